Background: an optimization exercise with open tools, aiming at small area, a short achievable clock period and few clock cycles per item. Do not read the settings as production practice.
RTL that was checked went through simulation tests only; none was proved equivalent to the original.
Runs are listed by start time; runs that overlapped did not see each other's results, and the first one shown may already differ from the original design.
Not every run is shown, and edits may drop behaviour that the tests do not exercise.
Function not checked in runs 2 and 3: the RTL went through the layout flow alone.

File: flow/run.sh
#!/bin/bash
# synth_recipe.tcl (not shown) runs the flow's synth.tcl, then flattens the netlist and writes it again
# the make line also repeats each setting of config.mk as NAME=value (left out here)
make -C /OpenROAD-flow-scripts/flow DESIGN_CONFIG=/design/flow/config.mk WORK_HOME=/design/flow/orfs CLKGATE_MAP_FILE= SYNTH_SCRIPT=/design/flow/synth_recipe.tcl finish
File: flow/config.mk
export PLATFORM = sky130hd
export DESIGN_NAME = cordic_atanh_vec
export DESIGN_NICKNAME = cordic_atanh_vec
export VERILOG_FILES = /design/flow/design.v
export SDC_FILE = /design/flow/constraint.sdc
export NUM_CORES = 4
export LEC_CHECK = 0
export CAP_MARGIN = 20
export CORE_MARGIN = 2
export CORE_UTILIZATION = 40
export SLEW_MARGIN = 20
File: flow/constraint.sdc
create_clock -name core_clock -period 5.0 [get_ports {clk}]
set_input_delay 1.0000 -clock core_clock [delete_from_list [all_inputs] [get_ports {clk}]]
set_output_delay 1.0000 -clock core_clock [all_outputs]
set_load 0.01 [all_outputs]
File: flow/design.v
module cordic_atanh_vec (
   input  logic        clk,
   input  logic        rst,
   input  logic        i_start,
   input  logic [31:0] i_xIn,
   input  logic        i_funcSelect,
   output logic        o_busy,
   output logic        o_done,
   output logic [32:0] o_result,
   output logic        o_clamped
);
   function automatic int stageShift(input int k);
      case (k)
         0:       stageShift = 1;
         1:       stageShift = 2;
         2:       stageShift = 3;
         3, 4:    stageShift = 4;
         5:       stageShift = 5;
         6:       stageShift = 6;
         7:       stageShift = 7;
         8:       stageShift = 8;
         9:       stageShift = 9;
         10:      stageShift = 10;
         11:      stageShift = 11;
         12:      stageShift = 12;
         13, 14:  stageShift = 13;
         default: stageShift = 14;
      endcase
   endfunction
   function automatic logic [16:0] stageAngle(input int k);
      case (k)
         0:       stageAngle = 17'd9000;
         1:       stageAngle = 17'd4185;
         2:       stageAngle = 17'd2059;
         3, 4:    stageAngle = 17'd1025;
         5:       stageAngle = 17'd512;
         6:       stageAngle = 17'd256;
         7:       stageAngle = 17'd128;
         8:       stageAngle = 17'd64;
         9:       stageAngle = 17'd32;
         10:      stageAngle = 17'd16;
         11:      stageAngle = 17'd8;
         12:      stageAngle = 17'd4;
         13, 14:  stageAngle = 17'd2;
         default: stageAngle = 17'd1;
      endcase
   endfunction
   function automatic int yTop(input int k);
      case (k)
         0:       yTop = 14;
         1, 2:    yTop = 13;
         3:       yTop = 12;
         4:       yTop = 11;
         5:       yTop = 10;
         6:       yTop = 9;
         7:       yTop = 8;
         8:       yTop = 7;
         9:       yTop = 6;
         10, 11:  yTop = 5;
         12, 13:  yTop = 4;
         default: yTop = 3;
      endcase
   endfunction
   logic        r_busy;
   logic        r_done;
   logic [15:0] r_step;      
   logic [14:0] r_x;
   logic [14:0] r_y;
   logic [16:0] r_z;
   logic        r_func;
   logic        r_hi;
   logic        r_lo;
   logic        w_accept;
   logic signed [31:0] w_arg;
   logic [14:0] w_argLow;
   logic        w_hi;
   logic        w_lo;
   assign w_accept = i_start & ~r_busy & ~r_done;
   always_comb begin
      w_arg    = i_funcSelect ? i_xIn : (i_xIn << 1) - 32'd16384;
      w_argLow = w_arg[14:0];
      w_hi     = w_arg > 32'sd13107;
      w_lo     = w_arg < -32'sd13107;
   end
   logic [14:0] w_xs;       
   logic [14:0] w_ys;       
   logic [16:0] w_ang;      
   logic [14:0] w_xMask;
   logic signed [14:0] w_yExt;
   logic        w_pos;      
   logic [13:0] w_ySum;
   logic [14:0] w_xSum;
   logic [16:0] w_zSum;
   always_comb begin
      w_xs  = '0;
      w_ys  = '0;
      w_ang = '0;
      for (int k = 0; k < 16; k++) begin
         w_xMask = (k < 2) ? r_x : {1'b0, r_x[13:0]};
         w_yExt  = r_y;
         for (int j = 0; j < 15; j++)
            if (j > yTop(k)) w_yExt[j] = r_y[14];
         if (r_step[k]) begin
            w_xs  = w_xs  | (w_xMask >> stageShift(k));
            w_ys  = w_ys  | 15'(w_yExt >>> stageShift(k));
            w_ang = w_ang | stageAngle(k);
         end
      end
      if (!r_func) w_ang = w_ang << 1;
      w_pos  = ~r_y[14];
      w_ySum = w_pos ? r_y[13:0] - w_xs[13:0] : r_y[13:0] + w_xs[13:0];
      w_xSum = w_pos ? r_x - w_ys : r_x + w_ys;
      w_zSum = w_pos ? r_z + w_ang : r_z - w_ang;
   end
   always_ff @(posedge clk) begin
      if (!r_busy) begin
         r_x    <= 15'd16384;
         r_y    <= w_argLow;
         r_z    <= '0;
         r_func <= i_funcSelect;
         r_hi   <= w_hi;
         r_lo   <= w_lo;
      end else if (r_step[0] && r_hi) begin
         r_x <= 15'd9831;
         r_y <= 15'd4915;
         r_z <= r_func ? 17'd9000 : 17'd18000;
      end else if (r_step[0] && r_lo) begin
         r_x <= 15'd9830;
         r_y <= -15'sd4915;
         r_z <= r_func ? -17'sd9000 : -17'sd18000;
      end else begin
         r_x <= w_xSum;
         r_y <= {w_ySum[13], w_ySum};
         r_z <= w_zSum;
      end
   end
   always_ff @(posedge clk or posedge rst) begin
      if (rst) begin
         r_busy <= 1'b0;
         r_done <= 1'b0;
         r_step <= '0;
      end else begin
         r_step <= {r_step[14:0], w_accept};
         r_busy <= w_accept | (r_busy & ~r_step[15]);
         r_done <= r_step[15];
      end
   end
   assign o_busy    = r_busy;
   assign o_done    = r_done;
   assign o_result  = {{16{r_z[16]}}, r_z};
   assign o_clamped = r_hi | r_lo;
endmodule
==> results.json, run 1 <==
{
  "first_iter_violations": 566,
  "vias": 6926,
  "cts_tree": "built",
  "path_max_fanout": 5,
  "synthTopCellsByArea": "dfxtp_1, ha_1, dfrtp_1",
  "syn_area_um2": 6990,
  "antenna_left": 0,
  "hold_class": "reg -> reg",
  "max_clock_freq_mhz": 214,
  "gp_congestion": 0.873,
  "timing.rr.start": "r_step[3]",
  "start_util_pct": 40.7,
  "postSynthAreaPerCell_um2": 7.78,
  "yosysTopAreaCellShare_pct": 13.5,
  "drc": 0,
  "worstHoldStart": "r_done",
  "slowest_delay_ns": 0.39,
  "yosys_warnings": 1,
  "die_w_um": 136,
  "finalCritPeriodShare_pct": 93.5,
  "skew_ns": 0.00510,
  "wl_um": 20400,
  "dpl_cell_area_um2": 7710,
  "root_buffer": "clkbuf_16",
  "pre_cts_ws_ns": 0.119,
  "async_flop_share_pct": 26.5,
  "area_delta_synth_final_pct": 14.9,
  "finalInstanceArea_um2": 8030,
  "maxSlewViolCount": 0,
  "synthFlopType": "dfxtp_1",
  "final_util_pct": 46.7,
  "yosysMostFrequentCell": "a21oi_1",
  "num_antenna_cells": 0,
  "yosys.area.top_type": "dfxtp_1",
  "synth_edf_count": 3,
  "holdWs_ns": 0.442,
  "crit_type": "reg -> reg",
  "postCtsHoldBufs": 0,
  "cp.arrival_ns": 4.88,
  "cts_max_path_buffers": 2,
  "cpMaxStageDelayCell": "a2111oi_2",
  "row_count": 48,
  "syn_inst": 898,
  "antenna_found_initial": 0,
  "grt_pass1_wl_um": 32700,
  "gr-total-overflow": 0,
  "setup_slack_ns": 0.324,
  "detailed_place_hpwl_um": 15000,
  "end_kind": "flip-flop",
  "dr.pass1.iters": 5,
  "via_per_inst": 6.01,
  "cap_violations": 0,
  "pin_count": 72,
  "finalSetupViolCount": 0,
  "layout-drive-gt1-share_pct": 6.47,
  "grt_usage_pct": 22.2,
  "cp_cell_sequence": "or2_1 > nor3_2 > nand2b_1 > o21ai_0 > ha_1 > nand2_1 > nor2_1 > nand2_1 > o311ai_0 > a21oi_1 > a221o_1 > ha_1 > and3_1 > and3_1 > a21o_1 > a211oi_2 > nor4_1 > a2111oi_2 > xnor2_1 > a21oi_1",
  "synth-seq-area-share_pct": 21.2,
  "die_h_um": 136,
  "cp.required_ns": 5.20,
  "wl_per_cell_um": 17.7,
  "portBuffers": 71,
  "ys_types": 77,
  "htree_levels": 3,
  "cts.sinks": 68,
  "synth_seq_cells": 68,
  "grt_pass1_vias": 6495,
  "crit_start": "r_step[3]",
  "synth_commonest_cells": "a21oi_1, o21ai_0, nor2_1, nand2_1, xnor2_1",
  "clk_pin_slew_ns": 0.06,
  "grt_max_degree": 41,
  "numCtsBuffers": 9,
  "relSlewSlack_pct": 26.9,
  "syn_nets": 984,
  "fp.dieArea_um2": 18500,
  "core_um2": 17200,
  "post-route-min-period_ns": 4.68,
  "worst_pin_slew_ns": 1.10,
  "nNetsFinal": 1009,
  "clk_latency_ns": 0.35,
  "hold_viol_final": 0,
  "run_status": "finished clean",
  "startpoint_type": "flip-flop"
}
-- layout by cell type, fill, tap and decap left out, types with 5 or more instances in the layout --
master,count
ha_1,47
or3_1,11
and2_1,6
o21bai_1,7
and3_1,18
xnor2_1,49
or2_2,7
dfrtp_1,18
nand2b_1,10
nand4_1,10
nor2b_1,8
a222oi_1,19
nor2_1,59
nor3_1,27
clkdlybuf4s50_1,71
xor2_1,27
a31oi_1,23
a21o_1,13
a21boi_0,6
o211ai_1,10
a221oi_1,7
a21oi_1,71
dfxtp_1,46
nand3_1,17
mux2i_1,16
inv_1,32
o31ai_1,7
nor4_1,12
nand2_1,51
clkbuf_16,9
a211oi_1,9
o21ai_0,63
buf_4,17
a22oi_1,28
a41oi_1,5
-- logic make-up after synthesis --
kind of cell / count (synthesis) / synth area share, %
fa+ha+maj: 50 / 9.28
buf+inv: 106 / 7.41
simple gates: 270 / 20.5
xor+xnor: 76 / 9.53
compound gates: 308 / 29.2
mux: 20 / 2.94
flops: 68 / 21.2
-- path summary, 6_finish.rpt --
check / to / slack, ns / depth (start not counted)
min reg2reg: r_step[0] / 0.44 / 1
min in group asynchronous: r_step[0] / 1.05 / 2
min: r_step[0] / 0.44 / 1
max in group asynchronous: r_step[8] / 3.53 / 2
max: r_z[16] / 0.32 / 20
max reg2reg: r_z[16] / 0.32 / 20
-- flip-flops by register name, indices dropped and copies added (netlist names) --
signal,cells
r_x,15
r_lo,1
r_busy,1
r_step,16
r_func,1
r_z,17
r_done,1
r_hi,1
r_y,15
-- final cells by class --
class / instances / area [µm²]
Sequential cell: 68 / 1480
Timing Repair Buffer: 88 / 838
Fill cell: 1782 / 9150
Clock buffer: 10 / 239
Multi-Input combinational cell: 724 / 5000
Inverter: 32 / 120
Clock inverter: 6 / 63.8
Tap cell: 225 / 282
-- per-stage QoR --
step / std cells / TNS, ns
after floorplan: 898 / 0
after global placement: 1137 / 0
after detailed placement: 1137 / 0
after CTS: 1153 / 0
after global routing: 1153 / -0.0190
final: 1153 / 0
-- critical path, delay by kind of cell (launching register included) --
family | cells | cell delay (ns)
flip-flops | 1 | 0.37
adder cells (fa/ha/maj) | 2 | 0.53
AND/OR/NAND/NOR | 9 | 1.51
AO/OA/AOI/OAI | 8 | 1.96
XOR/XNOR | 1 | 0.16
-- layer usage --
| layer | up-vias | track usage (%) | part of all wire [%] |
|---|---|---|---|
| met5 | - | 0 | 0 |
| met2 | 240 | 35.1 | 44 |
| met4 | 0 | 8.33 | 2.4 |
| li1 | 3413 | - | - |
| met3 | 32 | 3.58 | 5.8 |
| met1 | 3241 | 30.3 | 48 |
-- timing repair --
| action | 4_1_cts | 5_1_grt |
|---|---|---|
| setup buffers | 0 | 0 |
| gates resized for setup | 0 | 4 |
| endpoints found under the setup margin | 0 | 1 |
Testbench counts, summed over its fixed seeds: cycles 23,032, items 1,280.
Power of run 1 is not shown: the default activity estimate is doubtful for this run.
==> run 2, diff against run 1 <==
--- a/flow/design.v
+++ b/flow/design.v
@@ -45,4 +45,19 @@
          default: stageAngle = 17'd1;
       endcase
+   endfunction
+   function automatic logic [16:0] addKS(input logic [16:0] a, input logic [16:0] b,
+                                         input logic cin);
+      logic [16:0] g, p, gg, pp;
+      g  = a & b;
+      p  = a ^ b;
+      gg = g;
+      pp = p;
+      gg[0] = g[0] | (p[0] & cin);
+      for (int d = 1; d < 17; d = d * 2)
+         for (int i = 16; i >= d; i--) begin
+            gg[i] = gg[i] | (pp[i] & gg[i-d]);
+            pp[i] = pp[i] & pp[i-d];
+         end
+      addKS = p ^ {gg[15:0], cin};
    endfunction
    function automatic int yTop(input int k);
@@ -109,7 +124,7 @@
       if (!r_func) w_ang = w_ang << 1;
       w_pos  = ~r_y[14];
-      w_ySum = w_pos ? r_y[13:0] - w_xs[13:0] : r_y[13:0] + w_xs[13:0];
-      w_xSum = w_pos ? r_x - w_ys : r_x + w_ys;
-      w_zSum = w_pos ? r_z + w_ang : r_z - w_ang;
+      w_ySum = 14'(addKS(17'(r_y[13:0]), 17'(w_xs[13:0] ^ {14{w_pos}}), w_pos));
+      w_xSum = 15'(addKS(17'(r_x), 17'(w_ys ^ {15{w_pos}}), w_pos));
+      w_zSum = addKS(r_z, w_ang ^ {17{~w_pos}}, ~w_pos);
    end
    always_ff @(posedge clk) begin
--- a/flow/config.mk
+++ b/flow/config.mk
@@ -8,4 +8,5 @@
 export CAP_MARGIN = 20
 export CORE_MARGIN = 2
-export CORE_UTILIZATION = 40
+export CORE_UTILIZATION = 50
+export SETUP_SLACK_MARGIN = 2.5
 export SLEW_MARGIN = 20
==> run 2 against run 1 <==
Compared with the run above:
- still clean on timing, DRC and antenna
- cell count decreased by 3.4%
- maximum frequency increased by 27%
- non-clock buffer count grew 106
- cell area up 13%
- register-to-register slack better by 1.0 ns
- via count is 0.77% lower
- global-route usage rose by 8.8 points
- critical path depth down 5
- first-iteration DRC count up 54%
- clock-buffer cell count decreased by 1
- utilization is 26 points higher
- critical endpoint is now r_x[14]
==> results.json, run 2 <==
{
  "worst_pin_slew_ns": 0.973,
  "cp_cell_sequence": "or2_4 > a222oi_1 > and3_1 > mux2_4 > inv_2 > fa_2 > nor2b_1 > o21ai_2 > a21boi_2 > o211ai_1 > a21boi_1 > o31a_1 > o21a_1 > or3_1 > a31o_1",
  "grt_usage_pct": 31.0,
  "synthFlopType": "dfxtp_1",
  "via_per_inst": 6.17,
  "run_status": "finished clean",
  "yosys_warnings": 1,
  "grt_max_degree": 34,
  "crit_buf_inv": 1,
  "first_iter_violations": 874,
  "cpMaxStageDelayCell": "dfrtp_1",
  "synth_seq_cells": 68,
  "num_antenna_cells": 0,
  "final_common_cell": "buf_4",
  "top_regs": "r_z x17, r_step x16",
  "yosysMostFrequentCell": "a21oi_1",
  "fp.dieArea_um2": 13700,
  "fill_cells": 980,
  "antenna_left": 0,
  "grt_pass1_vias": 6346,
  "numCtsBuffers": 9,
  "row_count": 41,
  "path_max_fanout": 5,
  "synth_edf_count": 3,
  "cts.sinks": 68,
  "wl_per_cell_um": 19.8,
  "synthTopCellsByArea": "dfxtp_1, ha_1, xnor2_1",
  "end_kind": "flip-flop",
  "cap_violations": 0,
  "crit_type": "reg -> reg",
  "nNetsFinal": 1017,
  "critical_path_depth": 15,
  "finalSetupViolCount": 0,
  "synth-seq-area-share_pct": 23.3,
  "post-route-min-period_ns": 3.68,
  "finalSetupTns_ns": 0,
  "hold_viol_final": 0,
  "async_flop_share_pct": 26.5,
  "drc": 0,
  "gp_congestion": 0.900,
  "skew_ns": 0.0115,
  "hold_class": "reg -> reg",
  "postCtsHoldBufs": 0,
  "area_delta_synth_final_pct": 42.9,
  "finalCritPeriodShare_pct": 73.6,
  "die_h_um": 117,
  "start_util_pct": 50.9,
  "vias": 6873,
  "rr_worst_depth": 15,
  "ys_types": 77,
  "grt_pass1_wl_um": 33000,
  "hold_depth": 1,
  "dr.pass1.iters": 9,
  "grt_setup_unrepaired": "true",
  "layout-drive-gt1-share_pct": 31.1,
  "slowest_delay_ns": 0.41,
  "yosysTopAreaCellShare_pct": 14.8,
  "cp.arrival_ns": 3.93,
  "postSynthAreaPerCell_um2": 7.98,
  "htree_levels": 3,
  "syn_area_um2": 6370,
  "path_delay_family": "compound AO/OA/AOI/OAI gates",
  "portBuffers": 71,
  "pin_count": 72,
  "clk_pin_slew_ns": 0.07,
  "startpoint_type": "flip-flop",
  "maxSlewViolCount": 0,
  "die_w_um": 117,
  "clk_latency_ns": 0.35,
  "cts_max_path_buffers": 2,
  "antenna_found_initial": 0,
  "max_clock_freq_mhz": 272,
  "largest_register_ffs": 17,
  "synth_commonest_cells": "a21oi_1, nand2_1, xnor2_1, nor2_1, o21ai_0",
  "syn_nets": 878,
  "relSlewSlack_pct": 35.1,
  "gr-total-overflow": 0,
  "syn_inst": 798,
  "cts_tree": "built",
  "largest-register": "r_z",
  "yosys.area.top_type": "dfxtp_1",
  "cp.required_ns": 5.25,
  "core_um2": 12500,
  "final_cell_mix": "buf_4, nand2_1, clkdlybuf4s50_1",
  "detailed_place_hpwl_um": 13400,
  "wl_um": 22000,
  "root_buffer": "clkbuf_16"
}
==> run 2: repair_timing <==
item / in CTS / in global routing
cloned: 2 / 0
endpoints found under the setup margin: 61 / 50
setup buffers: 72 / 43
pin swaps: 69 / 80
hold endpoints to repair: 0 / 0
resized for setup: 110 / 94
==> run 2: area by class of cell <==
cell class                 count  area (µm²)  share of cell area, %
clock buffer                   9         225                   2.47
clock inverter                 7        82.6                  0.907
inverter                      23        90.1                  0.990
multi-input combinational    641        5140                   56.5
sequential                    68        1520                   16.6
tap                          172         215                   2.36
timing repair buffer         194        1830                   20.1
==> run 2: worst register-to-register path, stage by stage (launching register included) <==
cell      delay (ns)
dfrtp_1         0.41
or2_4           0.28
a222oi_1        0.33
and3_1          0.27
mux2_4          0.33
inv_2           0.06
fa_2            0.20
nor2b_1         0.06
o21ai_2         0.16
a21boi_2        0.10
o211ai_1        0.28
a21boi_1        0.14
o31a_1          0.28
o21a_1          0.18
or3_1           0.30
a31o_1          0.21
==> run 2: logic make-up (layout without fill, tap and decap cells) <==
family | count (synthesis) | after routing | synth area share [%]
flip-flops | 68 | 68 | 23.3
adder cells (fa/ha/maj) | 44 | 44 | 9.00
multiplexers | 19 | 19 | 3.01
XOR/XNOR | 82 | 82 | 11.3
buffers and inverters | 90 | 233 | 6.48
AO/OA/AOI/OAI | 272 | 272 | 29.0
AND/OR/NAND/NOR | 223 | 224 | 18.0
==> run 2: metal layers <==
layer | vias to the layer above | global-route usage, % | part of all wire [%]
met5 | - | 0 | 0
met4 | 0 | 11.5 | 2.9
met3 | 67 | 5.36 | 7.3
met2 | 338 | 49.4 | 47
met1 | 3243 | 42.1 | 42
li1 | 3225 | - | -
==> run 2: metrics by stage <==
stage                     setup WS (ns)  instances  instance area [µm²]  hold slack [ns]  util (%)
after global routing               1.17       1114                 9100            0.483      72.7
after floorplan                    1.56        798                 6690            0.349         -
after CTS                          1.45       1071                 8370            0.426      66.9
final                              1.32       1114                 9100            0.469      72.7
after detailed placement           1.15        981                 7210            0.394      57.6
after global placement             1.22        981                 7210            0.375      57.6
==> run 2: path summary, 6_finish.rpt <==
check / end / startpoint / slack, ns
worst max register to register: r_x[14] / r_step[4] / 1.32
worst max-delay path: r_x[14] / r_step[4] / 1.32
max in group asynchronous: r_step[1] / rst / 3.40
min in group asynchronous: r_busy / rst / 1.06
worst min-delay path: r_step[0] / r_done / 0.47
worst min register to register: r_step[0] / r_done / 0.47
Power of run 2 is not shown: the default activity estimate is doubtful for this run.
==> run 3, diff against run 2 <==
--- a/flow/config.mk
+++ b/flow/config.mk
@@ -8,5 +8,4 @@
 export CAP_MARGIN = 20
 export CORE_MARGIN = 2
-export CORE_UTILIZATION = 50
-export SETUP_SLACK_MARGIN = 2.5
+export CORE_UTILIZATION = 40
 export SLEW_MARGIN = 20
==> run 3 against run 2 <==
Compared with the run above:
- cell count down 6.6%
- sequential cell count did not move
- critical path type unchanged
- routed wire length down 17%
- still clean
==> results.json, run 3 <==
{
  "antenna_left": 0,
  "timing.rr.start": "r_step[3]",
  "rr_endpoint": "r_x[14]",
  "async_flop_share_pct": 26.5,
  "pre_cts_ws_ns": 0.998,
  "finalSetupTns_ns": 0,
  "syn_area_um2": 6370,
  "path_max_fanout": 22,
  "finalCritPeriodShare_pct": 81.1,
  "start_util_pct": 40.5,
  "wl_um": 18200,
  "cap_violations": 0,
  "grt_setup_unrepaired": "false",
  "synthFlopType": "dfxtp_1",
  "gp_congestion": 0.941,
  "synth_edf_count": 3,
  "grt_max_degree": 60,
  "via_per_inst": 5.80,
  "portBuffers": 71,
  "numCtsBuffers": 9,
  "num_antenna_cells": 0,
  "htree_levels": 3,
  "clk_latency_ns": 0.34,
  "grt_pass1_wl_um": 30200,
  "multi_input_area_um2": 4470,
  "synthAdderAreaFrac_pct": 9.00,
  "cts.sinks": 68,
  "hold_viol_final": 0,
  "end_kind": "flip-flop",
  "startpoint_type": "flip-flop",
  "holdWs_ns": 0.389,
  "fill_cells": 1533,
  "largest_register_ffs": 17,
  "maxSlewViolCount": 0,
  "drc": 0,
  "largest-register": "r_z",
  "ys_types": 77,
  "regArea_um2": 1480,
  "yosys_warnings": 1,
  "syn_inst": 798,
  "hold_path_end": "r_step[5]",
  "post-cts-setup-buffers": 0,
  "layout-drive-gt1-share_pct": 5.22,
  "skew_ns": 0.00854,
  "wl_per_cell_um": 17.5,
  "dr.pass1.iters": 9,
  "post-route-min-period_ns": 4.06,
  "core_um2": 15700,
  "synth_comb_area_leader": "compound AO/OA/AOI/OAI gates",
  "max_clock_freq_mhz": 247,
  "gr-total-overflow": 0,
  "cp.required_ns": 5.23,
  "synth_compound_area_share_pct": 29.0,
  "grt_usage_pct": 22.3,
  "rr_worst_depth": 15,
  "final_cell_mix": "a21oi_1, clkdlybuf4s50_1, nand2_1",
  "cp.arrival_ns": 4.28,
  "worstHoldStart": "r_step[4]",
  "cts_tree": "built",
  "clk_pin_slew_ns": 0.06,
  "synthMuxAreaShare_pct": 3.01,
  "postCtsHoldBufs": 0,
  "finalSetupViolCount": 0,
  "setup_slack_ns": 0.944,
  "root_buffer": "clkbuf_16",
  "antenna_found_initial": 0,
  "final_common_cell": "a21oi_1",
  "synthTopCellsByArea": "dfxtp_1, ha_1, xnor2_1",
  "ctsResizeCount": 0,
  "top_regs": "r_z x17, r_step x16",
  "synth-simple-area-share_pct": 18.0,
  "detailed_place_hpwl_um": 13400,
  "yosysMostFrequentCell": "a21oi_1",
  "area_delta_synth_final_pct": 15.4,
  "synthXorXnorAreaFrac_pct": 11.3,
  "hold_depth": 0,
  "relSlewSlack_pct": 28.3,
  "yosys.area.top_type": "dfxtp_1",
  "grt_pass1_vias": 5983,
  "vias": 6037,
  "synth-seq-area-share_pct": 23.3,
  "cts_max_path_buffers": 2,
  "die_h_um": 130,
  "nNetsFinal": 899,
  "row_count": 46,
  "fp.dieArea_um2": 16900,
  "yosysTopAreaCellShare_pct": 14.8,
  "worst_pin_slew_ns": 1.07,
  "first_iter_violations": 636,
  "synth_commonest_cells": "a21oi_1, nand2_1, xnor2_1, nor2_1, o21ai_0",
  "run_status": "finished clean",
  "postSynthAreaPerCell_um2": 7.98,
  "synth_seq_cells": 68,
  "hold_class": "reg -> reg",
  "die_w_um": 130,
  "syn_nets": 878,
  "ff2ff_setup_slack_ns": 0.94,
  "pin_count": 72,
  "crit_type": "reg -> reg"
}
[run 3: cell counts after synthesis]
No cell type changed its count.
[run 3: cells by family (layout without fill, tap and decap cells)]
logic type / count (synthesis) / after routing
AO/OA/AOI/OAI: 272 / 272
XOR/XNOR: 82 / 82
adder cells (fa/ha/maj): 44 / 44
buffers and inverters: 90 / 116
flip-flops: 68 / 68
multiplexers: 19 / 19
AND/OR/NAND/NOR: 223 / 223
[run 3: how the worst max path moves through the flow]
stage	from	endpoint	slack (ns)	cells past startpoint
finish	r_step[3]	r_x[14]	0.94	15
detailed placement	r_step[3]	r_x[14]	1.0	15
global placement	i_xIn[13]	r_lo	1.06	12
CTS	r_step[3]	r_x[14]	0.99	15
floorplan	r_step[3]	r_x[14]	1.42	16
global route	r_step[3]	r_z[16]	0.57	14
[run 3: final cells by class]
cell class	count	share of cell area, %
Multi-Input combinational cell	640	60.9
Sequential cell	68	20.2
Timing Repair Buffer	77	10.2
Tap cell	216	3.68
Clock buffer	14	3.46
Inverter	23	1.17
Clock inverter	2	0.477
[run 3: through the flow]
step | utilization, % | std cells | instance area (µm²)
finish | 46.8 | 1040 | 7350
CTS | 46.8 | 1040 | 7350
global placement | 44.9 | 1024 | 7060
detailed placement | 44.9 | 1024 | 7060
global route | 46.8 | 1040 | 7350
floorplan | - | 798 | 6370
[run 3: per-layer routing]
layer	track usage, %	wire (µm)	vias up
met3	4.10	1010	39
met1	29.5	8600	2810
met5	0	0	-
met2	35.4	8060	207
li1	-	-	2981
met4	9.74	562	0
[run 3: worst max-delay path, stage by stage, from the launching register on]
cell	delay [ns]
dfrtp_1	0.41
or2_1	0.55
a222oi_1	0.57
nand2_1	0.15
o21ai_0	0.18
o21a_1	0.15
fa_1	0.21
nor2b_1	0.06
o21ai_1	0.15
a21boi_1	0.14
o211ai_1	0.24
a21boi_1	0.12
o31a_1	0.27
o21a_1	0.18
or3_1	0.32
a31o_1	0.22
Power of run 3 is not shown: the default activity estimate is doubtful for this run.
==> run 4, diff against run 3 <==
==> flow/design.v (replaced) <==
module cordic_atanh_vec (
   input  logic        clk,
   input  logic        rst,
   input  logic        i_start,
   input  logic [31:0] i_xIn,
   input  logic        i_funcSelect,
   output logic        o_busy,
   output logic        o_done,
   output logic [32:0] o_result,
   output logic        o_clamped
);
   function automatic int stageShift(input int k);
      case (k)
         0:       stageShift = 1;
         1:       stageShift = 2;
         2:       stageShift = 3;
         3, 4:    stageShift = 4;
         5:       stageShift = 5;
         6:       stageShift = 6;
         7:       stageShift = 7;
         8:       stageShift = 8;
         9:       stageShift = 9;
         10:      stageShift = 10;
         11:      stageShift = 11;
         12:      stageShift = 12;
         13, 14:  stageShift = 13;
         default: stageShift = 14;
      endcase
   endfunction
   function automatic logic [16:0] stageAngle(input int k);
      case (k)
         0:       stageAngle = 17'd9000;
         1:       stageAngle = 17'd4185;
         2:       stageAngle = 17'd2059;
         3, 4:    stageAngle = 17'd1025;
         5:       stageAngle = 17'd512;
         6:       stageAngle = 17'd256;
         7:       stageAngle = 17'd128;
         8:       stageAngle = 17'd64;
         9:       stageAngle = 17'd32;
         10:      stageAngle = 17'd16;
         11:      stageAngle = 17'd8;
         12:      stageAngle = 17'd4;
         13, 14:  stageAngle = 17'd2;
         default: stageAngle = 17'd1;
      endcase
   endfunction
   function automatic int yTop(input int k);
      case (k)
         1, 2:    yTop = 13;
         3:       yTop = 12;
         4:       yTop = 11;
         5:       yTop = 10;
         6:       yTop = 9;
         7:       yTop = 8;
         8:       yTop = 7;
         9:       yTop = 6;
         10, 11:  yTop = 5;
         12, 13:  yTop = 4;
         default: yTop = 3;
      endcase
   endfunction
   logic        r_busy;
   logic        r_done;
   logic [14:1] r_step;      
   logic [14:0] r_x;
   logic [13:0] r_y;
   logic [16:0] r_z;
   logic        r_func;
   logic        r_clamp;
   logic        r_pos15;     
   logic        w_accept;
   assign w_accept = i_start & ~r_busy & ~r_done;
   logic [14:0] w_aLow;      
   logic        w_hi;        
   logic        w_lo;        
   logic        w_aNeg;
   logic [14:0] w_aHalf;     
   logic [14:0] w_x1;
   logic [13:0] w_y1;
   logic [16:0] w_z1;
   logic        w_z1Neg;
   always_comb begin
      w_aLow = i_funcSelect ? i_xIn[14:0] : {~i_xIn[13], i_xIn[12:0], 1'b0};
      if (i_funcSelect) begin
         w_hi = ~i_xIn[31] & ((|i_xIn[30:14]) | (i_xIn[13:0] >= 14'd13108));
         w_lo =  i_xIn[31] & (~(&i_xIn[30:14]) | (i_xIn[13:0] <= 14'd3276));
      end else begin
         w_hi = (~i_xIn[30] & ((|i_xIn[29:14]) | (i_xIn[13:0] >= 14'd14746)))
              | ( i_xIn[30] & ~(|i_xIn[29:13]));
         w_lo = ( i_xIn[30] &  (|i_xIn[29:13]))
              | (~i_xIn[30] & ~(|i_xIn[29:11]) & (i_xIn[10:0] <= 11'd1638));
      end
      w_aNeg  = w_aLow[14];
      w_aHalf = {w_aLow[14], w_aLow[14:1]};
      w_x1    = (15'd16384 + (w_aNeg ? w_aHalf : -w_aHalf));
      w_y1    = {~w_aLow[13], w_aLow[12:0]};
      w_z1Neg = w_aNeg;
      if (w_hi) begin
         w_x1    = 15'd9831;
         w_y1    = 14'd4915;
         w_z1Neg = 1'b0;
      end else if (w_lo) begin
         w_x1    = 15'd9830;
         w_y1    = -14'sd4915;
         w_z1Neg = 1'b1;
      end
      w_z1 = w_z1Neg ? (i_funcSelect ? -17'sd9000 : -17'sd18000)
                     : (i_funcSelect ?  17'sd9000 :  17'sd18000);
   end
   logic               w_pos;       
   logic [14:0]        w_xOp;       
   logic [14:0]        w_yOp;       
   logic [16:0]        w_zOp;       
   logic [14:0]        w_xSh;
   logic signed [14:0] w_yExt;
   logic [14:0]        w_ySh;
   logic               w_pos15;
   logic [13:0]        w_ySum;
   logic [14:0]        w_xSum;
   logic [16:0]        w_zSum;
   always_comb begin
      w_pos = ~r_y[13];
      w_xOp = '0;
      w_yOp = '0;
      w_zOp = '0;
      for (int k = 1; k <= 14; k++) begin
         w_xSh  = (k < 2) ? r_x : {1'b0, r_x[13:0]};
         w_xSh  = w_xSh >> stageShift(k);
         w_yExt = {r_y[13], r_y};
         for (int j = 0; j < 15; j++)
            if (j > yTop(k)) w_yExt[j] = r_y[13];
         w_ySh  = 15'(w_yExt >>> stageShift(k));
         if (r_step[k]) begin
            w_xOp = w_xOp | (w_xSh ^ {15{w_pos}});
            w_yOp = w_yOp | (w_ySh ^ {15{w_pos}});
         end
      end
      for (int k = 1; k <= 13; k++)
         if (r_step[k]) w_zOp = w_zOp | stageAngle(k);
      if (r_step[14]) w_zOp = w_zOp | {15'd0, w_pos ~^ r_pos15, 1'b1};
      if (!r_func) w_zOp = w_zOp << 1;
      w_ySum = r_y + w_xOp[13:0] + 14'(w_pos);
      w_xSum = r_x + w_yOp + 15'(w_pos);
      w_zSum = r_z + (w_zOp ^ {17{~w_pos}}) + {16'd0, ~w_pos};
   end
   logic [4:0] w_y13s;
   logic [4:0] w_y14s;
   logic [4:0] w_y15s;
   logic       w_x14b13;
   always_comb begin
      w_y13s   = {r_y[13], r_y[3:0]};
      w_y14s   = r_y[13] ? w_y13s + {4'd0, r_x[13]} : w_y13s - {4'd0, r_x[13]};
      w_x14b13 = r_x[13] ^ (r_y[13] & ~(|r_x[12:0]));
      w_y15s   = w_y14s[4] ? w_y14s + {4'd0, w_x14b13} : w_y14s - {4'd0, w_x14b13};
      w_pos15  = ~w_y15s[4];
   end
   always_ff @(posedge clk) begin
      if (!r_busy) begin
         r_x     <= w_x1;
         r_y     <= w_y1;
         r_z     <= w_z1;
         r_func  <= i_funcSelect;
         r_clamp <= w_hi | w_lo;
      end else begin
         r_x <= w_xSum;
         r_y <= w_ySum;
         r_z <= w_zSum;
      end
      r_pos15 <= w_pos15;
   end
   always_ff @(posedge clk or posedge rst) begin
      if (rst) begin
         r_busy <= 1'b0;
         r_done <= 1'b0;
         r_step <= '0;
      end else begin
         r_step <= {r_step[13:1], w_accept};
         r_busy <= w_accept | (r_busy & ~r_step[14]);
         r_done <= r_step[14];
      end
   end
   assign o_busy    = r_busy;
   assign o_done    = r_done;
   assign o_result  = {{16{r_z[16]}}, r_z};
   assign o_clamped = r_clamp;
endmodule
--- a/flow/config.mk
+++ b/flow/config.mk
@@ -9,3 +9,4 @@
 export CORE_MARGIN = 2
 export CORE_UTILIZATION = 40
+export SETUP_SLACK_MARGIN = 1.5
 export SLEW_MARGIN = 20
==> run 4 against run 3 <==
Compared with the run above:
- still clean on timing, DRC and antenna
- register-to-register slack improved by 0.57 ns
- sequential cell count fell by 3
- sequential share of layout area fell by 3.3 points
- global-route usage rose by 0.28 points
- setup slack improved by 0.57 ns
- first-iteration DRC count fell by 25%
- cell count rose by 4.4%
- critical path type unchanged
==> results.json, run 4 <==
{
  "syn_inst": 799,
  "cp_cell_sequence": "or4_4 > nor4b_4 > nor2b_4 > nor2b_4 > nand2_1 > ha_1 > or2_2 > a21oi_2 > a21oi_2 > a311oi_2 > xor2_1 > a21oi_1",
  "slowest_delay_ns": 0.58,
  "area_delta_synth_final_pct": 30.1,
  "path_delay_family": "simple AND/OR/NAND/NOR gates",
  "grt_max_degree": 62,
  "cpMaxStageDelayCell": "or4_4",
  "final_common_cell": "clkdlybuf4s50_1",
  "pin_count": 72,
  "holdWs_ns": 0.408,
  "wl_um": 20300,
  "postSynthAreaPerCell_um2": 8.11,
  "gr-total-overflow": 0,
  "post-route-min-period_ns": 3.49,
  "row_count": 46,
  "relSlewSlack_pct": 36.4,
  "postCtsHoldBufs": 0,
  "nNetsFinal": 959,
  "run_status": "finished clean",
  "skew_ns": 0.00929,
  "grt_pass1_wl_um": 31700,
  "dr.pass1.iters": 8,
  "rr_endpoint": "r_x[10]",
  "portBuffers": 71,
  "die_w_um": 131,
  "cp.required_ns": 5.21,
  "cap_violations": 0,
  "multi_input_area_um2": 5190,
  "top_regs": "r_z x17, r_x x15",
  "synth_seq_cells": 65,
  "yosysTopAreaCellShare_pct": 14.5,
  "fill_cells": 1505,
  "wl_per_cell_um": 18.7,
  "hold_class": "reg -> reg",
  "crit_start": "r_step[12]",
  "hold_viol_final": 0,
  "path_max_fanout": 5,
  "via_per_inst": 5.99,
  "first_iter_violations": 479,
  "numCtsBuffers": 9,
  "async_flop_share_pct": 24.6,
  "regArea_um2": 1420,
  "critPathCapture": "r_x[10]",
  "clk_latency_ns": 0.35,
  "start_util_pct": 40.8,
  "cts.sinks": 65,
  "crit_buf_inv": 0,
  "ys_types": 72,
  "die_h_um": 131,
  "core_um2": 15900,
  "rr_worst_depth": 12,
  "worst_pin_slew_ns": 0.953,
  "synthTopCellsByArea": "dfxtp_1, ha_1, xnor2_1",
  "end_kind": "flip-flop",
  "critical_path_depth": 12,
  "largest-register": "r_z",
  "startpoint_type": "flip-flop",
  "gp_congestion": 0.881,
  "synth_commonest_cells": "xnor2_1, a21oi_1, ha_1, dfxtp_1, nor2_1",
  "cts_tree": "built",
  "finalCritPeriodShare_pct": 69.8,
  "synth_edf_count": 2,
  "timing.rr.start": "r_step[12]",
  "grt_setup_unrepaired": "true",
  "yosys_warnings": 1,
  "finalSetupTns_ns": 0,
  "max_clock_freq_mhz": 287,
  "syn_nets": 893,
  "antenna_left": 0,
  "htree_levels": 3,
  "layout-drive-gt1-share_pct": 18.9,
  "crit_type": "reg -> reg",
  "synth-seq-area-share_pct": 21.6,
  "syn_area_um2": 6480,
  "grt_pass1_vias": 6139,
  "root_buffer": "clkbuf_16",
  "cp.arrival_ns": 3.69,
  "drc": 0,
  "largest_register_ffs": 17,
  "grt_usage_pct": 22.5,
  "detailed_place_hpwl_um": 14200,
  "ff2ff_setup_slack_ns": 1.51,
  "synthFlopType": "dfxtp_1",
  "cts_max_path_buffers": 2,
  "clk_pin_slew_ns": 0.06,
  "yosysMostFrequentCell": "xnor2_1",
  "maxSlewViolCount": 0,
  "fp.dieArea_um2": 17200,
  "final_cell_mix": "clkdlybuf4s50_1, a21oi_1, xnor2_1",
  "final_util_pct": 53.1,
  "vias": 6510,
  "finalSetupViolCount": 0,
  "num_antenna_cells": 0,
  "antenna_found_initial": 0,
  "yosys.area.top_type": "dfxtp_1"
}
-- run 4: cell types whose count changed after synthesis, sizes merged, moves of 11 or more --
cell / delta
o21ai: -22
ha: +11
a21oi: -22
nand4: +11
a21o: +13
a222oi: -11
nor3: +11
nand2: -25
-- run 4: final cells by class --
cell class	count	share of cell area, %
Clock buffer	13	2.97
Clock inverter	3	0.208
Inverter	29	1.29
Multi-Input combinational cell	639	61.5
Sequential cell	65	16.8
Tap cell	216	3.20
Timing Repair Buffer	121	14.0
-- run 4: logic make-up (layout without fill, tap and decap cells) --
kind of cell | Yosys count | after routing | synth area share, %
adders and majority gates | 58 | 58 | 11.9
muxes | 19 | 19 | 3.03
buffers and inverters | 96 | 166 | 6.54
AOI/OAI and AO/OA | 249 | 249 | 26.9
DFF | 65 | 65 | 21.6
xor gates and xnor gates | 84 | 84 | 11.6
and+or+nand+nor | 228 | 229 | 18.4
-- run 4: per-stage QoR --
step           area (µm²)  setup slack, ns  cells
3_5_place_dp         7290            0.824   1031
3_3_place_gp         7290            0.892   1031
4_1_cts              7920             1.50   1066
2_1_floorplan        6540             1.46    799
5_1_grt              8430             1.35   1086
6_report             8430             1.51   1086
-- run 4: worst min path at each step --
stage,from,end,slack [ns],depth (start not counted)
finish,r_step[3],r_step[4],0.41,0
detailed placement,r_done,r_step[1],0.43,1
global route,r_step[3],r_step[4],0.42,0
CTS,r_done,r_step[1],0.44,1
floorplan,r_step[9],r_step[10],0.35,0
global placement,r_step[4],r_step[5],0.42,0
-- run 4: layer usage --
layer	wire (µm)	vias up	global-route usage, %
met5	0	-	0
met4	512	0	9.48
met3	1110	34	3.78
met2	10100	237	38.6
met1	8620	3136	28.0
li1	-	3103	-
-- run 4: what timing repair did --
item | 4_1_cts | 5_1_grt
endpoints found under the hold margin | 0 | 0
resized for setup | 55 | 62
endpoints found under the setup margin | 27 | 26
pin swaps | 22 | 39
gates cloned | 3 | 1
setup buffers | 16 | 19
Testbench counts for the RTL of run 4, summed over its fixed seeds: cycles 20,472, items 1,280.
Power of run 4 is not shown: the default activity estimate is doubtful for this run.
==> run 5, diff against run 4 <==
==> flow/flow/run.sh (new file) <==
#!/bin/bash
# Own layout flow: the standard flow (standard.sh, unchanged synthesis and
# steps), except that buffer_ports gives every input and output port a buf_1
# (the smallest buffer) instead of the delay buffer it picks by default.
# The full output of the flow goes to standard_flow.log in this folder; ORFS's
# per-step logs are under orfs/logs/.
set -euo pipefail
bash standard.sh "BUFFER_PORTS_ARGS=-buffer_cell sky130_fd_sc_hd__buf_1" finish > standard_flow.log 2>&1
==> flow/standard.sh (new file) <==
#!/bin/bash
# synth_recipe.tcl (not shown) runs the flow's synth.tcl, then flattens the netlist and writes it again
# the make line also repeats each setting of config.mk as NAME=value (left out here)
make -C /OpenROAD-flow-scripts/flow DESIGN_CONFIG=/design/flow/config.mk WORK_HOME=/design/flow/orfs CLKGATE_MAP_FILE= SYNTH_SCRIPT=/design/flow/synth_recipe.tcl "${@:-finish}"
--- a/flow/config.mk
+++ b/flow/config.mk
@@ -8,5 +8,5 @@
 export CAP_MARGIN = 20
 export CORE_MARGIN = 2
-export CORE_UTILIZATION = 40
+export CORE_UTILIZATION = 60
 export SETUP_SLACK_MARGIN = 1.5
 export SLEW_MARGIN = 20
removed: flow/run.sh
==> run 5 against run 4 <==
Compared with the run above:
- clock skew grew 0.0012 ns
- worst hold slack gained 0.023 ns
- die area shrank 32%
- critical path depth is the same
- maximum frequency shrank 0.89%
- register-to-register slack lost 0.03 ns
- non-clock buffer count shrank 8
- setup slack lost 0.031 ns
==> results.json, run 5 <==
{
  "startpoint_type": "flip-flop",
  "antenna_left": 0,
  "final_common_cell": "buf_1",
  "nNetsFinal": 951,
  "finalSetupViolCount": 0,
  "synthTopCellsByArea": "dfxtp_1, ha_1, xnor2_1",
  "cap_violations": 0,
  "yosysMostFrequentCell": "xnor2_1",
  "crit_type": "reg -> reg",
  "vias": 6639,
  "syn_area_um2": 6480,
  "dr_wl_met3_um": 1750,
  "synth-seq-area-share_pct": 21.6,
  "wl_met1_um": 8060,
  "synth_seq_cells": 65,
  "yosys.area.top_type": "dfxtp_1",
  "synth_edf_count": 2,
  "grt_pass1_wl_um": 30000,
  "ys_types": 72,
  "run_status": "finished clean",
  "gr-total-overflow": 0,
  "root_buffer": "clkbuf_8",
  "synthFlopType": "dfxtp_1",
  "htree_levels": 3,
  "area_delta_synth_final_pct": 20.1,
  "grt_setup_unrepaired": "true",
  "maxSlewViolCount": 0,
  "postSynthAreaPerCell_um2": 8.11,
  "hold_viol_final": 0,
  "end_kind": "flip-flop",
  "relSlewSlack_pct": 42.4,
  "grt_usage_pct": 33.0,
  "yosys_warnings": 1,
  "top_regs": "r_z x17, r_x x15",
  "drc": 0,
  "gp_congestion": 0.911,
  "clk_latency_ns": 0.37,
  "async_flop_share_pct": 24.6,
  "hold_class": "reg -> reg",
  "largest_register_ffs": 17,
  "wl_per_cell_um": 20.0,
  "top_layer_used": "met4",
  "finalCritPeriodShare_pct": 70.4,
  "largest-register": "r_z",
  "pin_count": 72,
  "syn_nets": 893,
  "max_clock_freq_mhz": 284,
  "detailed_place_hpwl_um": 13100,
  "die_w_um": 108,
  "row_count": 37,
  "portBuffers": 71,
  "post-route-min-period_ns": 3.52,
  "clk_pin_slew_ns": 0.07,
  "syn_inst": 799,
  "grt_pass1_vias": 6018,
  "cp.required_ns": 5.26,
  "numCtsBuffers": 9,
  "synth_commonest_cells": "xnor2_1, a21oi_1, ha_1, dfxtp_1, nor2_1",
  "core_um2": 10400,
  "num_antenna_cells": 0,
  "grt_max_degree": 43,
  "finalSetupTns_ns": 0,
  "yosysTopAreaCellShare_pct": 14.5,
  "start_util_pct": 62.2,
  "final_cell_mix": "buf_1, a21oi_1, xnor2_1",
  "wl_um": 20000,
  "cp.arrival_ns": 3.78,
  "via_per_inst": 6.65,
  "worst_pin_slew_ns": 0.863,
  "path_max_fanout": 6,
  "cts.sinks": 65,
  "cts_max_path_buffers": 2,
  "skew_ns": 0.0105,
  "fp.dieArea_um2": 11700,
  "wl_met2_um": 9290,
  "dr.pass1.iters": 9,
  "layout-drive-gt1-share_pct": 18.0,
  "antenna_found_initial": 0,
  "first_iter_violations": 766,
  "cts_tree": "built",
  "die_h_um": 108
}
-- run 5: cell counts after synthesis --
Identical to the previous run, type by type.
-- run 5: worst paths after layout --
| path | start | end | cells past startpoint | slack [ns] |
|---|---|---|---|---|
| worst max-delay path | r_step[14] | r_x[13] | 12 | 1.48 |
| worst min-delay path | r_done | r_step[1] | 1 | 0.43 |
| min in group asynchronous | rst | r_step[5] | 2 | 0.66 |
| max in group asynchronous | rst | r_step[11] | 2 | 3.90 |
| worst max register to register | r_step[14] | r_x[13] | 12 | 1.48 |
| worst min register to register | r_done | r_step[1] | 1 | 0.43 |
-- run 5: final cells by class --
| class | count | area, µm² |
|---|---|---|
| inverters | 29 | 116 |
| clock buffers | 14 | 174 |
| flip-flops and latches | 65 | 1410 |
| well taps | 136 | 170 |
| multi-input cells | 639 | 5160 |
| repair buffers | 113 | 724 |
| fillers | 751 | 2630 |
| clock inverters | 2 | 35.0 |
-- run 5: through the flow --
step           setup slack, ns  hold slack (ns)  utilization (%)  instance area [µm²]  std cells
3_3_place_gp              1.02            0.403             64.5                 6710        946
3_5_place_dp             0.916            0.405             64.5                 6710        946
4_1_cts                   1.46            0.424             70.0                 7290        975
6_report                  1.48            0.431             74.8                 7790        998
5_1_grt                   1.36            0.464             74.8                 7790        998
2_1_floorplan             1.46            0.352                -                 6540        799
-- run 5: cell families (layout without fill, tap and decap cells) --
group | Yosys count | count (layout) | synth area share (%)
adders and majority gates | 58 | 58 | 11.9
buffers and inverters | 96 | 158 | 6.54
DFF | 65 | 65 | 21.6
muxes | 19 | 19 | 3.03
AOI/OAI and AO/OA | 249 | 249 | 26.9
xor gates and xnor gates | 84 | 84 | 11.6
and+or+nand+nor | 228 | 229 | 18.4
-- run 5: routing by layer --
metal	up-vias	global-route usage, %
li1	3093	-
met5	-	0
met1	3086	42.1
met3	91	7.23
met4	0	12.6
met2	369	54.5
-- run 5: critical path, stage by stage, from the launching register on --
cell and delay (ns):
dfrtp_2 0.44, or4_4 0.59, nor4_4 0.23, nand4_1 0.22
ha_1 0.34, nor2b_1 0.14, o21ai_1 0.10, a21boi_2 0.20
o21ai_2 0.09, a211o_1 0.35, a311oi_2 0.35, o2111ai_1 0.16
nor3b_2 0.20
-- run 5: what timing repair did --
item                                    in CTS  in global routing
setup buffers                               10                 21
pin swaps                                   18                 38
cloned                                       3                  2
endpoints found under the setup margin      23                 23
hold endpoints to repair                     0                  0
hold buffers                                 0                  0
resized for setup                           48                 53
Power of run 5 is not shown: default switching activity piles up to over one toggle a cycle in this logic, so the estimate is an artifact.
==> run 6, diff against run 5 <==
--- a/flow/config.mk
+++ b/flow/config.mk
@@ -8,5 +8,5 @@
 export CAP_MARGIN = 20
 export CORE_MARGIN = 2
-export CORE_UTILIZATION = 60
+export CORE_UTILIZATION = 40
 export SETUP_SLACK_MARGIN = 1.5
 export SLEW_MARGIN = 20
==> run 6 against run 5 <==
Compared with the run above:
- sequential share of layout area hardly changed
- die area is 48% higher
- global-route usage is 10 points lower
- clock-buffer cell count is 3 lower
- worst hold slack better by 0.018 ns
- first-iteration DRC count is 37% lower
- highest routed layer unchanged
==> results.json, run 6 <==
{
  "final_common_cell": "buf_1",
  "post-route-min-period_ns": 3.46,
  "crit_type": "reg -> reg",
  "hold_depth": 1,
  "setup_slack_ns": 1.54,
  "grt_usage_pct": 22.6,
  "syn_area_um2": 6480,
  "syn_inst": 799,
  "num_antenna_cells": 0,
  "async_flop_share_pct": 24.6,
  "die_h_um": 131,
  "rr_worst_depth": 12,
  "finalSetupViolCount": 0,
  "wl_um": 20400,
  "pin_count": 72,
  "end_kind": "flip-flop",
  "regArea_um2": 1420,
  "dp.cells": 1030,
  "htree_levels": 3,
  "cp.required_ns": 5.25,
  "startpoint_type": "flip-flop",
  "skew_ns": 0.00753,
  "final_cell_mix": "buf_1, xnor2_1, a21oi_1",
  "synth-seq-area-share_pct": 21.6,
  "synth_commonest_cells": "xnor2_1, a21oi_1, ha_1, dfxtp_1, nor2_1",
  "postSynthAreaPerCell_um2": 8.11,
  "grt_max_degree": 39,
  "drc": 0,
  "multi_input_area_um2": 5070,
  "detailed_place_hpwl_um": 14200,
  "cts_max_path_buffers": 2,
  "largest-register": "r_z",
  "yosys.area.top_type": "dfxtp_1",
  "relSlewSlack_pct": 32.9,
  "area_delta_synth_final_pct": 20.7,
  "largest_register_ffs": 17,
  "synthTopCellsByArea": "dfxtp_1, ha_1, xnor2_1",
  "max_clock_freq_mhz": 289,
  "gr-total-overflow": 0,
  "cap_violations": 0,
  "final_cells": 1073,
  "synth_edf_count": 2,
  "clk_pin_slew_ns": 0.06,
  "core_um2": 15900,
  "gp_congestion": 0.917,
  "crit_buf_inv": 0,
  "grt_pass1_vias": 5879,
  "cp_cell_sequence": "or4_4 > nor4b_4 > nor2b_4 > nor2b_4 > nand2_1 > ha_1 > or2_2 > a21oi_2 > a211oi_4 > o31ai_2 > nand2b_1 > a32o_1",
  "first_iter_violations": 481,
  "via_per_inst": 6.04,
  "antenna_left": 0,
  "yosysMostFrequentCell": "xnor2_1",
  "dr.pass1.iters": 6,
  "synthFlopType": "dfxtp_1",
  "maxSlewViolCount": 0,
  "antenna_found_initial": 0,
  "cpMaxStageDelayCell": "or4_4",
  "yosys_warnings": 1,
  "hold_class": "reg -> reg",
  "finalCritPeriodShare_pct": 69.3,
  "row_count": 46,
  "die_w_um": 131,
  "numCtsBuffers": 9,
  "clk_latency_ns": 0.35,
  "layout-drive-gt1-share_pct": 16.8,
  "top_regs": "r_z x17, r_x x15",
  "syn_nets": 893,
  "root_buffer": "clkbuf_16",
  "grt_setup_unrepaired": "true",
  "cts_tree": "built",
  "synth_seq_cells": 65,
  "portBuffers": 71,
  "fp.dieArea_um2": 17200,
  "cp_common_cell": "nor2b_4",
  "start_util_pct": 40.8,
  "nNetsFinal": 946,
  "wl_per_cell_um": 19.0,
  "dpl_cell_area_um2": 6830,
  "pre_cts_ws_ns": 0.867,
  "slowest_delay_ns": 0.55,
  "path_max_fanout": 7,
  "ys_types": 72,
  "cp.arrival_ns": 3.71,
  "hold_viol_final": 0,
  "yosysTopAreaCellShare_pct": 14.5,
  "vias": 6476,
  "cts.sinks": 65,
  "critical_path_depth": 12,
  "finalInstanceArea_um2": 7830,
  "run_status": "finished clean",
  "path_delay_family": "simple AND/OR/NAND/NOR gates",
  "finalSetupTns_ns": 0,
  "worst_pin_slew_ns": 1.01,
  "fill_cells": 1537,
  "grt_pass1_wl_um": 31400
}
run 6: worst paths after layout:
kind | from | to | slack (ns)
min | r_done | r_step[1] | 0.45
min reg2reg | r_done | r_step[1] | 0.45
min in group asynchronous | rst | r_step[3] | 0.70
max | r_step[14] | r_x[12] | 1.54
max reg2reg | r_step[14] | r_x[12] | 1.54
max in group asynchronous | rst | r_step[11] | 3.87
run 6: cells by family after synthesis:
family	after synthesis	synth area share [%]
AOI/OAI and AO/OA	249	26.9
and+or+nand+nor	228	18.4
adders and majority gates	58	11.9
DFF	65	21.6
xor gates and xnor gates	84	11.6
muxes	19	3.03
buffers and inverters	96	6.54
run 6: layout make-up:
type                    count  share of cell area, %
flip-flops and latches     65                   18.1
well taps                 216                   3.45
inverters                  29                   1.41
repair buffers            108                   7.87
clock buffers              11                   3.10
multi-input cells         639                   64.7
clock inverters             5                   1.31
run 6: per-layer routing:
| layer | vias up | track usage (%) | wire [µm] |
|---|---|---|---|
| met5 | - | 0 | 0 |
| met4 | 0 | 7.97 | 630 |
| met3 | 56 | 4.21 | 1410 |
| met2 | 286 | 36.8 | 9600 |
| met1 | 3054 | 30.1 | 8720 |
| li1 | 3080 | - | - |
run 6: through the flow:
step | hold slack, ns | utilization [%]
floorplan | 0.352 | -
global placement | 0.400 | 43.0
detailed placement | 0.416 | 43.0
CTS | 0.440 | 47.1
global route | 0.480 | 49.3
finish | 0.449 | 49.3
run 6: timing repair:
| item | CTS | global route |
|---|---|---|
| gates cloned | 1 | 1 |
| hold buffers | 0 | 0 |
| setup endpoints to repair | 26 | 24 |
| setup buffers | 15 | 10 |
| gates resized for setup | 44 | 50 |
| pin swaps | 15 | 21 |
Power of run 6 is not shown: the default activity estimate is doubtful for this run.
==> run 7, diff against run 6 <==
--- a/flow/design.v
+++ b/flow/design.v
@@ -61,10 +61,11 @@
       endcase
    endfunction
-   logic        r_busy;
    logic        r_done;
    logic [14:1] r_step;      
+   logic [14:1] w_at;        
+   logic        r_busy;
    logic [14:0] r_x;
    logic [13:0] r_y;
-   logic [16:0] r_z;
+   logic [15:0] r_z;         
    logic        r_func;
    logic        r_clamp;
@@ -79,5 +80,5 @@
    logic [14:0] w_x1;
    logic [13:0] w_y1;
-   logic [16:0] w_z1;
+   logic [15:0] w_z1;
    logic        w_z1Neg;
    always_comb begin
@@ -106,18 +107,22 @@
          w_z1Neg = 1'b1;
       end
-      w_z1 = w_z1Neg ? (i_funcSelect ? -17'sd9000 : -17'sd18000)
-                     : (i_funcSelect ?  17'sd9000 :  17'sd18000);
+      w_z1 = w_z1Neg ? -16'sd9000 : 16'sd9000;
    end
    logic               w_pos;       
    logic [14:0]        w_xOp;       
    logic [14:0]        w_yOp;       
-   logic [16:0]        w_zOp;       
+   logic [15:0]        w_zOp;       
    logic [14:0]        w_xSh;
    logic signed [14:0] w_yExt;
    logic [14:0]        w_ySh;
+   int                 w_k0;
    logic               w_pos15;
    logic [13:0]        w_ySum;
    logic [14:0]        w_xSum;
-   logic [16:0]        w_zSum;
+   logic [15:0]        w_zSum;
+   always_comb begin
+      for (int k = 1; k < 14; k++) w_at[k] = r_step[k] & ~r_step[k+1];
+      w_at[14] = r_step[14];
+   end
    always_comb begin
       w_pos = ~r_y[13];
@@ -130,18 +135,25 @@
          w_yExt = {r_y[13], r_y};
          for (int j = 0; j < 15; j++)
-            if (j > yTop(k)) w_yExt[j] = r_y[13];
-         w_ySh  = 15'(w_yExt >>> stageShift(k));
-         if (r_step[k]) begin
-            w_xOp = w_xOp | (w_xSh ^ {15{w_pos}});
-            w_yOp = w_yOp | (w_ySh ^ {15{w_pos}});
+            if (j > yTop(k)) w_yExt[j] = 1'b0;
+         w_ySh  = 15'(w_yExt >> stageShift(k));
+         if (w_at[k]) begin
+            w_xOp = w_xOp | w_xSh;
+            w_yOp = w_yOp | w_ySh;
          end
       end
+      for (int j = 0; j < 15; j++) begin
+         w_k0 = 15;
+         for (int k = 14; k >= 1; k--)
+            if (j + stageShift(k) > yTop(k)) w_k0 = k;
+         if (w_k0 <= 14) w_yOp[j] = w_yOp[j] | (r_step[w_k0] & r_y[13]);
+      end
+      w_xOp = w_xOp ^ {15{w_pos}};
+      w_yOp = w_yOp ^ {15{w_pos}};
       for (int k = 1; k <= 13; k++)
-         if (r_step[k]) w_zOp = w_zOp | stageAngle(k);
-      if (r_step[14]) w_zOp = w_zOp | {15'd0, w_pos ~^ r_pos15, 1'b1};
-      if (!r_func) w_zOp = w_zOp << 1;
+         if (w_at[k]) w_zOp = w_zOp | 16'(stageAngle(k));
+      if (w_at[14]) w_zOp = w_zOp | {14'd0, w_pos ~^ r_pos15, 1'b1};
       w_ySum = r_y + w_xOp[13:0] + 14'(w_pos);
       w_xSum = r_x + w_yOp + 15'(w_pos);
-      w_zSum = r_z + (w_zOp ^ {17{~w_pos}}) + {16'd0, ~w_pos};
+      w_zSum = r_z + (w_zOp ^ {16{~w_pos}}) + {15'd0, ~w_pos};
    end
    logic [4:0] w_y13s;
@@ -172,16 +184,15 @@
    always_ff @(posedge clk or posedge rst) begin
       if (rst) begin
-         r_busy <= 1'b0;
          r_done <= 1'b0;
          r_step <= '0;
       end else begin
-         r_step <= {r_step[13:1], w_accept};
-         r_busy <= w_accept | (r_busy & ~r_step[14]);
+         r_step <= {r_step[13:1] & {13{~r_step[14]}}, w_accept | (r_step[1] & ~r_step[14])};
          r_done <= r_step[14];
       end
    end
+   assign r_busy = r_step[1];
    assign o_busy    = r_busy;
    assign o_done    = r_done;
-   assign o_result  = {{16{r_z[16]}}, r_z};
+   assign o_result  = r_func ? {{17{r_z[15]}}, r_z} : {{16{r_z[15]}}, r_z, 1'b0};
    assign o_clamped = r_clamp;
 endmodule
==> run 7 against run 6 <==
Compared with the run above:
- setup slack worse by 0.14 ns
- global-route usage fell by 1.0 points
- cell area fell by 2.4%
- die area is 1.8% lower
- critical path depth increased by 4
- clock skew barely moved
- largest cell class unchanged
- utilization decreased by 0.65 points
- first-iteration DRC count grew 22%
- cell count increased by 0.28%
==> results.json, run 7 <==
{
  "core_um2": 15700,
  "path_max_fanout": 7,
  "timing.rr.start": "r_step[3]",
  "relSlewSlack_pct": 46.5,
  "cp.arrival_ns": 3.84,
  "die_h_um": 130,
  "startpoint_type": "flip-flop",
  "hold_viol_final": 0,
  "synth_comb_area_leader": "compound AO/OA/AOI/OAI gates",
  "rr_worst_depth": 16,
  "final_common_cell": "buf_1",
  "syn_inst": 788,
  "synthMuxAreaShare_pct": 6.01,
  "largest-register": "r_z",
  "yosys_warnings": 1,
  "drc": 0,
  "wl_um": 18400,
  "max_clock_freq_mhz": 277,
  "worst_pin_slew_ns": 0.803,
  "clk_latency_ns": 0.34,
  "cp.required_ns": 5.24,
  "clk_pin_slew_ns": 0.06,
  "multi_input_area_um2": 4900,
  "vias": 6295,
  "dr.pass1.iters": 9,
  "run_status": "finished clean",
  "root_buffer": "clkbuf_16",
  "rr_endpoint": "r_x[12]",
  "synth-seq-area-share_pct": 21.3,
  "synth_seq_cells": 63,
  "grt_pass1_vias": 5519,
  "synth_edf_count": 2,
  "row_count": 46,
  "async_flop_share_pct": 23.8,
  "via_per_inst": 5.85,
  "crit_type": "reg -> reg",
  "grt_setup_unrepaired": "true",
  "grt_max_degree": 37,
  "cts_tree": "built",
  "hold_path_end": "r_step[11]",
  "postCtsHoldBufs": 0,
  "yosysTopAreaCellShare_pct": 14.5,
  "synth_commonest_cells": "nand2_1, ha_1, a21oi_1, xnor2_1",
  "cap_violations": 0,
  "fp.dieArea_um2": 16900,
  "wl_per_cell_um": 17.1,
  "cts.sinks": 63,
  "top_regs": "r_z x16, r_x x15",
  "antenna_found_initial": 0,
  "ys_types": 72,
  "hold_depth": 1,
  "fill_cells": 1521,
  "post-route-min-period_ns": 3.61,
  "final_cell_mix": "buf_1, nand2_1, dfxtp_1",
  "yosys.area.top_type": "dfxtp_1",
  "area_delta_synth_final_pct": 20.0,
  "grt_pass1_wl_um": 28700,
  "synthTopCellsByArea": "dfxtp_1, ha_1, xnor2_1",
  "pin_count": 72,
  "maxSlewViolCount": 0,
  "postSynthAreaPerCell_um2": 8.08,
  "synthAdderAreaFrac_pct": 10.7,
  "start_util_pct": 40.5,
  "finalSetupTns_ns": 0,
  "skew_ns": 0.00757,
  "largest_register_ffs": 16,
  "portBuffers": 71,
  "syn_area_um2": 6370,
  "numCtsBuffers": 9,
  "nNetsFinal": 943,
  "setup_slack_ns": 1.39,
  "first_iter_violations": 585,
  "end_kind": "flip-flop",
  "regArea_um2": 1370,
  "ff2ff_setup_slack_ns": 1.39,
  "gp_congestion": 0.919,
  "hold_class": "reg -> reg",
  "grt_usage_pct": 21.6,
  "synthFlopType": "dfxtp_1",
  "layout-drive-gt1-share_pct": 18.1,
  "antenna_left": 0,
  "cts_max_path_buffers": 2,
  "synthXorXnorAreaFrac_pct": 9.22,
  "synth_compound_area_share_pct": 26.7,
  "die_w_um": 130,
  "syn_nets": 876,
  "htree_levels": 3,
  "finalSetupViolCount": 0,
  "synth-simple-area-share_pct": 19.8,
  "worstHoldStart": "r_step[10]",
  "gr-total-overflow": 0,
  "yosysMostFrequentCell": "nand2_1",
  "finalCritPeriodShare_pct": 72.2,
  "num_antenna_cells": 0,
  "pre_cts_ws_ns": 0.981,
  "detailed_place_hpwl_um": 12900
}
run 7: area by class of cell:
type | count | area share (%)
Multi-Input combinational cell | 639 | 64.1
Sequential cell | 63 | 17.9
Timing Repair Buffer | 122 | 8.97
Tap cell | 216 | 3.54
Clock buffer | 13 | 3.28
Clock inverter | 3 | 1.18
Inverter | 20 | 0.983
run 7: kinds of logic (layout without fill, tap and decap cells):
group                      count (synthesis)  after routing
and+or+nand+nor                          245            246
AOI/OAI and AO/OA                        239            239
buffers and inverters                     87            158
xor gates and xnor gates                  67             67
DFF                                       63             63
adders and majority gates                 52             52
muxes                                     35             35
run 7: worst max path at each step:
stage | startpoint | endpoint | slack (ns)
final | r_step[3] | r_x[12] | 1.39
after detailed placement | r_step[1] | r_y[10] | 0.98
after floorplan | r_step[3] | r_x[12] | 1.47
after CTS | r_step[3] | r_z[14] | 1.48
after global routing | r_step[3] | r_x[12] | 1.28
after global placement | r_step[1] | r_y[10] | 1.03
run 7: repair_timing:
| action | CTS | global route |
|---|---|---|
| setup buffers | 20 | 17 |
| cloned | 1 | 0 |
| endpoints found under the hold margin | 0 | 0 |
| setup endpoints to repair | 17 | 15 |
| gates resized for setup | 30 | 38 |
| pin swaps | 13 | 23 |
run 7: through the flow:
| stage | instance area [µm²] | instances | hold slack, ns | utilization, % |
|---|---|---|---|---|
| global route | 7640 | 1076 | 0.554 | 48.6 |
| detailed placement | 6720 | 1022 | 0.519 | 42.8 |
| global placement | 6720 | 1022 | 0.504 | 42.8 |
| floorplan | 6430 | 788 | 0.374 | - |
| finish | 7640 | 1076 | 0.521 | 48.6 |
| CTS | 7310 | 1059 | 0.537 | 46.6 |
run 7: routing by layer:
| layer | global-route usage, % | wire, µm | up-vias |
|---|---|---|---|
| li1 | - | - | 3061 |
| met1 | 29.5 | 8360 | 2953 |
| met2 | 34.2 | 8250 | 250 |
| met3 | 3.24 | 1320 | 31 |
| met4 | 8.73 | 486 | 0 |
| met5 | 0 | 0 | - |
run 7: worst max-delay path, stage by stage, from the launching register on:
cell,delay (ns)
dfrtp_2,0.42
or2_4,0.28
and2_4,0.17
buf_4,0.14
buf_8,0.12
a222oi_1,0.39
a21oi_1,0.12
a31oi_1,0.16
ha_1,0.30
buf_6,0.14
a21boi_2,0.15
o21ai_2,0.18
a211oi_2,0.12
o31ai_2,0.26
a21oi_1,0.13
xor2_1,0.18
a32o_1,0.22
Testbench counts for the RTL of run 7, summed over its fixed seeds: cycles 20,472, items 1,280.
Power of run 7 is left out: the tool's default activity adds up to more than one toggle a clock period on the data nets, which glitch-free logic cannot reach.
==> run 8, diff against run 7 <==
--- a/flow/design.v
+++ b/flow/design.v
@@ -62,6 +62,6 @@
    endfunction
    logic        r_done;
-   logic [14:1] r_step;      
-   logic [14:1] w_at;        
+   logic [13:1] r_step;      
+   logic [13:1] w_at;        
    logic        r_busy;
    logic [14:0] r_x;
@@ -70,5 +70,4 @@
    logic        r_func;
    logic        r_clamp;
-   logic        r_pos15;     
    logic        w_accept;
    assign w_accept = i_start & ~r_busy & ~r_done;
@@ -95,13 +94,13 @@
       w_aNeg  = w_aLow[14];
       w_aHalf = {w_aLow[14], w_aLow[14:1]};
-      w_x1    = (15'd16384 + (w_aNeg ? w_aHalf : -w_aHalf));
+      w_x1 = (15'd16384 + (w_aNeg ? w_aHalf : -w_aHalf));
       w_y1    = {~w_aLow[13], w_aLow[12:0]};
       w_z1Neg = w_aNeg;
       if (w_hi) begin
-         w_x1    = 15'd9831;
+         w_x1 = 15'd9831;
          w_y1    = 14'd4915;
          w_z1Neg = 1'b0;
       end else if (w_lo) begin
-         w_x1    = 15'd9830;
+         w_x1 = 15'd9830;
          w_y1    = -14'sd4915;
          w_z1Neg = 1'b1;
@@ -117,11 +116,10 @@
    logic [14:0]        w_ySh;
    int                 w_k0;
-   logic               w_pos15;
    logic [13:0]        w_ySum;
    logic [14:0]        w_xSum;
    logic [15:0]        w_zSum;
    always_comb begin
-      for (int k = 1; k < 14; k++) w_at[k] = r_step[k] & ~r_step[k+1];
-      w_at[14] = r_step[14];
+      for (int k = 1; k < 13; k++) w_at[k] = r_step[k] & ~r_step[k+1];
+      w_at[13] = r_step[13];
    end
    always_comb begin
@@ -130,5 +128,5 @@
       w_yOp = '0;
       w_zOp = '0;
-      for (int k = 1; k <= 14; k++) begin
+      for (int k = 1; k <= 12; k++) begin
          w_xSh  = (k < 2) ? r_x : {1'b0, r_x[13:0]};
          w_xSh  = w_xSh >> stageShift(k);
@@ -144,27 +142,44 @@
       for (int j = 0; j < 15; j++) begin
          w_k0 = 15;
-         for (int k = 14; k >= 1; k--)
+         for (int k = 12; k >= 1; k--)
             if (j + stageShift(k) > yTop(k)) w_k0 = k;
-         if (w_k0 <= 14) w_yOp[j] = w_yOp[j] | (r_step[w_k0] & r_y[13]);
+         if (w_k0 <= 12) w_yOp[j] = w_yOp[j] | (r_step[w_k0] & r_y[13]);
       end
       w_xOp = w_xOp ^ {15{w_pos}};
       w_yOp = w_yOp ^ {15{w_pos}};
-      for (int k = 1; k <= 13; k++)
+      for (int k = 1; k <= 12; k++)
          if (w_at[k]) w_zOp = w_zOp | 16'(stageAngle(k));
-      if (w_at[14]) w_zOp = w_zOp | {14'd0, w_pos ~^ r_pos15, 1'b1};
+      w_zOp = w_zOp ^ {16{~w_pos}};
+      if (w_at[13])
+         for (int c = 0; c < 8; c++)
+            if (w_dec == 3'(c))
+               w_zOp = 16'((c[2] ? 2 : -2) + (c[1] ? 2 : -2) + (c[0] ? 1 : -1));
       w_ySum = r_y + w_xOp[13:0] + 14'(w_pos);
       w_xSum = r_x + w_yOp + 15'(w_pos);
-      w_zSum = r_z + (w_zOp ^ {16{~w_pos}}) + {15'd0, ~w_pos};
-   end
-   logic [4:0] w_y13s;
-   logic [4:0] w_y14s;
-   logic [4:0] w_y15s;
-   logic       w_x14b13;
-   always_comb begin
-      w_y13s   = {r_y[13], r_y[3:0]};
-      w_y14s   = r_y[13] ? w_y13s + {4'd0, r_x[13]} : w_y13s - {4'd0, r_x[13]};
-      w_x14b13 = r_x[13] ^ (r_y[13] & ~(|r_x[12:0]));
-      w_y15s   = w_y14s[4] ? w_y14s + {4'd0, w_x14b13} : w_y14s - {4'd0, w_x14b13};
-      w_pos15  = ~w_y15s[4];
+      w_zSum = r_z + w_zOp + {15'd0, ~w_pos & ~w_at[13]};
+   end
+   logic w_t13;              
+   logic w_t14;              
+   logic w_yz;               
+   logic w_yp1;              
+   logic w_ym1;              
+   logic w_ym2;              
+   logic w_y14z;             
+   logic w_y14m1;            
+   logic w_pos14;
+   logic w_pos15;
+   logic [2:0] w_dec;        
+   always_comb begin
+      w_t13   = r_x[13];
+      w_t14   = r_x[13] ^ (~w_pos & ~(|r_x[12:0]));
+      w_yz    =  w_pos & (r_y[3:0] == 4'h0);
+      w_yp1   =  w_pos & (r_y[3:0] == 4'h1);
+      w_ym1   = ~w_pos & (r_y[3:0] == 4'hf);
+      w_ym2   = ~w_pos & (r_y[3:0] == 4'he);
+      w_pos14 = w_pos ? ~(w_yz & w_t13) : (w_ym1 & w_t13);
+      w_y14z  = w_pos ? ((w_yz & ~w_t13) | (w_yp1 & w_t13)) : (w_ym1 & w_t13);
+      w_y14m1 = w_pos ? (w_yz & w_t13) : ((w_ym1 & ~w_t13) | (w_ym2 & w_t13));
+      w_pos15 = w_pos14 ? ~(w_y14z & w_t14) : (w_y14m1 & w_t14);
+      w_dec   = {w_pos, w_pos14, w_pos15};
    end
    always_ff @(posedge clk) begin
@@ -180,5 +195,4 @@
          r_z <= w_zSum;
       end
-      r_pos15 <= w_pos15;
    end
    always_ff @(posedge clk or posedge rst) begin
@@ -187,6 +201,6 @@
          r_step <= '0;
       end else begin
-         r_step <= {r_step[13:1] & {13{~r_step[14]}}, w_accept | (r_step[1] & ~r_step[14])};
-         r_done <= r_step[14];
+         r_step <= {r_step[12:1] & {12{~r_step[13]}}, w_accept | (r_step[1] & ~r_step[13])};
+         r_done <= r_step[13];
       end
    end
==> run 8 against run 7 <==
Compared with the run above:
- via count up 7.7%
- register-to-register slack got worse by 0.16 ns
- global-route usage is 2.3 points higher
- cell area grew 2.4%
- die area is 0.96% higher
- synthesized cell count grew 7.5%
- routed wire length up 13%
- cell count is 6.2% higher
- highest routed layer unchanged
==> results.json, run 8 <==
{
  "run_status": "finished clean",
  "finalSetupTns_ns": 0,
  "synthTopCellsByArea": "dfxtp_1, ha_1, dfrtp_1",
  "antenna_found_initial": 0,
  "final_cell_mix": "nand2_1, buf_1, buf_4",
  "wl_per_cell_um": 18.3,
  "end_kind": "flip-flop",
  "synth_seq_cells": 61,
  "hold_depth": 1,
  "cts_max_path_buffers": 2,
  "htree_levels": 3,
  "largest_register_ffs": 16,
  "syn_nets": 929,
  "via_per_inst": 5.93,
  "synthFlopType": "dfxtp_1",
  "grt_pass1_wl_um": 32000,
  "hold_path_end": "r_step[11]",
  "start_util_pct": 40.8,
  "finalCritPeriodShare_pct": 75.4,
  "rr_worst_depth": 17,
  "post-route-min-period_ns": 3.77,
  "gp_congestion": 0.900,
  "yosys_warnings": 1,
  "num_antenna_cells": 0,
  "cts_tree": "built",
  "grt_usage_pct": 23.9,
  "skew_ns": 0.00743,
  "final_common_cell": "nand2_1",
  "startpoint_type": "flip-flop",
  "ff2ff_setup_slack_ns": 1.23,
  "numCtsBuffers": 9,
  "core_um2": 15800,
  "synth_commonest_cells": "nand2_1, o21ai_0, nor2_1, dfxtp_1, a21oi_1",
  "die_w_um": 131,
  "dr.pass1.iters": 7,
  "wl_um": 20900,
  "timing.rr.start": "r_y[13]",
  "cap_violations": 0,
  "ys_types": 72,
  "top_regs": "r_z x16, r_x x15, r_y x14",
  "yosysMostFrequentCell": "nand2_1",
  "layout-drive-gt1-share_pct": 20.0,
  "relSlewSlack_pct": 40.1,
  "row_count": 46,
  "grt_max_degree": 41,
  "max_clock_freq_mhz": 265,
  "finalSetupViolCount": 0,
  "first_iter_violations": 681,
  "pin_count": 72,
  "largest-register": "r_z",
  "antenna_left": 0,
  "maxSlewViolCount": 0,
  "worstHoldStart": "r_step[10]",
  "async_flop_share_pct": 23.0,
  "drc": 0,
  "hold_class": "reg -> reg",
  "rr_endpoint": "r_z[12]",
  "fp.dieArea_um2": 17100,
  "area_delta_synth_final_pct": 21.7,
  "worst_pin_slew_ns": 0.898,
  "clk_pin_slew_ns": 0.05,
  "detailed_place_hpwl_um": 14200,
  "cts.sinks": 61,
  "hold_viol_final": 0,
  "clk_latency_ns": 0.35,
  "synth-seq-area-share_pct": 20.4,
  "gr-total-overflow": 0,
  "nNetsFinal": 1005,
  "yosysTopAreaCellShare_pct": 14.0,
  "cp.arrival_ns": 4.01,
  "synth_edf_count": 2,
  "root_buffer": "clkbuf_16",
  "cp.required_ns": 5.24,
  "vias": 6777,
  "die_h_um": 131,
  "path_max_fanout": 22,
  "yosys.area.top_type": "dfxtp_1",
  "postSynthAreaPerCell_um2": 7.59,
  "grt_pass1_vias": 6040,
  "crit_type": "reg -> reg",
  "portBuffers": 71,
  "syn_inst": 847,
  "syn_area_um2": 6430,
  "grt_setup_unrepaired": "true"
}
-- run 8: metrics by stage --
step / worst slack, ns / cells / hold WS, ns / utilization [%] / cell area, µm²
floorplan: 1.36 / 847 / 0.349 / - / 6540
global placement: 1.04 / 1076 / 0.547 / 42.9 / 6760
detailed placement: 0.999 / 1076 / 0.561 / 42.9 / 6760
CTS: 1.29 / 1120 / 0.564 / 47.2 / 7440
global route: 1.08 / 1143 / 0.610 / 49.6 / 7830
finish: 1.23 / 1143 / 0.581 / 49.6 / 7830
-- run 8: kinds of logic (layout without fill, tap and decap cells) --
| group | count (synthesis) | count (layout) | share of synthesized area [%] |
|---|---|---|---|
| and+or+nand+nor | 274 | 274 | 21.4 |
| adders and majority gates | 46 | 46 | 9.42 |
| muxes | 28 | 28 | 4.73 |
| buffers and inverters | 115 | 195 | 7.98 |
| AOI/OAI and AO/OA | 273 | 273 | 29.3 |
| DFF | 61 | 61 | 20.4 |
| xor gates and xnor gates | 50 | 50 | 6.81 |
-- run 8: worst max-delay path, cell delays in order (launching register included) --
cell and delay [ns]:
dfxtp_2 0.33, buf_4 0.13, buf_12 0.15, nand4_1 0.16
o22ai_2 0.28, o211ai_1 0.11, a31o_2 0.28, a21oi_2 0.14
ha_1 0.26, nor2b_4 0.14, o21ai_2 0.15, a21boi_1 0.10
o21a_1 0.20, o21a_1 0.19, o21a_1 0.20, o31a_1 0.29
or3_1 0.31, a31o_2 0.24
-- run 8: routing by layer --
metal	part of all wire, %	GRT usage, %
met5	0	0
met4	3.1	9.20
met3	7.0	4.48
met2	47	39.4
met1	43	31.1
-- run 8: final cells by class --
| cell class | instances | area, µm² |
|---|---|---|
| Fill cell | 1567 | 7950 |
| Sequential cell | 61 | 1340 |
| Tap cell | 216 | 270 |
| Multi-Input combinational cell | 671 | 4940 |
| Inverter | 43 | 161 |
| Clock inverter | 1 | 7.51 |
| Timing Repair Buffer | 137 | 845 |
| Clock buffer | 14 | 264 |
-- run 8: worst max-delay path by stage --
stage,start,to,slack (ns)
2_1_floorplan,r_x[9],r_z[12],1.36
3_3_place_gp,r_step[2],r_y[12],1.04
3_5_place_dp,r_step[2],r_y[12],1.0
4_1_cts,r_x[11],r_z[12],1.29
5_1_grt,r_y[13],r_z[13],1.08
6_report,r_y[13],r_z[12],1.23
-- run 8: what timing repair did --
action,in CTS,in global routing
hold buffers,0,0
setup endpoints to repair,21,26
resized for setup,50,58
setup buffers,28,22
pin swaps,20,45
gates cloned,1,1
hold endpoints to repair,0,0
Testbench counts for the RTL of run 8, summed over its fixed seeds: cycles 19,192, items 1,280.
Power of run 8 is left out for the same reason.
==> run 9, diff against run 8 <==
--- a/flow/design.v
+++ b/flow/design.v
@@ -161,4 +161,5 @@
    logic w_t13;              
    logic w_t14;              
+   logic r_x13z;             
    logic w_yz;               
    logic w_yp1;              
@@ -172,5 +173,5 @@
    always_comb begin
       w_t13   = r_x[13];
-      w_t14   = r_x[13] ^ (~w_pos & ~(|r_x[12:0]));
+      w_t14   = r_x[13] ^ (~w_pos & r_x13z);
       w_yz    =  w_pos & (r_y[3:0] == 4'h0);
       w_yp1   =  w_pos & (r_y[3:0] == 4'h1);
@@ -183,4 +184,6 @@
       w_dec   = {w_pos, w_pos14, w_pos15};
    end
+   always_ff @(posedge clk)
+      r_x13z <= r_y[13] ? (r_x[12:0] == 13'd1) : (r_x[12:0] == 13'd0);
    always_ff @(posedge clk) begin
       if (!r_busy) begin
--- a/flow/config.mk
+++ b/flow/config.mk
@@ -8,5 +8,5 @@
 export CAP_MARGIN = 20
 export CORE_MARGIN = 2
-export CORE_UTILIZATION = 40
+export CORE_UTILIZATION = 50
 export SETUP_SLACK_MARGIN = 1.5
 export SLEW_MARGIN = 20
==> run 9 against run 8 <==
Compared with the run above:
- still clean on timing, DRC and antenna
- worst hold slack got worse by 0.087 ns
- synthesized cell count fell by 9.1%
- cell area fell by 10%
- critical endpoint is now r_x[11]
- highest routed layer unchanged
==> results.json, run 9 <==
{
  "run_status": "finished clean",
  "async_flop_share_pct": 22.6,
  "yosysMostFrequentCell": "nand2_1",
  "finalCritPeriodShare_pct": 74.5,
  "gp_congestion": 0.927,
  "nNetsFinal": 907,
  "antenna_found_initial": 0,
  "grt_usage_pct": 28.7,
  "antenna_left": 0,
  "met2_usage_pct": 45.0,
  "wl_um": 18400,
  "synthTopCellsByArea": "dfxtp_1, ha_1, dfrtp_1",
  "busiest_layer": "met2",
  "die_w_um": 115,
  "multi_input_area_um2": 4560,
  "yosys.area.top_type": "dfxtp_1",
  "synth_edf_count": 2,
  "finalInstanceArea_um2": 7030,
  "final_cell_mix": "buf_1, nand2_1, a21oi_1",
  "root_buffer": "clkbuf_16",
  "fill_cells": 1163,
  "dpl_cell_area_um2": 6400,
  "cts_max_path_buffers": 2,
  "hold_class": "reg -> reg",
  "numCtsBuffers": 9,
  "num_antenna_cells": 0,
  "cts_tree": "built",
  "synth_commonest_cells": "nand2_1, a21oi_1, o21ai_0, dfxtp_1, nor2_1",
  "grt_setup_unrepaired": "true",
  "largest-register": "r_z",
  "grt_max_degree": 52,
  "worstHoldStart": "r_step[13]",
  "pin_count": 72,
  "cap_violations": 0,
  "postCtsHoldBufs": 0,
  "layout-drive-gt1-share_pct": 15.3,
  "crit_start": "r_step[6]",
  "largest_register_ffs": 16,
  "grt_pass1_vias": 5834,
  "final_common_cell": "buf_1",
  "globalRouteMet3Util_pct": 6.22,
  "portBuffers": 71,
  "finalSetupTns_ns": 0,
  "final_util_pct": 58.5,
  "fp.dieArea_um2": 13200,
  "yosys_warnings": 1,
  "timing.rr.start": "r_step[6]",
  "startpoint_type": "flip-flop",
  "start_util_pct": 51.0,
  "postSynthAreaPerCell_um2": 7.96,
  "wl_per_cell_um": 18.8,
  "path_max_fanout": 7,
  "post-route-min-period_ns": 3.72,
  "cp.required_ns": 5.23,
  "die_h_um": 115,
  "grt_pass1_wl_um": 29600,
  "ys_types": 70,
  "end_kind": "flip-flop",
  "syn_inst": 770,
  "detailed_place_hpwl_um": 13400,
  "synthFlopType": "dfxtp_1",
  "hold_viol_final": 0,
  "via_per_inst": 6.31,
  "max_clock_freq_mhz": 269,
  "row_count": 40,
  "met1_usage_pct": 37.0,
  "synth_seq_cells": 62,
  "gr-total-overflow": 0,
  "maxSlewViolCount": 0,
  "area_delta_synth_final_pct": 14.7,
  "holdWs_ns": 0.494,
  "core_um2": 12000,
  "yosysTopAreaCellShare_pct": 15.0,
  "finalSetupViolCount": 0,
  "vias": 6161,
  "synth-seq-area-share_pct": 21.7,
  "cts.sinks": 62,
  "relSlewSlack_pct": 59.5,
  "drc": 0,
  "syn_nets": 852,
  "syn_area_um2": 6130,
  "cp.arrival_ns": 3.95,
  "dr.pass1.iters": 9,
  "crit_type": "reg -> reg",
  "top_regs": "r_z x16, r_x x15, r_y x14",
  "clk_latency_ns": 0.34,
  "worst_pin_slew_ns": 0.608,
  "first_iter_violations": 527,
  "clk_pin_slew_ns": 0.05,
  "htree_levels": 3,
  "skew_ns": 0.00984,
  "regArea_um2": 1330
}
==> run 9: cell count changes after synthesis, moves of 6 or more <==
cell      change
o21a_1       -11
a21oi_1      +12
a22o_1        +6
o21ai_0      -11
inv_1        -24
a21o_1        +6
o21ai_1       -9
nand2_1      -18
o22ai_1       +7
nand3b_1     -12
==> run 9: stage by stage <==
stage / std cells / setup slack [ns]
after floorplan: 770 / 1.15
final: 977 / 1.28
after global placement: 935 / 0.910
after global routing: 977 / 1.09
after CTS: 968 / 1.24
after detailed placement: 935 / 0.830
==> run 9: worst paths after layout <==
path / cells past startpoint / slack [ns] / endpoint
setup reg to reg: 16 / 1.28 / r_x[11]
hold reg to reg: 1 / 0.49 / r_step[13]
hold / removal: 1 / 0.49 / r_step[13]
min in group asynchronous: 2 / 0.66 / r_step[9]
setup / recovery: 16 / 1.28 / r_x[11]
max in group asynchronous: 2 / 3.94 / r_step[5]
==> run 9: routing by layer <==
| layer | part of all wire [%] | vias up | wire length (µm) |
|---|---|---|---|
| li1 | - | 2971 | - |
| met1 | 42 | 2901 | 7790 |
| met2 | 46 | 228 | 8550 |
| met3 | 6.3 | 61 | 1150 |
| met4 | 4.9 | 0 | 908 |
| met5 | 0 | - | 0 |
==> run 9: logic make-up after synthesis <==
logic type / share of synthesized area [%]
AOI/OAI and AO/OA: 28.9
adders and majority gates: 9.88
DFF: 21.7
xor gates and xnor gates: 7.86
buffers and inverters: 6.49
muxes: 5.69
and+or+nand+nor: 19.4
==> run 9: layout make-up <==
type	count	area share, %
clock buffers	14	4.22
clock inverters	2	0.142
repair buffers	111	8.17
flip-flops and latches	62	19.0
multi-input cells	622	64.9
well taps	147	2.62
inverters	19	1.01
==> run 9: critical path: stages (launching register included) <==
cell and delay (ns):
dfrtp_1 0.44, nor2b_2 0.24, buf_4 0.18, a222oi_1 0.32
nand2_1 0.17, nor3_2 0.20, a21oi_2 0.06, ha_1 0.31
o21a_1 0.19, nor2_2 0.14, a311oi_2 0.06, o21ai_2 0.21
a21boi_2 0.10, o41a_1 0.46, a221oi_2 0.26, xor2_1 0.19
o21ai_1 0.09
==> run 9: timing repair <==
action,in CTS,in global routing
gates resized for setup,25,16
gates cloned,0,0
pin swaps,38,32
setup buffers,17,9
setup endpoints to repair,25,27
Testbench counts for the RTL of run 9, summed over its fixed seeds: cycles 19,192, items 1,280.
Power of run 9 is left out for the same reason.
==> run 10, diff against run 9 <==
==> flow/flow/run.sh (replaced) <==
#!/bin/bash
# Own layout flow: the standard flow (standard.sh) with two changes.
#  1. buffer_ports gives every input and output port a buf_1 (the smallest
#     buffer) instead of the delay buffer it picks by default.
#  2. After the standard synthesis, its combinational logic is mapped again
#     by ABC with a delay-driven script (flow/remap.abc). The flip-flops are
#     kept as they are (same instances, names and cells): they are read as
#     black boxes, and only the logic between them is remapped.
# Each tool's full output goes to a log file in this folder:
#   standard_synth.log, remap.log, standard_finish.log (ORFS's per-step logs
#   are under orfs/logs/).
set -euo pipefail
W=$PWD
F=$W/flow
BUF="BUFFER_PORTS_ARGS=-buffer_cell sky130_fd_sc_hd__buf_1"
LIB=$FLOW_HOME/platforms/sky130hd/lib/sky130_fd_sc_hd__tt_025C_1v80.lib
YOSYS=$FLOW_HOME/../tools/install/yosys/bin/yosys
[ -x "$YOSYS" ] || YOSYS=yosys
R=$W/orfs/results/sky130hd/cordic_atanh_vec/base

bash standard.sh "$BUF" synth > standard_synth.log 2>&1

cp "$R/1_2_yosys.v" "$W/synth_standard.v"
SEQ=$(tr '\n' ' ' < "$F/seqcells.txt")
cat > "$W/remap.ys" <<EOS
read_liberty -ignore_miss_func $LIB
setattr -mod -set keep_hierarchy 1 $SEQ
read_verilog $W/synth_standard.v
hierarchy -top $FLOW_TOP
flatten
opt_clean -purge
abc -script $F/remap.abc -liberty $LIB -D 1500 -dont_use sky130_fd_sc_hd__probe_p_8 -dont_use sky130_fd_sc_hd__probec_p_8 -dont_use *lpflow*
opt_clean -purge
hilomap -singleton -hicell sky130_fd_sc_hd__conb_1 HI -locell sky130_fd_sc_hd__conb_1 LO
stat -liberty $LIB
select $FLOW_TOP
write_verilog -noattr -selected $W/synth_remap.v
EOS
"$YOSYS" -l "$W/remap.log" "$W/remap.ys" > /dev/null 2>&1

cp "$W/synth_remap.v" "$R/1_2_yosys.v"
rm -f "$R/1_synth.odb"
bash standard.sh "$BUF" finish > standard_finish.log 2>&1
==> flow/flow/remap.abc (new file) <==
strash
&get -n
&st
&syn2
&if -g -K 6
&synch2
&nf
&st
&syn2
&if -g -K 6
&synch2
&nf
&put
strash
dch -f
map -D 1500
buffer -p
upsize -D 1500
dnsize -D 1500
stime -p
==> flow/flow/seqcells.txt (new file) <==
sky130_fd_sc_hd__dfbbn_1
sky130_fd_sc_hd__dfbbn_2
sky130_fd_sc_hd__dfbbp_1
sky130_fd_sc_hd__dfrbp_1
sky130_fd_sc_hd__dfrbp_2
sky130_fd_sc_hd__dfrtn_1
sky130_fd_sc_hd__dfrtp_1
sky130_fd_sc_hd__dfrtp_2
sky130_fd_sc_hd__dfrtp_4
sky130_fd_sc_hd__dfsbp_1
sky130_fd_sc_hd__dfsbp_2
sky130_fd_sc_hd__dfstp_1
sky130_fd_sc_hd__dfstp_2
sky130_fd_sc_hd__dfstp_4
sky130_fd_sc_hd__dfxbp_1
sky130_fd_sc_hd__dfxbp_2
sky130_fd_sc_hd__dfxtp_1
sky130_fd_sc_hd__dfxtp_2
sky130_fd_sc_hd__dfxtp_4
sky130_fd_sc_hd__dlclkp_1
sky130_fd_sc_hd__dlclkp_2
sky130_fd_sc_hd__dlclkp_4
sky130_fd_sc_hd__dlrbn_1
sky130_fd_sc_hd__dlrbn_2
sky130_fd_sc_hd__dlrbp_1
sky130_fd_sc_hd__dlrbp_2
sky130_fd_sc_hd__dlrtn_1
sky130_fd_sc_hd__dlrtn_2
sky130_fd_sc_hd__dlrtn_4
sky130_fd_sc_hd__dlrtp_1
sky130_fd_sc_hd__dlrtp_2
sky130_fd_sc_hd__dlrtp_4
sky130_fd_sc_hd__dlxbn_1
sky130_fd_sc_hd__dlxbn_2
sky130_fd_sc_hd__dlxbp_1
sky130_fd_sc_hd__dlxtn_1
sky130_fd_sc_hd__dlxtn_2
sky130_fd_sc_hd__dlxtn_4
sky130_fd_sc_hd__dlxtp_1
sky130_fd_sc_hd__edfxbp_1
sky130_fd_sc_hd__edfxtp_1
sky130_fd_sc_hd__lpflow_inputisolatch_1
sky130_fd_sc_hd__sdfbbn_1
sky130_fd_sc_hd__sdfbbn_2
sky130_fd_sc_hd__sdfbbp_1
sky130_fd_sc_hd__sdfrbp_1
sky130_fd_sc_hd__sdfrbp_2
sky130_fd_sc_hd__sdfrtn_1
sky130_fd_sc_hd__sdfrtp_1
sky130_fd_sc_hd__sdfrtp_2
sky130_fd_sc_hd__sdfrtp_4
sky130_fd_sc_hd__sdfsbp_1
sky130_fd_sc_hd__sdfsbp_2
sky130_fd_sc_hd__sdfstp_1
sky130_fd_sc_hd__sdfstp_2
sky130_fd_sc_hd__sdfstp_4
sky130_fd_sc_hd__sdfxbp_1
sky130_fd_sc_hd__sdfxbp_2
sky130_fd_sc_hd__sdfxtp_1
sky130_fd_sc_hd__sdfxtp_2
sky130_fd_sc_hd__sdfxtp_4
sky130_fd_sc_hd__sdlclkp_1
sky130_fd_sc_hd__sdlclkp_2
sky130_fd_sc_hd__sdlclkp_4
sky130_fd_sc_hd__sedfxbp_1
sky130_fd_sc_hd__sedfxbp_2
sky130_fd_sc_hd__sedfxtp_1
sky130_fd_sc_hd__sedfxtp_2
sky130_fd_sc_hd__sedfxtp_4
==> run 10 against run 9 <==
Compared with the run above:
- setup slack gained 0.59 ns
- first-iteration DRC count grew 18%
- clock-buffer cell count shrank 5
- clock skew shrank 0.0022 ns
- sequential share of layout area grew 0.44 points
- largest cell class unchanged
- sequential cell count is the same
- via count grew 16%
==> results.json, run 10 <==
{
  "post-cts-setup-buffers": 0,
  "clk_latency_ns": 0.35,
  "wl_per_cell_um": 17.2,
  "num_antenna_cells": 0,
  "antenna_left": 0,
  "cts_max_path_buffers": 2,
  "hold_class": "reg -> reg",
  "pre_cts_ws_ns": 1.57,
  "cp.required_ns": 5.22,
  "fill_cells": 1246,
  "startpoint_type": "flip-flop",
  "root_buffer": "clkbuf_16",
  "setup_slack_ns": 1.87,
  "path_max_fanout": 26,
  "finalSetupTns_ns": 0,
  "run_status": "finished clean",
  "yosys_warnings": 1,
  "grt_setup_unrepaired": "false",
  "skew_ns": 0.00767,
  "worst_pin_slew_ns": 0.837,
  "fp.dieArea_um2": 13200,
  "area_delta_synth_final_pct": 12.0,
  "ctsResizeCount": 0,
  "top_regs": "r_z x16, r_x x15, r_y x14",
  "end_kind": "flip-flop",
  "die_h_um": 115,
  "numCtsBuffers": 9,
  "hold_viol_final": 0,
  "gr-total-overflow": 0,
  "grt_usage_pct": 31.4,
  "dr.pass1.iters": 5,
  "postCtsHoldBufs": 0,
  "crit_start": "r_y[13]",
  "pin_count": 72,
  "nNetsFinal": 1061,
  "timing.rr.start": "r_y[13]",
  "drc": 0,
  "core_um2": 12000,
  "critPathCapture": "r_z[14]",
  "portBuffers": 71,
  "maxSlewViolCount": 0,
  "slowest_delay_ns": 0.35,
  "cp_common_cell": "o211ai_2",
  "antenna_found_initial": 0,
  "rr_worst_depth": 12,
  "syn_area_um2": 6130,
  "syn_inst": 952,
  "dp.cells": 1161,
  "detailed_place_hpwl_um": 15400,
  "largest-register": "r_z",
  "finalCritPeriodShare_pct": 62.6,
  "grt_pass1_vias": 6394,
  "layout-drive-gt1-share_pct": 8.25,
  "die_w_um": 115,
  "via_per_inst": 6.06,
  "htree_levels": 3,
  "wl_um": 20200,
  "post-route-min-period_ns": 3.13,
  "cp.arrival_ns": 3.35,
  "final_common_cell": "nand2_1",
  "clk_pin_slew_ns": 0.06,
  "critical_path_depth": 12,
  "vias": 7129,
  "grt_max_degree": 38,
  "rr_endpoint": "r_z[14]",
  "worstHoldStart": "r_done",
  "path_delay_family": "compound AO/OA/AOI/OAI gates",
  "finalSetupViolCount": 0,
  "final_cells": 1177,
  "first_iter_violations": 622,
  "postSynthAreaPerCell_um2": 6.44,
  "crit_buf_inv": 2,
  "cpMaxStageDelayCell": "buf_4",
  "final_cell_mix": "nand2_1, nor2_1, inv_1",
  "cap_violations": 0,
  "crit_type": "reg -> reg",
  "max_clock_freq_mhz": 319,
  "cp_cell_sequence": "buf_4 > inv_2 > nor2_1 > nand2_1 > o211ai_2 > a21oi_1 > o21ai_0 > nand4_1 > o211ai_2 > a31oi_2 > a32oi_1 > o2111ai_1",
  "gp_congestion": 0.949,
  "grt_pass1_wl_um": 32500,
  "row_count": 40,
  "cts.sinks": 62,
  "syn_nets": 988,
  "cts_tree": "built",
  "start_util_pct": 51.0,
  "ff2ff_setup_slack_ns": 1.87,
  "largest_register_ffs": 16,
  "relSlewSlack_pct": 44.2
}
-- run 10: worst min-delay path by stage --
stage | slack [ns] | to | cells past startpoint
2_1_floorplan | 0.42 | r_z[0] | 1
3_3_place_gp | 0.44 | r_z[0] | 1
3_5_place_dp | 0.44 | r_step[1] | 1
4_1_cts | 0.45 | r_step[1] | 1
5_1_grt | 0.47 | r_step[1] | 1
6_report | 0.45 | r_step[1] | 1
-- run 10: worst register-to-register path: stages, from the launching register on --
cell       delay, ns
dfxtp_1         0.30
buf_4           0.35
inv_2           0.33
nor2_1          0.35
nand2_1         0.13
o211ai_2        0.25
a21oi_1         0.10
o21ai_0         0.18
nand4_1         0.19
o211ai_2        0.32
a31oi_2         0.17
a32oi_1         0.21
o2111ai_1       0.13
-- run 10: cell type report --
cell class / instances / area (µm²) / share of cell area [%]
Multi-Input combinational cell: 762 / 4280 / 62.4
Sequential cell: 62 / 1330 / 19.4
Inverter: 115 / 447 / 6.51
Timing Repair Buffer: 75 / 297 / 4.32
Clock buffer: 9 / 225 / 3.28
Tap cell: 147 / 184 / 2.68
Clock inverter: 7 / 98.8 / 1.44
-- run 10: metal layers --
metal / vias up / routed length [µm] / track usage, %
met5: - / 0 / 0
li1: 3539 / - / -
met1: 3207 / 8720 / 40.4
met3: 74 / 1430 / 5.61
met4: 0 / 1010 / 16.7
met2: 309 / 9080 / 50.3
-- run 10: per-stage QoR --
| stage | hold WS (ns) | area [µm²] | util [%] |
|---|---|---|---|
| after floorplan | 0.425 | 6130 | - |
| after detailed placement | 0.443 | 6530 | 54.4 |
| after global placement | 0.441 | 6530 | 54.4 |
| after global routing | 0.468 | 6870 | 57.2 |
| after CTS | 0.450 | 6860 | 57.1 |
| final | 0.447 | 6870 | 57.2 |
Power of run 10 is not shown: the default activity estimate is doubtful for this run.
==> run 11, diff against run 10 <==
--- a/flow/config.mk
+++ b/flow/config.mk
@@ -9,4 +9,4 @@
 export CORE_MARGIN = 2
 export CORE_UTILIZATION = 50
-export SETUP_SLACK_MARGIN = 1.5
+export SETUP_SLACK_MARGIN = 2.0
 export SLEW_MARGIN = 20
==> run 11 against run 10 <==
Compared with the run above:
- cell count increased by 1.4%
- utilization grew 2.3 points
- sequential share of layout area fell by 0.63 points
- worst hold slack got worse by 0.0040 ns
- maximum frequency is 7.0% higher
- critical path depth unchanged
- via count rose by 1.1%
- non-clock buffer count is 17 higher
- synthesized area did not move
- clock-buffer cell count did not move
- critical endpoint is now r_x[14]
==> results.json, run 11 <==
{
  "run_status": "finished clean",
  "hold_viol_final": 0,
  "finalSetupTns_ns": 0,
  "finalCritPeriodShare_pct": 58.6,
  "die_w_um": 115,
  "clk_latency_ns": 0.35,
  "antenna_found_initial": 0,
  "pin_count": 72,
  "relSlewSlack_pct": 42.9,
  "worst_pin_slew_ns": 0.846,
  "cpMaxStageDelayCell": "o311ai_0",
  "cp.required_ns": 5.22,
  "end_kind": "flip-flop",
  "clk_pin_slew_ns": 0.06,
  "postSynthAreaPerCell_um2": 6.44,
  "gp_congestion": 0.949,
  "cts.sinks": 62,
  "yosys_warnings": 1,
  "syn_inst": 952,
  "maxSlewViolCount": 0,
  "final_common_cell": "nand2_1",
  "hold_depth": 1,
  "rr_worst_depth": 12,
  "nNetsFinal": 1078,
  "top_regs": "r_z x16, r_x x15, r_y x14",
  "portBuffers": 71,
  "crit_start": "r_y[13]",
  "cts_max_path_buffers": 2,
  "cp.arrival_ns": 3.14,
  "cp_cell_sequence": "buf_6 > inv_6 > o311ai_0 > nand2_1 > inv_1 > nor2_1 > nand2_1 > o21a_1 > a21boi_4 > nand4_2 > nand3_1 > o221ai_1",
  "area_delta_synth_final_pct": 16.5,
  "finalSetupViolCount": 0,
  "largest_register_ffs": 16,
  "num_antenna_cells": 0,
  "root_buffer": "clkbuf_16",
  "via_per_inst": 6.04,
  "first_iter_violations": 663,
  "wl_per_cell_um": 17.3,
  "numCtsBuffers": 9,
  "detailed_place_hpwl_um": 15400,
  "layout-drive-gt1-share_pct": 11.7,
  "rr_endpoint": "r_x[14]",
  "cts_tree": "built",
  "syn_nets": 988,
  "wl_um": 20600,
  "ff2ff_setup_slack_ns": 2.07,
  "grt_usage_pct": 31.4,
  "core_um2": 12000,
  "slowest_delay_ns": 0.78,
  "antenna_left": 0,
  "htree_levels": 3,
  "crit_buf_inv": 3,
  "cp_common_cell": "nand2_1",
  "grt_pass1_vias": 6392,
  "post-route-min-period_ns": 2.93,
  "drc": 0,
  "final_cell_mix": "nand2_1, inv_1, nor2_1",
  "fp.dieArea_um2": 13200,
  "gr-total-overflow": 0,
  "grt_setup_unrepaired": "true",
  "startpoint_type": "flip-flop",
  "syn_area_um2": 6130,
  "die_h_um": 115,
  "hold_path_end": "r_step[1]",
  "crit_type": "reg -> reg",
  "grt_pass1_wl_um": 32500,
  "dr.pass1.iters": 5,
  "worstHoldStart": "r_done",
  "path_max_fanout": 26,
  "timing.rr.start": "r_y[13]",
  "largest-register": "r_z",
  "vias": 7210,
  "max_clock_freq_mhz": 342,
  "path_delay_family": "compound AO/OA/AOI/OAI gates",
  "hold_class": "reg -> reg",
  "cap_violations": 0,
  "skew_ns": 0.00790,
  "start_util_pct": 51.0,
  "row_count": 40,
  "grt_max_degree": 38
}
## run 11: cell types whose count changed in the layout (fill, tap and decap cells not counted), moves of 2 or more
cell     change
nand2_1      -2
nor2_4       +4
dfrtp_1      -4
buf_4       +12
a21oi_1      -2
a21oi_2      +2
dfrtp_2      +3
nor2_1       -5
buf_6        +2
buf_12       +2
## run 11: final cells by class
cell class,instances,area (µm²)
timing repair buffer,92,455
clock buffer,9,225
multi-input combinational,762,4370
sequential,62,1340
inverter,115,465
tap,147,184
clock inverter,7,98.8
fill,1224,4870
## run 11: through the flow
step                hold WS (ns)  setup WS [ns]  utilization, %  cells  instance area (µm²)
floorplan                  0.425           2.17               -    952                 6130
global placement           0.441           1.60            54.4   1161                 6530
detailed placement         0.443           1.57            54.4   1161                 6530
CTS                        0.450           1.99            57.2   1177                 6870
global route               0.465           1.93            59.5   1194                 7140
finish                     0.443           2.07            59.5   1194                 7140
## run 11: worst max-delay path by stage
| stage | to | slack (ns) | depth (start not counted) |
|---|---|---|---|
| 2_1_floorplan | r_x[10] | 2.17 | 16 |
| 6_report | r_x[14] | 2.07 | 12 |
| 5_1_grt | r_x[10] | 1.93 | 12 |
| 3_5_place_dp | r_x[11] | 1.57 | 13 |
| 3_3_place_gp | r_x[11] | 1.60 | 13 |
| 4_1_cts | r_y[5] | 1.99 | 11 |
## run 11: repair_timing
action                     4_1_cts  5_1_grt
setup endpoints to repair       24       39
setup buffers                    0       16
gates cloned                     0        1
gates resized for setup          7       38
pin swaps                        0        8
hold buffers                     0        0
## run 11: routing by layer
metal  GRT usage, %  vias up  wire length, µm
met5              0        -                0
met4           16.7        0             1040
met3           5.24       66             1460
met2           50.5      294             9450
met1           40.4     3269             8700
li1               -     3581                -
## run 11: worst reg2reg max path, stage by stage (launching register included)
cell and delay (ns):
dfxtp_1 0.32, buf_6 0.30, inv_6 0.17, o311ai_0 0.79
nand2_1 0.15, inv_1 0.15, nor2_1 0.08, nand2_1 0.10
o21a_1 0.16, a21boi_4 0.23, nand4_2 0.14, nand3_1 0.10
o221ai_1 0.11
Power of run 11 is not shown: the default activity estimate is doubtful for this run.
==> run 12, diff against run 11 <==
--- a/flow/config.mk
+++ b/flow/config.mk
@@ -8,5 +8,6 @@
 export CAP_MARGIN = 20
 export CORE_MARGIN = 2
-export CORE_UTILIZATION = 50
+export CORE_UTILIZATION = 60
+export CTS_BUF_LIST = sky130_fd_sc_hd__clkbuf_4
 export SETUP_SLACK_MARGIN = 2.0
 export SLEW_MARGIN = 20
==> run 12 against run 11 <==
Compared with the run above:
- register-to-register slack better by 0.09 ns
- sequential cell count unchanged
- synthesized cell count unchanged
- largest cell class unchanged
- critical path depth up 2
- clock skew up 0.0098 ns
- via count up 2.0%
- highest routed layer unchanged
- synthesized area unchanged
- clock-buffer cell count up 2
- maximum frequency up 3.3%
- die area down 16%
- routed wire length down 3.8%
- still clean on timing, DRC and antenna
==> results.json, run 12 <==
{
  "run_status": "finished clean",
  "rr_endpoint": "r_z[15]",
  "fill_cells": 931,
  "worst_pin_slew_ns": 0.848,
  "gp_congestion": 0.941,
  "num_antenna_cells": 0,
  "slowest_delay_ns": 0.48,
  "max_clock_freq_mhz": 353,
  "timing.rr.start": "r_step[1]",
  "nNetsFinal": 1068,
  "ff2ff_setup_slack_ns": 2.17,
  "clk_pin_slew_ns": 0.11,
  "wl_per_cell_um": 17.0,
  "finalSetupTns_ns": 0,
  "cp.arrival_ns": 3.17,
  "clk_latency_ns": 0.43,
  "path_max_fanout": 33,
  "antenna_found_initial": 0,
  "largest_register_ffs": 16,
  "rr_worst_depth": 14,
  "core_um2": 9860,
  "hold_viol_final": 0,
  "area_delta_synth_final_pct": 12.8,
  "cpMaxStageDelayCell": "dfrtp_2",
  "grt_setup_unrepaired": "true",
  "hold_depth": 1,
  "row_count": 36,
  "detailed_place_hpwl_um": 14500,
  "portBuffers": 71,
  "relSlewSlack_pct": 43.5,
  "grt_usage_pct": 35.4,
  "dp.cells": 1147,
  "syn_nets": 988,
  "largest-register": "r_z",
  "root_buffer": "clkbuf_4",
  "grt_max_degree": 38,
  "fp.dieArea_um2": 11000,
  "crit_type": "reg -> reg",
  "cap_violations": 0,
  "vias": 7357,
  "holdWs_ns": 0.461,
  "final_cell_mix": "nand2_1, inv_1, nor2_1",
  "htree_levels": 3,
  "dr.pass1.iters": 6,
  "wl_um": 19900,
  "final_cells": 1170,
  "die_h_um": 105,
  "cts_max_path_buffers": 2,
  "die_w_um": 105,
  "critPathCapture": "r_z[15]",
  "first_iter_violations": 886,
  "postCtsHoldBufs": 0,
  "drc": 0,
  "grt_pass1_wl_um": 32000,
  "cp.required_ns": 5.33,
  "finalSetupViolCount": 0,
  "skew_ns": 0.0177,
  "via_per_inst": 6.29,
  "postSynthAreaPerCell_um2": 6.44,
  "cp_cell_sequence": "inv_8 > nor2_4 > buf_12 > o31ai_1 > nand4_1 > a21oi_1 > o21ai_0 > nand4_1 > o211ai_4 > nand2_2 > nand3_1 > a21oi_1 > nand2_1 > o211a_1",
  "final_util_pct": 70.1,
  "post-route-min-period_ns": 2.83,
  "multi_input_area_um2": 4380,
  "cts.sinks": 62,
  "yosys_warnings": 1,
  "final_common_cell": "nand2_1",
  "finalCritPeriodShare_pct": 56.7,
  "grt_pass1_vias": 6578,
  "hold_class": "reg -> reg",
  "maxSlewViolCount": 0,
  "start_util_pct": 62.1,
  "crit_start": "r_step[1]",
  "startpoint_type": "flip-flop",
  "cts_tree": "built",
  "end_kind": "flip-flop",
  "layout-drive-gt1-share_pct": 10.8,
  "syn_area_um2": 6130,
  "syn_inst": 952,
  "gr-total-overflow": 0,
  "pin_count": 72,
  "top_regs": "r_z x16, r_x x15, r_y x14",
  "antenna_left": 0,
  "numCtsBuffers": 9,
  "regArea_um2": 1340
}
run 12: worst min path at each step:
stage           start        end  slack (ns)
3_5_place_dp   r_done  r_step[1]        0.45
2_1_floorplan  r_z[0]     r_z[0]        0.42
3_3_place_gp   r_z[0]     r_z[0]        0.44
5_1_grt        r_z[0]     r_z[0]        0.49
4_1_cts        r_done  r_step[1]        0.46
6_report       r_done  r_step[1]        0.46
run 12: what timing repair did:
action                                  in CTS  in global routing
resized for setup                            6                 42
pin swaps                                    0                  5
hold endpoints to repair                     0                  0
endpoints found under the setup margin      18                 34
setup buffers                                0                  7
run 12: final cells by class:
type / count / share of cell area [%]
clock buffers: 11 / 1.19
multi-input cells: 762 / 63.4
repair buffers: 82 / 5.74
flip-flops and latches: 62 / 19.4
well taps: 133 / 2.41
inverters: 115 / 6.77
clock inverters: 5 / 1.07
run 12: metrics by stage:
step,area (µm²),worst slack (ns)
after floorplan,6130,2.17
after global placement,6510,1.68
after detailed placement,6510,1.61
after CTS,6680,2.01
after global routing,6910,1.89
final,6910,2.17
run 12: layer usage:
layer / share of wire (%) / wire length [µm] / vias up / GRT usage, %
li1: - / - / 3554 / -
met1: 42 / 8260 / 3315 / 46.0
met2: 45 / 8900 / 399 / 56.7
met3: 8.9 / 1780 / 89 / 7.30
met4: 4.7 / 937 / 0 / 15.8
met5: 0 / 0 / - / 0
run 12: worst max-delay path, delay by kind of cell, from the launching register on:
family / cells / cell delay, ns
AO/OA/AOI/OAI: 6 / 1.09
buffers and inverters: 2 / 0.36
flip-flops: 1 / 0.48
AND/OR/NAND/NOR: 6 / 0.80
Power of run 12 is not shown: the default activity estimate is doubtful for this run.
==> run 13, diff against run 12 <==
--- a/flow/flow/run.sh
+++ b/flow/flow/run.sh
@@ -37,7 +37,8 @@
 write_verilog -noattr -selected $W/synth_remap.v
 EOS
-"$YOSYS" -l "$W/remap.log" "$W/remap.ys" > /dev/null 2>&1
-
-cp "$W/synth_remap.v" "$R/1_2_yosys.v"
-rm -f "$R/1_synth.odb"
+# If ABC fails on this netlist, the standard synthesis's netlist is kept.
+if "$YOSYS" -l "$W/remap.log" "$W/remap.ys" > /dev/null 2>&1 && [ -s "$W/synth_remap.v" ]; then
+  cp "$W/synth_remap.v" "$R/1_2_yosys.v"
+  rm -f "$R/1_synth.odb"
+fi
 bash standard.sh "$BUF" finish > standard_finish.log 2>&1
--- a/flow/config.mk
+++ b/flow/config.mk
@@ -9,5 +9,5 @@
 export CORE_MARGIN = 2
 export CORE_UTILIZATION = 60
-export CTS_BUF_LIST = sky130_fd_sc_hd__clkbuf_4
-export SETUP_SLACK_MARGIN = 2.0
+export CTS_BUF_LIST = sky130_fd_sc_hd__clkbuf_8
+export SETUP_SLACK_MARGIN = 2.2
 export SLEW_MARGIN = 20
==> run 13 against run 12 <==
Compared with the run above:
- still clean
- sequential share of layout area fell by 1.4 points
- sequential cell count did not move
- clock-buffer cell count fell by 2
- critical endpoint is now r_x[14]
==> results.json, run 13 <==
{
  "cp.required_ns": 5.23,
  "hold_class": "reg -> reg",
  "finalInstanceArea_um2": 7500,
  "hold_viol_final": 0,
  "cap_violations": 0,
  "startpoint_type": "flip-flop",
  "cpMaxStageDelayCell": "o311ai_0",
  "fill_cells": 805,
  "antenna_left": 0,
  "layout-drive-gt1-share_pct": 19.1,
  "num_antenna_cells": 0,
  "dr.pass1.iters": 17,
  "clk_latency_ns": 0.35,
  "pin_count": 72,
  "vias": 7849,
  "end_kind": "flip-flop",
  "numCtsBuffers": 9,
  "post-route-min-period_ns": 2.84,
  "grt_max_degree": 38,
  "cts.sinks": 62,
  "gr-total-overflow": 0,
  "portBuffers": 71,
  "largest-register": "r_z",
  "die_h_um": 105,
  "die_w_um": 105,
  "postSynthAreaPerCell_um2": 6.44,
  "busiest_layer": "met2",
  "finalSetupViolCount": 0,
  "crit_type": "reg -> reg",
  "path_max_fanout": 7,
  "gp_congestion": 0.961,
  "finalSetupTns_ns": 0,
  "yosys_warnings": 1,
  "clk_pin_slew_ns": 0.08,
  "final_common_cell": "nand2_1",
  "slowest_delay_ns": 0.69,
  "first_iter_violations": 996,
  "start_util_pct": 62.1,
  "detailed_place_hpwl_um": 14700,
  "area_delta_synth_final_pct": 22.4,
  "via_per_inst": 6.44,
  "row_count": 36,
  "postCtsHoldBufs": 0,
  "globalRouteMet3Util_pct": 5.18,
  "worst_pin_slew_ns": 0.823,
  "drc": 0,
  "wl_per_cell_um": 18.0,
  "cp_cell_sequence": "clkinv_8 > buf_4 > o311ai_0 > nand2_1 > inv_1 > nor2_1 > nand2_1 > o21a_1 > a21boi_4 > nand4_2 > nand3_1 > o221ai_1",
  "core_um2": 9860,
  "grt_pass1_vias": 6732,
  "max_clock_freq_mhz": 352,
  "htree_levels": 3,
  "cts_tree": "built",
  "grt_pass1_wl_um": 32100,
  "cp.arrival_ns": 3.07,
  "antenna_found_initial": 0,
  "final_cell_mix": "nand2_1, inv_1, nor2_1",
  "nNetsFinal": 1116,
  "grt_usage_pct": 35.8,
  "top_regs": "r_z x16, r_x x15, r_y x14",
  "grt_setup_unrepaired": "true",
  "run_status": "finished clean",
  "syn_nets": 988,
  "largest_register_ffs": 16,
  "fp.dieArea_um2": 11000,
  "dpl_cell_area_um2": 6510,
  "finalCritPeriodShare_pct": 56.8,
  "met2_usage_pct": 58.9,
  "relSlewSlack_pct": 45.2,
  "wl_um": 21900,
  "syn_area_um2": 6130,
  "root_buffer": "clkbuf_8",
  "skew_ns": 0.0118,
  "maxSlewViolCount": 0,
  "met1_usage_pct": 45.6,
  "cp_common_cell": "nand2_1",
  "cts_max_path_buffers": 2,
  "syn_inst": 952
}
run 13: final cells by class:
type	instances	area (µm²)	area share (%)
Timing Repair Buffer	129	752	10.0
Sequential cell	62	1350	18.0
Inverter	115	464	6.19
Clock buffer	9	124	1.65
Clock inverter	7	41.3	0.550
Multi-Input combinational cell	762	4600	61.2
Timing Repair inverter	1	8.76	0.117
Tap cell	133	166	2.22
run 13: critical path, delay by kind of cell (launching register included):
kind / cells / cell delay (ns)
flops: 1 / 0.48
buf+inv: 3 / 0.42
simple gates: 5 / 0.61
compound gates: 4 / 1.20
run 13: metal layers:
layer	part of all wire [%]	routed length, µm	vias to the layer above
met5	0	0	-
met3	11	2420	140
met4	6.1	1340	0
met2	45	9850	532
li1	-	-	3645
met1	38	8340	3532
run 13: repair_timing:
action / CTS / global route
setup buffers: 10 / 43
resized for setup: 25 / 80
gates cloned: 0 / 3
pin swaps: 5 / 28
endpoints found under the hold margin: 0 / 0
endpoints found under the setup margin: 39 / 39
run 13: stage by stage:
stage | cells | setup slack, ns | utilization (%) | hold WS [ns]
finish | 1218 | 2.16 | 76.1 | 0.459
global route | 1218 | 2.08 | 76.1 | 0.507
CTS | 1172 | 2.18 | 69.3 | 0.454
detailed placement | 1146 | 1.54 | 66.0 | 0.443
global placement | 1146 | 1.66 | 66.0 | 0.436
floorplan | 952 | 2.28 | - | 0.425
run 13: path summary, 6_finish.rpt:
kind	cells after the start	end	from	slack [ns]
worst max-delay path	12	r_x[14]	r_step[1]	2.16
worst min-delay path	1	r_z[0]	r_z[0]	0.46
min in group asynchronous	2	r_step[10]	rst	0.65
worst min register to register	1	r_z[0]	r_z[0]	0.46
worst max register to register	12	r_x[14]	r_step[1]	2.16
max in group asynchronous	2	r_step[13]	rst	3.95
Power of run 13 is not shown: the default activity estimate is doubtful for this run.

## what the ideal ports hide
The flow's constraints put no driver on any port. The routed layouts listed below were extracted and timed again, unchanged, in two steps.
Step 1 (the two cells are an assumption about what drives the block):
set clk [get_ports {clk}]
set_driving_cell -lib_cell sky130_fd_sc_hd__clkbuf_16 $clk
set_driving_cell -lib_cell sky130_fd_sc_hd__buf_2 [delete_from_list [all_inputs] $clk]
Step 2 also shifts input and output timing later by t, the mid clock arrival at the registers, as if the neighbouring blocks saw the same clock.
Three values: ideal ports, drivers, drivers and shift; two values: the first two.
run	t, ns	slack for setup (ns)	pins driven straight from the clock port
run 1	0.386	0.324 / 0.324 / 0.324	1
run 2	0.389	1.320 / 1.320 / 1.320	1
run 3	0.379	0.944 / 0.944 / 0.944	1
run 4	0.384	1.511 / 1.511 / 1.183	1
run 5	0.401	1.480 / 1.480 / 1.340	1
run 6	0.393	1.536 / 1.536 / 1.273	1
run 7	0.384	1.392 / 1.392 / 1.392	1
run 8	0.391	1.232 / 1.232 / 1.232	1
run 9	0.377	1.277 / 1.277 / 1.277	1
run 10	0.385	1.868 / 1.868 / 1.523	1
run 11	0.387	2.072 / 2.072 / 1.803	1
run 12	0.456	2.166 / 2.166 / 1.758	1
run 13	0.380	2.162 / 2.162 / 1.964	1
After both steps every run listed still meets setup and hold. The setup slack of run 12, which loses most, moves by 0.000 ns with the drivers and by -0.408 ns with both steps.
